From an optimization exercise on the open Yosys and OpenROAD flow, aimed at small area; shortcuts taken in it are not production practice.
Where RTL was checked, it was by simulation tests only, not by an equivalence proof against the original.
Runs are listed by start time; runs that overlapped did not see each other's results, and the first one shown may already differ from the original design.
The series may have gaps, and a smaller design here may also do less where the tests do not look.
Only the layout flow was run in runs 1 to 5; the RTL was not checked for function there.
Power and IR drop assume default switching activity.

`design.v`:
```
package lx_bus_pkg;
  localparam int DATA_WIDTH = 32;
  localparam int ADDR_WIDTH = 32;
  localparam int MSG_WIDTH = 4;
  localparam int CACHE_WORDS = 4;
  localparam int BUS_WORDS = 2;
  localparam int BEATS = CACHE_WORDS / BUS_WORDS;
  localparam int LINE_OFFSET_BITS = 2;
  typedef enum logic [MSG_WIDTH-1:0] {
    NO_REQ     = 4'd0,
    R_REQ      = 4'd1,
    WB_REQ     = 4'd2,
    RFO_BCAST  = 4'd6,
    MEM_RESP   = 4'd10,
    MEM_RESP_S = 4'd11,
    MEM_C_RESP = 4'd12
  } msg_t;
  typedef logic [DATA_WIDTH-1:0] word_t;
  typedef word_t [BUS_WORDS-1:0] beat_t;
  typedef union packed {
    word_t [CACHE_WORDS-1:0] words;
    beat_t [BEATS-1:0] beats;
  } line_t;
  typedef logic beat_index_t;
  typedef enum logic [2:0] {
    IDLE,
    READ_LINE,
    SEND_BEATS,
    RECEIVE,
    WRITE_LINE,
    WAIT_CLEAR
  } state_t;
endpackage
module line_buffer
(
  input  logic        clock,
  input  logic        reset,
  input  logic        store_line,
  input  logic        store_beat,
  input  lx_bus_pkg::beat_index_t beat_index,
  input  lx_bus_pkg::line_t       line_in,
  input  lx_bus_pkg::beat_t       beat_in,
  output lx_bus_pkg::line_t       line_out,
  output lx_bus_pkg::beat_t       beat_out
);
  lx_bus_pkg::line_t line_q;
  always_ff @(posedge clock) begin
    if (reset) begin
      line_q <= '0;
    end else if (store_line) begin
      for (int w = 0; w < lx_bus_pkg::CACHE_WORDS; w++) begin
        line_q.words[w] <= line_in.words[w];
      end
    end else if (store_beat) begin
      line_q.beats[beat_index] <= beat_in;
    end
  end
  assign line_out = line_q;
  always_comb begin
    if (store_line) begin
      beat_out = line_in.beats[beat_index];
    end else begin
      beat_out = line_q.beats[beat_index];
    end
  end
endmodule
module bus_driver
(
  input  logic                  clock,
  input  logic                  reset,
  input  logic                  send_beat,
  input  logic                  respond,
  input  logic                  clear_bus,
  input  lx_bus_pkg::msg_t                  resp_msg,
  input  logic [lx_bus_pkg::ADDR_WIDTH-1:0] resp_address,
  input  lx_bus_pkg::beat_t                 beat_in,
  output lx_bus_pkg::msg_t                  bus_msg_out,
  output logic [lx_bus_pkg::ADDR_WIDTH-1:0] bus_address_out,
  output lx_bus_pkg::beat_t                 bus_data_out
);
  always_ff @(posedge clock) begin
    if (reset || clear_bus) begin
      bus_msg_out     <= lx_bus_pkg::NO_REQ;
      bus_address_out <= '0;
      bus_data_out    <= '0;
    end else begin
      if (respond) begin
        bus_msg_out     <= resp_msg;
        bus_address_out <= resp_address;
      end
      if (send_beat) begin
        bus_data_out <= beat_in;
      end
    end
  end
endmodule
module cache_driver
(
  input  logic                  clock,
  input  logic                  reset,
  input  logic                  cache_request,
  input  logic                  cache_write,
  input  logic                  cache_release,
  input  lx_bus_pkg::msg_t                  req_msg,
  input  logic [lx_bus_pkg::ADDR_WIDTH-1:0] req_address,
  input  lx_bus_pkg::line_t                 line_in,
  output lx_bus_pkg::msg_t                  cache_msg_out,
  output logic [lx_bus_pkg::ADDR_WIDTH-1:0] cache_address_out,
  output lx_bus_pkg::line_t                 cache_data_out
);
  logic [lx_bus_pkg::ADDR_WIDTH-1:0] line_address;
  assign line_address = {req_address[lx_bus_pkg::ADDR_WIDTH-1:lx_bus_pkg::LINE_OFFSET_BITS],
                         {lx_bus_pkg::LINE_OFFSET_BITS{1'b0}}};
  always_ff @(posedge clock) begin
    if (reset || cache_release) begin
      cache_msg_out     <= lx_bus_pkg::NO_REQ;
      cache_address_out <= '0;
      cache_data_out    <= '0;
    end else if (cache_request || cache_write) begin
      cache_msg_out     <= req_msg;
      cache_address_out <= line_address;
      if (cache_write) begin
        cache_data_out <= line_in;
      end else begin
        cache_data_out <= '0;
      end
    end
  end
endmodule
module lx_bus_control
(
  input  logic                  clock,
  input  logic                  reset,
  input  logic                  req_ready,
  input  lx_bus_pkg::msg_t                  bus_msg_in,
  input  logic [lx_bus_pkg::ADDR_WIDTH-1:0] bus_address_in,
  input  lx_bus_pkg::msg_t                  cache_msg_in,
  output logic [lx_bus_pkg::ADDR_WIDTH-1:0] req_address,
  output lx_bus_pkg::msg_t                  req_msg,
  output lx_bus_pkg::beat_index_t           beat_index,
  output logic                  store_line,
  output logic                  store_beat,
  output logic                  send_beat,
  output logic                  respond,
  output logic                  clear_bus,
  output logic                  cache_request,
  output logic                  cache_write,
  output logic                  cache_release
);
  lx_bus_pkg::state_t      state;
  lx_bus_pkg::beat_index_t beat_count;
  logic        read_request;
  logic        write_request;
  logic        accept;
  logic        read_done;
  logic        write_done;
  logic        bus_idle;
  logic        read_flow;
  logic        last_beat;
  assign read_request  = (bus_msg_in == lx_bus_pkg::R_REQ) || (bus_msg_in == lx_bus_pkg::RFO_BCAST);
  assign write_request = (bus_msg_in == lx_bus_pkg::WB_REQ);
  assign accept        = (state == lx_bus_pkg::IDLE) && req_ready && (read_request || write_request);
  assign read_done     = (cache_msg_in == lx_bus_pkg::MEM_RESP) || (cache_msg_in == lx_bus_pkg::MEM_RESP_S);
  assign write_done    = (cache_msg_in == lx_bus_pkg::MEM_RESP);
  assign bus_idle      = (bus_msg_in == lx_bus_pkg::NO_REQ);
  assign read_flow     = (req_msg == lx_bus_pkg::R_REQ) || (req_msg == lx_bus_pkg::RFO_BCAST);
  assign last_beat     = (beat_count == lx_bus_pkg::beat_index_t'(lx_bus_pkg::BEATS - 1));
  assign beat_index    = beat_count;
  always_ff @(posedge clock) begin
    if (reset) begin
      state      <= lx_bus_pkg::IDLE;
      beat_count <= '0;
      req_msg    <= lx_bus_pkg::NO_REQ;
    end else begin
      case (state)
        lx_bus_pkg::IDLE: begin
          if (accept) begin
            req_msg    <= bus_msg_in;
            beat_count <= '0;
            state      <= read_request ? lx_bus_pkg::READ_LINE : lx_bus_pkg::RECEIVE;
          end
        end
        lx_bus_pkg::READ_LINE: begin
          if (read_done) begin
            beat_count <= beat_count + 1'b1;
            state      <= lx_bus_pkg::SEND_BEATS;
          end
        end
        lx_bus_pkg::SEND_BEATS: begin
          beat_count <= beat_count + 1'b1;
          if (last_beat) begin
            state <= lx_bus_pkg::WAIT_CLEAR;
          end
        end
        lx_bus_pkg::RECEIVE: begin
          beat_count <= beat_count + 1'b1;
          if (last_beat) begin
            state <= lx_bus_pkg::WRITE_LINE;
          end
        end
        lx_bus_pkg::WRITE_LINE: begin
          if (write_done) begin
            state <= lx_bus_pkg::WAIT_CLEAR;
          end
        end
        lx_bus_pkg::WAIT_CLEAR: begin
          if (bus_idle) begin
            state <= lx_bus_pkg::IDLE;
          end
        end
        default: begin
          state <= lx_bus_pkg::IDLE;
        end
      endcase
    end
  end
  always_ff @(posedge clock) begin
    if (accept) begin
      req_address <= bus_address_in;
    end
  end
  always_comb begin
    store_line    = 1'b0;
    store_beat    = 1'b0;
    send_beat     = 1'b0;
    respond       = 1'b0;
    clear_bus     = 1'b0;
    cache_request = 1'b0;
    cache_write   = 1'b0;
    cache_release = 1'b0;
    case (state)
      lx_bus_pkg::READ_LINE: begin
        cache_request = !read_done;
        store_line    = read_done;
        cache_release = read_done;
        respond       = read_done;
        send_beat     = read_done;
      end
      lx_bus_pkg::SEND_BEATS: send_beat = 1'b1;
      lx_bus_pkg::RECEIVE:    store_beat = 1'b1;
      lx_bus_pkg::WRITE_LINE: begin
        cache_write   = !write_done;
        cache_release = write_done;
        respond       = write_done;
      end
      lx_bus_pkg::WAIT_CLEAR: clear_bus = read_flow || bus_idle;
      default: begin
      end
    endcase
  end
endmodule
module lx_bus_interface
(
  input  logic                  clock,
  input  logic                  reset,
  input  logic                  req_ready,
  input  lx_bus_pkg::msg_t                  bus_msg_in,
  input  logic [lx_bus_pkg::ADDR_WIDTH-1:0] bus_address_in,
  input  lx_bus_pkg::beat_t                 bus_data_in,
  output lx_bus_pkg::msg_t                  bus_msg_out,
  output logic [lx_bus_pkg::ADDR_WIDTH-1:0] bus_address_out,
  output lx_bus_pkg::beat_t                 bus_data_out,
  input  lx_bus_pkg::msg_t                  cache_msg_in,
  input  lx_bus_pkg::line_t                 cache_data_in,
  output lx_bus_pkg::msg_t                  cache_msg_out,
  output logic [lx_bus_pkg::ADDR_WIDTH-1:0] cache_address_out,
  output lx_bus_pkg::line_t                 cache_data_out
);
  logic [lx_bus_pkg::ADDR_WIDTH-1:0] req_address;
  lx_bus_pkg::msg_t                  req_msg;
  lx_bus_pkg::beat_index_t           beat_index;
  logic                  store_line;
  logic                  store_beat;
  logic                  send_beat;
  logic                  respond;
  logic                  clear_bus;
  logic                  cache_request;
  logic                  cache_write;
  logic                  cache_release;
  lx_bus_pkg::line_t                 buffered_line;
  lx_bus_pkg::beat_t                 selected_beat;
  lx_bus_control i_lx_bus_control (
    .clock          (clock),
    .reset          (reset),
    .req_ready      (req_ready),
    .bus_msg_in     (bus_msg_in),
    .bus_address_in (bus_address_in),
    .cache_msg_in   (cache_msg_in),
    .req_address    (req_address),
    .req_msg        (req_msg),
    .beat_index     (beat_index),
    .store_line     (store_line),
    .store_beat     (store_beat),
    .send_beat      (send_beat),
    .respond        (respond),
    .clear_bus      (clear_bus),
    .cache_request  (cache_request),
    .cache_write    (cache_write),
    .cache_release  (cache_release)
  );
  line_buffer i_line_buffer (
    .clock      (clock),
    .reset      (reset),
    .store_line (store_line),
    .store_beat (store_beat),
    .beat_index (beat_index),
    .line_in    (cache_data_in),
    .beat_in    (bus_data_in),
    .line_out   (buffered_line),
    .beat_out   (selected_beat)
  );
  bus_driver i_bus_driver (
    .clock           (clock),
    .reset           (reset),
    .send_beat       (send_beat),
    .respond         (respond),
    .clear_bus       (clear_bus),
    .resp_msg        (cache_msg_in),
    .resp_address    (req_address),
    .beat_in         (selected_beat),
    .bus_msg_out     (bus_msg_out),
    .bus_address_out (bus_address_out),
    .bus_data_out    (bus_data_out)
  );
  cache_driver i_cache_driver (
    .clock             (clock),
    .reset             (reset),
    .cache_request     (cache_request),
    .cache_write       (cache_write),
    .cache_release     (cache_release),
    .req_msg           (req_msg),
    .req_address       (req_address),
    .line_in           (buffered_line),
    .cache_msg_out     (cache_msg_out),
    .cache_address_out (cache_address_out),
    .cache_data_out    (cache_data_out)
  );
endmodule
```
`run.sh`:
```
#!/bin/bash
# synth_recipe.tcl (not shown) runs the flow's synth.tcl, then flattens the netlist and writes it again
# the make line also repeats each setting of config.mk as NAME=value (left out here)
make -C /OpenROAD-flow-scripts/flow DESIGN_CONFIG=/design/flow/config.mk WORK_HOME=/design/flow/orfs CLKGATE_MAP_FILE= SYNTH_SCRIPT=/design/flow/synth_recipe.tcl finish
```
`config.mk`:
```
export PLATFORM = sky130hd
export DESIGN_NAME = lx_bus_interface
export DESIGN_NICKNAME = lx_bus_interface
export VERILOG_FILES = /design/flow/design.v
export SDC_FILE = /design/flow/constraint.sdc
export NUM_CORES = 4
export LEC_CHECK = 0
export CAP_MARGIN = 20
export CORE_MARGIN = 2
export CORE_UTILIZATION = 40
export SLEW_MARGIN = 20
```
`constraint.sdc`:
```
create_clock -name core_clock -period 4.0 [get_ports {clock}]
set_input_delay 0.8000 -clock core_clock [delete_from_list [all_inputs] [get_ports {clock}]]
set_output_delay 0.8000 -clock core_clock [all_outputs]
set_load 0.01 [all_outputs]
```
==> flow_summary_export.csv, run 1 <==
group,metric,value,unit
run_status,status,"timing/DRC/antenna clean",
worst_setup_path,crit_required,4.45,ns
timing,rsz0062_at_grt,"no",
die,die_area,45220,sq um
cts,cts_setup_buffers,0,
cts,numCtsBuffers,47,
die,die_h,212.6,um
cts,numClockSinks,430,
grt,grt_pass1_wl,97220,um
timing,fin_crit,2.855,ns
timing,hold_viol,0,
worst_setup_path,worst_path_max_delay_cell,"dfxtp_1",
timing,fin_setup_tns,0,ns
timing,timing.fmax,350.2,MHz
power_and_ir_drop,pwr-share-comb,0.241,
power_and_ir_drop,pwr-share-seq,0.395,
flow_run,maxCapViolations,0,
power_and_ir_drop,powerDensity,522.9,nW/um^2
yosys,syn_inst,1942,
power_and_ir_drop,power.switching,3998,uW
timing,setup-violations-final,0,
yosys,yosysTopAreaCell,"dfxtp_1",
grt,grt_pass1_vias,16090,
power_and_ir_drop,p_leak,0.008089,uW
yosys,synth-async-reset-ratio,0,
grt,track_usage,0.2809,
power_and_ir_drop,p_int,8751,uW
cts,clk_pin_slew_worst_paths,0.06,ns
yosys,yosys_warnings,4,
cells_and_area,area_growth,40.03,%
worst_setup_path,start_kind,"register",
route,viasPerCell,5.614,
place,io_buffers,496,
worst_setup_path,path_cells,"nor2b_1 -> and2_2 -> buf_4 -> nand2_1 -> a311oi_1",
yosys,synthAdderAreaFrac,0,
die,die_width,212.6,um
grt,grt-ovfl-total,0,
yosys,synth-seq-cells,430,
route,wire_per_inst,22.15,um
hold_path,worstHoldPathCells,2,
cts,cts_max_level,2,
yosys,synthTopCellsByCount,"nand2_1, dfxtp_1, nor2_1",
power_and_ir_drop,ir_worst_vdd,0.2964,mV
die,io_pins,499,
cts,cts_root_buf,"clkbuf_16",
place,dpl_cell_area,22660,sq um
worst_setup_path,arrival,3.30,ns
route,num_vias,16650,
worst_setup_path,path_buf_inv,1,
hold_path,min_from,"i_cache_driver.cache_address_out[13]",
grt,antenna_found_initial,14,
timing,finalMaxSlewViolations,0,
yosys,synth_seq_area_share,0.5128,
place,place_congestion,0.8429,
worst_setup_path,cp_max_fo,24,
cells_and_area,final_area,24380,sq um
cts,clock_latency,0.57,ns
timing,slew_headroom,0.2819,
yosys,synth_comb_area_leader,"compound AO/OA/AOI/OAI gates",
yosys,yosysMostFrequentCell,"nand2_1",
hold_path,hold_end,"i_cache_driver.cache_address_out[13]",
power_and_ir_drop,switching_share,0.3136,
worst_setup_path,r2r_start,"i_lx_bus_control.state[1]",
worst_setup_path,crit_family,"simple AND/OR/NAND/NOR gates",
die,placementRows,76,
route,drtIter0Drc,1189,
worst_setup_path,path_class,"register to register",
power_and_ir_drop,pwr-share-clk,0.364,
worst_setup_path,reg2regPathDepth,5,
hold_path,hp-class,"register to register",
route,drt_pre_antenna_iters,5,
grt,grt_max_degree,89,
die,start_util,0.4051,
yosys,synth_area,17410,sq um
cts,cts.path.max_buffers,3,
yosys,synth_compound_area_frac,0.2036,
cts,hold_buffers,0,
cells_and_area,drive_gt1_frac,0.08312,
route,antenna_left,0,
worst_setup_path,reg2reg_setup_slack,1.14,ns
cts,ctsResizeCount,0,
worst_setup_path,max_stage_delay,0.77,ns
yosys,avgSynthCellArea,8.967,sq um
yosys,synth_edf_count,32,
timing,finalCritPeriodShare,0.7138,
die,core,42980,sq um
route,drc_errors,0,
yosys,synth_flop_cell,"dfxtp_1",
route,wirelength,65680,um
timing,skew,0.01574,ns
yosys,synthMuxAreaShare,0.03607,
cells_and_area,final_nets,2567,
yosys,synthTopCellsByArea,"dfxtp_1, nand2_1, a22oi_1",
cts,cts_tree,"done",
yosys,synth_xor_area_frac,0,
yosys,synth_cell_types,53,
yosys,synth_top_area_share,0.4576,
yosys,synth-simple-area-share,0.1923,
worst_setup_path,end_kind,"register",
timing,worstMarginPinSlew,1.075,ns
place,dp_hpwl,42340,um
## final cells by class
cell class | count | area, sq um
Tap cell | 585 | 732.0
Clock inverter | 12 | 162.7
Inverter | 2 | 7.507
Antenna cell | 11 | 27.53
Fill cell | 3915 | 18600
Clock buffer | 75 | 1505
Timing Repair Buffer | 530 | 5400
Multi-Input combinational cell | 1321 | 7616
Sequential cell | 430 | 8932
## worst reg2reg max path: cells and delay by family, from the launching register on
kind | cells | cell delay, ns
flip-flops | 1 | 0.77
AND/OR/NAND/NOR | 3 | 1.15
buffers and inverters | 1 | 0.49
AO/OA/AOI/OAI | 1 | 0.33
## power by group through the flow
stage | registers (uW) | logic, uW | clock network [uW]
after CTS | 5040 | 3070 | 4730
after detailed placement | 5130 | 3060 | 0
after global placement | 5120 | 3030 | 0
final | 5040 | 3070 | 4640
after global routing | 5080 | 3300 | 4910
after floorplan | 5040 | 1710 | 0
## kinds of logic after synthesis
kind of cell | count (synthesis)
and+or+nand+nor | 815
AOI/OAI and AO/OA | 475
DFF | 430
buffers and inverters | 192
muxes | 29
other | 1
## cell usage in the layout (no fill, tap or decap), types with 5 or more instances in the layout
cell type	count
nor2_1	246
or3_1	5
clkbuf_8	16
a311oi_1	101
nand3_1	128
clkinv_2	7
dfxtp_1	397
o221a_2	33
a21oi_1	132
a22oi_1	157
clkdlybuf4s50_1	495
o21ai_0	6
edfxtp_1	32
buf_4	21
nand3b_1	6
a22o_1	27
buf_12	13
clkbuf_1	9
diode_2	11
clkbuf_16	50
mux4_2	27
nand2_1	403
## metrics by stage
step                total power [uW]  worst slack, ns  hold slack [ns]  instances  utilization
floorplan                       6748            1.003           0.4417       1943            -
global placement                8143           0.7154           0.4427       2867       0.5271
detailed placement              8188           0.6533           0.4453       2867       0.5272
CTS                            12830            1.140           0.4538       2954       0.5660
global route                   13280           0.9752           0.4698       2963       0.5671
finish                         12750            1.145           0.4508       2966       0.5673
## how the worst max path moves through the flow
| stage | startpoint | endpoint | slack [ns] | depth (start not counted) |
|---|---|---|---|---|
| 6_report | i_lx_bus_control.state[1] | register | 1.14 | 5 |
| 5_1_grt | i_lx_bus_control.state[1] | register | 0.98 | 5 |
| 4_1_cts | i_lx_bus_control.state[1] | register | 1.14 | 5 |
| 3_5_place_dp | cache_msg_in[2] | i_bus_driver.bus_data_out[11] | 0.65 | 6 |
| 3_3_place_gp | cache_msg_in[2] | i_bus_driver.bus_data_out[30] | 0.72 | 6 |
| 2_1_floorplan | bus_msg_in[1] | i_lx_bus_control.beat_count | 1.00 | 5 |
## routing by layer
metal / routed length [um] / up-vias / track usage
met5: 55 / - / 0
met4: 2453 / 8 / 0.1264
met3: 6218 / 136 / 0.08139
met2: 30680 / 737 / 0.4561
met1: 26270 / 8031 / 0.3454
li1: - / 7739 / -
==> run 2: changes to the inputs <==
==> design.v (replaced) <==
package lx_bus_pkg;
  localparam int DATA_WIDTH = 32;
  localparam int ADDR_WIDTH = 32;
  localparam int MSG_WIDTH = 4;
  localparam int CACHE_WORDS = 4;
  localparam int BUS_WORDS = 2;
  localparam int BEATS = CACHE_WORDS / BUS_WORDS;
  localparam int LINE_OFFSET_BITS = 2;
  typedef enum logic [MSG_WIDTH-1:0] {
    NO_REQ     = 4'd0,
    R_REQ      = 4'd1,
    WB_REQ     = 4'd2,
    RFO_BCAST  = 4'd6,
    MEM_RESP   = 4'd10,
    MEM_RESP_S = 4'd11,
    MEM_C_RESP = 4'd12
  } msg_t;
  typedef logic [DATA_WIDTH-1:0] word_t;
  typedef word_t [BUS_WORDS-1:0] beat_t;
  typedef union packed {
    word_t [CACHE_WORDS-1:0] words;
    beat_t [BEATS-1:0] beats;
  } line_t;
  typedef logic beat_index_t;
  typedef enum logic [2:0] {
    IDLE,
    READ_LINE,
    SEND_BEATS,
    RECEIVE,
    WRITE_LINE,
    WAIT_CLEAR
  } state_t;
endpackage
module lx_bus_interface
(
  input  logic                  clock,
  input  logic                  reset,
  input  logic                  req_ready,
  input  lx_bus_pkg::msg_t                  bus_msg_in,
  input  logic [lx_bus_pkg::ADDR_WIDTH-1:0] bus_address_in,
  input  lx_bus_pkg::beat_t                 bus_data_in,
  output lx_bus_pkg::msg_t                  bus_msg_out,
  output logic [lx_bus_pkg::ADDR_WIDTH-1:0] bus_address_out,
  output lx_bus_pkg::beat_t                 bus_data_out,
  input  lx_bus_pkg::msg_t                  cache_msg_in,
  input  lx_bus_pkg::line_t                 cache_data_in,
  output lx_bus_pkg::msg_t                  cache_msg_out,
  output logic [lx_bus_pkg::ADDR_WIDTH-1:0] cache_address_out,
  output lx_bus_pkg::line_t                 cache_data_out
);
  logic idle, rl, crd, crf, sb, wc1, wcr, r0, r1, wl, cwr, wcw;
  logic rfo;      
  logic resp_s;   
  logic [3:0] bmsg, cmsg;
  logic read_request, write_request, accept_rd, accept_wr;
  logic read_done, write_done, bus_idle;
  assign bmsg = bus_msg_in;
  assign cmsg = cache_msg_in;
  assign read_request  = (bmsg == 4'd1) || (bmsg == 4'd6);
  assign write_request = (bmsg == 4'd2);
  assign accept_rd     = idle && req_ready && read_request;
  assign accept_wr     = idle && req_ready && write_request;
  assign read_done     = (cmsg == 4'd10) || (cmsg == 4'd11);
  assign write_done    = (cmsg == 4'd10);
  assign bus_idle      = (bmsg == 4'd0);
  always_ff @(posedge clock) begin
    if (reset) begin
      idle <= 1'b1;
      rl   <= 1'b0;
      crd  <= 1'b0;
      crf  <= 1'b0;
      sb   <= 1'b0;
      wc1  <= 1'b0;
      wcr  <= 1'b0;
      r0   <= 1'b0;
      r1   <= 1'b0;
      wl   <= 1'b0;
      cwr  <= 1'b0;
      wcw  <= 1'b0;
    end else begin
      idle <= (idle && !accept_rd && !accept_wr) || ((wc1 || wcr || wcw) && bus_idle);
      rl   <= accept_rd || (rl && !read_done);
      crd  <= rl && !read_done && !rfo;
      crf  <= rl && !read_done && rfo;
      sb   <= rl && read_done;
      wc1  <= sb;
      wcr  <= (wc1 || wcr) && !bus_idle;
      r0   <= accept_wr;
      r1   <= r0;
      wl   <= r1 || (wl && !write_done);
      cwr  <= wl && !write_done;
      wcw  <= (wl && write_done) || (wcw && !bus_idle);
    end
  end
  always_ff @(posedge clock) begin
    if (idle) rfo <= (bmsg == 4'd6);
    if (rl)   resp_s <= cmsg[0];
  end
  logic [31:0] addr_n, addr;
  assign addr = ~addr_n;
  always_ff @(posedge clock) begin
    addr_n <= ~((idle ? bus_address_in : addr));
  end
  logic [63:0] lo_n, hi_n, lo, hi;
  logic [63:0] cin_lo, cin_hi;
  assign lo = ~lo_n;
  assign hi = ~hi_n;
  assign cin_lo = cache_data_in[63:0];
  assign cin_hi = cache_data_in[127:64];
  logic ld_lo, ld_hi;
  assign ld_lo = rl || r0;
  assign ld_hi = rl || r1;
  always_ff @(posedge clock) begin
    lo_n <= ~((lo | {64{ld_lo}}) & (cin_lo | {64{!rl}}) & (bus_data_in | {64{!r0}}));
    hi_n <= ~((hi | {64{ld_hi}}) & (cin_hi | {64{!rl}}) & (bus_data_in | {64{!r1}}));
  end
  logic bshow, cshow;
  assign bshow = sb || wc1 || wcw;
  assign cshow = crd || crf || cwr;
  assign bus_msg_out       = lx_bus_pkg::msg_t'({bshow, 1'b0, bshow, (sb || wc1) && resp_s});
  assign bus_address_out   = addr & {32{bshow}};
  assign bus_data_out      = (lo & {64{sb}}) | (hi & {64{wc1}});
  assign cache_msg_out     = lx_bus_pkg::msg_t'({1'b0, crf, crf || cwr, crd});
  assign cache_address_out = {addr[31:2] & {30{cshow}}, 2'b00};
  assign cache_data_out    = {hi & {64{cwr}}, lo & {64{cwr}}};
endmodule
--- a/config.mk
+++ b/config.mk
@@ -5,6 +5,7 @@
 export SDC_FILE = /design/flow/constraint.sdc
 export NUM_CORES = 4
 export LEC_CHECK = 0
+export ABC_AREA = 1
 export CAP_MARGIN = 20
 export CORE_MARGIN = 2
 export CORE_UTILIZATION = 40
==> run 2 against run 1 <==
  * Synthesized area down 58%
  * Synthesized cell count fell by 56%
  * The flow now stops in I/O pin placement (3_2_place_iop)
==> flow_summary_export.csv, run 2 <==
group,metric,value,unit
run_status,status,"did not finish",
run_status,lastStage,"I/O pin placement (3_2_place_iop)",
run_status,stop_error,"[ERROR PPL-0024] Number of IO pins (499) exceeds maximum number of available positions (498). Increase the die perimeter from 557.28um to 678.64um.",
yosys,synthTopCellsByArea,"dfxtp_1, o221ai_1, edfxtp_1",
yosys,yosys_warnings,1,
yosys,synth_seq_area_share,0.5220,
yosys,synthTopCellsByCount,"nor2_1, nand2_1, dfxtp_1",
yosys,avgSynthCellArea,8.527,sq um
yosys,synth_area,7325,sq um
die,placementRows,49,
die,start_util,0.4077,
yosys,synth_cell_types,19,
yosys,synth_edf_count,34,
yosys,yosysTopAreaCell,"dfxtp_1",
yosys,synth-seq-cells,174,
yosys,synth_top_area_share,0.3826,
yosys,syn_inst,859,
yosys,synth_flop_cell,"dfxtp_1",
die,die_width,139.3,um
yosys,yosysMostFrequentCell,"nor2_1",
yosys,synth-async-reset-ratio,0,
die,die_h,139.3,um
[run 2: cell families after synthesis]
kind of cell / share of synthesized area
simple gates: 0.1860
compound gates: 0.2093
flops: 0.5220
buf+inv: 0.08217
other cells: 0.0005120
==> run 3: changes to the inputs <==
--- a/design.v
+++ b/design.v
@@ -99,7 +99,7 @@
   logic [31:0] addr_n, addr;
   assign addr = ~addr_n;
   always_ff @(posedge clock) begin
-    addr_n <= ~((idle ? bus_address_in : addr));
+    addr_n <= ~((bus_address_in & {32{idle}}) | (addr & {32{!idle}}));
   end
   logic [63:0] lo_n, hi_n, lo, hi;
   logic [63:0] cin_lo, cin_hi;
--- a/config.mk
+++ b/config.mk
@@ -7,6 +7,6 @@
 export LEC_CHECK = 0
 export ABC_AREA = 1
 export CAP_MARGIN = 20
-export CORE_MARGIN = 2
-export CORE_UTILIZATION = 40
+export CORE_AREA = 5 5 175 175
+export DIE_AREA = 0 0 180 180
 export SLEW_MARGIN = 20
==> run 3 against run 2 <==
  * The run now finishes clean
  * Synthesized cell count unchanged
  * Synthesized area is the same
==> flow_summary_export.csv, run 3 <==
group,metric,value,unit
yosys,yosys_warnings,1,
yosys,synth_cell_types,19,
worst_setup_path,end_kind,"primary output",
yosys,yosysMostFrequentCell,"nor2_1",
die,die_width,180,um
worst_setup_path,cp_max_fo,32,
place,io_buffers,494,
yosys,avgSynthCellArea,8.527,sq um
cells_and_area,area_growth,79.23,%
place,place_congestion,0.8537,
cells_and_area,mostFrequentLayoutCells,"clkdlybuf4s50_1, nor2_1, nand2_1",
route,drt_pre_antenna_iters,5,
place,dp_hpwl,27050,um
cts,numCtsBuffers,17,
die,die_h,180,um
worst_setup_path,r2r_start,"rl",
die,die_area,32400,sq um
run_status,status,"timing/DRC/antenna clean",
yosys,synth-async-reset-ratio,0,
power_and_ir_drop,ir_worst_vdd,0.2713,mV
die,io_pins,499,
yosys,synth_flop_cell,"dfxtp_1",
timing,hold_viol,0,
timing,rsz0062_at_grt,"no",
cts,cts_setup_buffers,0,
timing,worstMarginPinSlew,1.119,ns
timing,setup-violations-final,0,
route,drtIter0Drc,527,
yosys,synth_seq_area_share,0.5220,
timing,timing.fmax,316.1,MHz
route,drc_errors,0,
flow_run,maxCapViolations,0,
cts,numClockSinks,174,
worst_setup_path,path_class,"register to primary output",
cts,cts_tree,"done",
grt,grt_pass1_wl,55380,um
yosys,synth_edf_count,34,
timing,finalCritPeriodShare,0.7910,
cells_and_area,fin_cells,1710,
worst_setup_path,start_kind,"register",
cells_and_area,final_area,13130,sq um
timing,skew,0.01474,ns
cts,clock_latency,0.43,ns
worst_setup_path,startpoint,"wc1",
grt,grt_busiest_layer,"met2",
cells_and_area,final_nets,1543,
route,antenna_left,0,
yosys,synth_top_area_share,0.3826,
cts,cts_root_buf,"clkbuf_16",
grt,grt-ovfl-total,0,
yosys,yosysTopAreaCell,"dfxtp_1",
grt,grt_pass1_vias,8748,
worst_setup_path,arrival,2.36,ns
hold_path,min_from,"rfo",
yosys,synthTopCellsByCount,"nor2_1, nand2_1, dfxtp_1",
worst_setup_path,crit_required,3.20,ns
power_and_ir_drop,powerDensity,417.0,nW/um^2
timing,fin_crit,3.164,ns
cells_and_area,drive_gt1_frac,0.04164,
grt,use_met1,0.2598,
yosys,synthTopCellsByArea,"dfxtp_1, o221ai_1, edfxtp_1",
grt,track_usage,0.2159,
route,num_vias,8486,
cts,cts_max_level,4,
yosys,synth_area,7325,sq um
route,viasPerCell,4.963,
route,wire_per_inst,21.36,um
cells_and_area,multiInputGateArea,2923,sq um
grt,grt_max_degree,100,
place,placed_cells,1673,
die,placementRows,62,
die,start_util,0.2559,
grt,met3_usage,0.06892,
timing,slew_headroom,0.2538,
route,wirelength,36530,um
grt,antenna_found_initial,5,
place,dpl_cell_area,12520,sq um
yosys,syn_inst,859,
grt,met2_usage,0.3581,
timing,fin_setup_tns,0,ns
yosys,synth-seq-cells,174,
cells_and_area,layout_commonest_cell,"clkdlybuf4s50_1",
power_and_ir_drop,p_leak,0.005265,uW
cts,cts.path.max_buffers,2,
cts,ctsResizeCount,0,
hold_path,hp-class,"register to register",
timing,finalMaxSlewViolations,0,
cts,clk_pin_slew_worst_paths,0.07,ns
die,core,28630,sq um
cells_and_area,fillers,2766,
cts,hold_buffers,0,
cells_and_area,regArea,3824,sq um
timing,timing.hold.ws,0.4502,ns
-- run 3: cell counts after synthesis --
Identical to the previous run, type by type.
-- run 3: per-layer routing --
metal	wire, um	up-vias
li1	-	3944
met1	14480	3996
met2	17680	482
met3	3132	64
met4	1237	0
met5	0	-
-- run 3: layout make-up --
cell class / count / share of cell area
clock inverter: 14 / 0.01077
antenna: 5 / 0.0009531
clock buffer: 18 / 0.03431
multi-input combinational: 556 / 0.2226
inverter: 51 / 0.01496
timing repair buffer: 508 / 0.3885
sequential: 174 / 0.2913
tap: 384 / 0.03660
-- run 3: metrics by stage --
stage	total power, uW	utilization	setup WS, ns
2_1_floorplan	3253	-	2.192
3_3_place_gp	3789	0.4375	1.374
3_5_place_dp	3809	0.4375	1.283
4_1_cts	5508	0.4582	0.8122
5_1_grt	5775	0.4586	0.6249
6_report	5475	0.4586	0.8360
-- run 3: worst max-delay path, stage by stage, from the launching register on --
cell,delay [ns]
dfxtp_1,0.34
nor2_1,0.13
nand2_1,0.12
inv_1,0.71
nor2_1,0.11
clkdlybuf4s50_1,0.52
-- run 3: path summary, 6_finish.rpt --
check	endpoint	slack, ns	depth (start not counted)
worst max-delay path	bus_address_out[27]	0.84	5
worst min register to register	crd	0.45	1
worst max register to register	lo_n[3]	2.00	3
worst min-delay path	crd	0.45	1
-- run 3: cells by family (layout without fill, tap and decap cells) --
group	Yosys count	in the layout	share of synthesized area
AO/OA/AOI/OAI	194	194	0.2093
flip-flops	174	174	0.5220
other	1	9	0.0005120
buffers and inverters	132	591	0.08217
AND/OR/NAND/NOR	358	358	0.1860
-- run 3: where the power goes --
group / total (uW) / switching [uW] / internal, uW
clock: 1690 / 818 / 869
sequential: 2860 / 509 / 2360
combinational: 923 / 355 / 568
==> run 4: changes to the inputs <==
==> flow/run.sh (new file) <==
#!/bin/bash
# Standard ORFS layout, except that the port buffers that buffer_ports inserts
# are the smallest buffer (buf_1) instead of the tool's default choice.
set -euo pipefail
export BUFFER_PORTS_ARGS="-buffer_cell sky130_fd_sc_hd__buf_1"
bash standard.sh > standard_flow.log 2>&1
==> standard.sh (new file) <==
#!/bin/bash
# synth_recipe.tcl (not shown) runs the flow's synth.tcl, then flattens the netlist and writes it again
# the make line also repeats each setting of config.mk as NAME=value (left out here)
make -C /OpenROAD-flow-scripts/flow DESIGN_CONFIG=/design/flow/config.mk WORK_HOME=/design/flow/orfs CLKGATE_MAP_FILE= SYNTH_SCRIPT=/design/flow/synth_recipe.tcl "${@:-finish}"
removed: run.sh
==> run 4 against run 3 <==
  * Via count shrank 0.48%
  * Fmax grew 15%
  * Setup slack better by 0.41 ns
  * Highest routed layer unchanged
  * Synthesized area stayed put
  * Critical endpoint is now bus_address_out[22]
  * Flip-flop and latch count unchanged
  * Critical path type unchanged
  * Final area fell by 24%
==> flow_summary_export.csv, run 4 <==
group,metric,value,unit
cts,cts_max_level,4,
cts,cts_root_buf,"clkbuf_16",
die,die_h,180,um
route,drtIter0Drc,523,
cts,ctsResizeCount,0,
grt,met2_usage,0.3214,
timing,rsz0062_at_grt,"no",
worst_setup_path,crit_family,"buffers and inverters",
timing,fin_setup_tns,0,ns
timing,finalMaxSlewViolations,0,
route,drt_pre_antenna_iters,6,
timing,timing.fmax,363.6,MHz
timing,finalCritPeriodShare,0.6876,
timing,skew,0.01868,ns
grt,grt_max_degree,102,
worst_setup_path,arrival,1.95,ns
cts,clk_pin_slew_worst_paths,0.07,ns
yosys,syn_inst,859,
worst_setup_path,path_buf_inv,2,
power_and_ir_drop,p_leak,0.004048,uW
die,placementRows,62,
cells_and_area,area_growth,36.81,%
yosys,synth_seq_area_share,0.5220,
yosys,yosysTopAreaCell,"dfxtp_1",
cts,cts.path.max_buffers,2,
grt,grt_pass1_wl,49080,um
cells_and_area,final_nets,1543,
place,place_congestion,0.9011,
grt,grt_pass1_vias,8457,
power_and_ir_drop,ir_worst_vdd,0.2239,mV
run_status,status,"timing/DRC/antenna clean",
cells_and_area,fin_cells,1707,
worst_setup_path,cp_max_fo,32,
grt,met3_usage,0.04729,
place,placed_cells,1672,
yosys,avgSynthCellArea,8.527,sq um
cts,numClockSinks,174,
yosys,synthTopCellsByArea,"dfxtp_1, o221ai_1, edfxtp_1",
worst_setup_path,path_cells,"nor2_1 -> nand2_1 -> inv_1 -> nor2_1 -> buf_1",
yosys,synth_cell_types,19,
worst_setup_path,worst_path_max_delay_cell,"inv_1",
die,core,28630,sq um
timing,timing.hold.ws,0.4580,ns
route,viasPerCell,4.947,
cts,numCtsBuffers,17,
yosys,synth_top_area_share,0.3826,
route,wirelength,32310,um
cells_and_area,drive_gt1_frac,0.04239,
place,dp_hpwl,23970,um
yosys,synthTopCellsByCount,"nor2_1, nand2_1, dfxtp_1",
route,drc_errors,0,
worst_setup_path,worst_path_most_repeated_cell,"nor2_1",
grt,antenna_found_initial,2,
cells_and_area,mostFrequentLayoutCells,"buf_1, nor2_1, nand2_1",
timing,slew_headroom,0.3363,
yosys,synth_area,7325,sq um
route,wire_per_inst,18.93,um
worst_setup_path,start_kind,"register",
route,antenna_left,0,
grt,grt-ovfl-total,0,
grt,track_usage,0.1885,
power_and_ir_drop,powerDensity,524.0,nW/um^2
yosys,yosysMostFrequentCell,"nor2_1",
die,die_area,32400,sq um
flow_run,maxCapViolations,0,
hold_path,hp-class,"register to register",
route,num_vias,8445,
yosys,synth-seq-cells,174,
timing,fin_crit,2.751,ns
die,io_pins,499,
yosys,yosys_warnings,1,
die,die_width,180,um
cts,cts_setup_buffers,0,
worst_setup_path,end_kind,"primary output",
worst_setup_path,max_stage_delay,0.70,ns
die,start_util,0.2559,
cts,hold_buffers,0,
worst_setup_path,path_class,"register to primary output",
grt,use_met1,0.2326,
cts,clock_latency,0.43,ns
place,io_buffers,494,
cts,cts_tree,"done",
worst_setup_path,crit_required,3.20,ns
timing,hold_viol,0,
yosys,synth_edf_count,34,
yosys,synth_flop_cell,"dfxtp_1",
timing,setup-violations-final,0,
cells_and_area,layout_commonest_cell,"buf_1",
grt,grt_busiest_layer,"met2",
yosys,synth-async-reset-ratio,0,
timing,worstMarginPinSlew,0.9932,ns
cells_and_area,final_util,0.3501,
-- run 4: cell counts after synthesis --
No cell type changed its count.
-- run 4: per-stage QoR --
step | setup WS, ns | cell area, sq um | total power [uW]
after floorplan | 2.192 | 7336 | 3253
after global placement | 1.414 | 9388 | 3576
after detailed placement | 1.345 | 9388 | 3602
after CTS | 0.8706 | 9983 | 5303
after global routing | 1.050 | 10020 | 5578
final | 1.249 | 10020 | 5251
-- run 4: logic make-up (layout without fill, tap and decap cells) --
family          Yosys count  after routing  share of synthesized area
compound gates          194            194                     0.2093
buf+inv                 132            591                    0.08217
flops                   174            174                     0.5220
other cells               1              6                  0.0005120
simple gates            358            358                     0.1860
-- run 4: layout make-up --
cell class	instances	area, sq um
multi-input cells	556	2928
clock inverters	15	170.2
repair buffers	508	1992
well taps	384	480.5
clock buffers	17	425.4
fillers	3061	18600
diodes	2	5.005
flip-flops and latches	174	3824
inverters	51	196.4
-- run 4: worst reg2reg max path: cells and delay by family, from the launching register on --
kind	cells	cell delay [ns]
buf+inv	1	0.52
flops	1	0.43
compound gates	1	0.09
simple gates	2	0.92
-- run 4: final timing paths --
path                            start             endpoint  slack [ns]  cells after the start
worst min-delay path              rfo                  crd        0.46                      1
worst max register to register     rl              hi_n[0]        1.96                      4
worst max-delay path              wc1  bus_address_out[22]        1.25                      5
worst min register to register    rfo                  crd        0.46                      1
-- run 4: metal layers --
metal	share of wire	routed length (um)
met1	0.41	13110
met2	0.49	15860
met3	0.078	2528
met4	0.025	813
met5	0	0
-- run 4: power breakdown --
| group | switching [uW] | internal, uW | leakage, uW |
|---|---|---|---|
| Combinational | 353 | 403 | 0.00223 |
| Sequential | 472 | 2360 | 0.00153 |
| Clock | 825 | 843 | 0.000292 |
| Total | 1650 | 3600 | 0.00405 |
==> run 5: changes to the inputs <==
--- a/config.mk
+++ b/config.mk
@@ -6,7 +6,8 @@
 export NUM_CORES = 4
 export LEC_CHECK = 0
 export ABC_AREA = 1
-export CAP_MARGIN = 20
+export CAP_MARGIN = 0
 export CORE_AREA = 5 5 175 175
+export CTS_BUF_LIST = sky130_fd_sc_hd__clkbuf_8
 export DIE_AREA = 0 0 180 180
-export SLEW_MARGIN = 20
+export SLEW_MARGIN = 0
==> run 5 against run 4 <==
  * Still clean
  * Combinational power barely moved
  * Die area unchanged
  * Critical path depth decreased by 1
  * Largest cell class unchanged
==> flow_summary_export.csv, run 5 <==
group,metric,value,unit
cts,numCtsBuffers,17,
power_and_ir_drop,pwr-share-clk,0.260,
power_and_ir_drop,powerDensity,493.6,nW/um^2
grt,grt_pass1_wl,49090,um
worst_setup_path,r2r_start,"rl",
timing,finalMaxSlewViolations,0,
timing,timing.fmax,319.6,MHz
yosys,synth-seq-cells,174,
yosys,synth_seq_area_share,0.5220,
yosys,synth_flop_cell,"dfxtp_1",
cts,cts_setup_buffers,0,
cells_and_area,fin_cells,1705,
place,dp_hpwl,23970,um
worst_setup_path,path_buf_inv,1,
hold_path,hp-class,"register to register",
timing,rsz0062_at_grt,"no",
worst_setup_path,worst_path_max_delay_cell,"nor2_2",
timing,fin_crit,3.129,ns
yosys,synth_edf_count,34,
cts,cts_max_level,4,
route,wire_per_inst,19.02,um
route,viasPerCell,4.953,
yosys,synthTopCellsByCount,"nor2_1, nand2_1, dfxtp_1",
worst_setup_path,start_kind,"register",
yosys,yosys_warnings,1,
timing,setup-violations-final,0,
worst_setup_path,path_cells,"or2_2 -> nor2_2 -> nor2_1 -> buf_1",
grt,met2_usage,0.3234,
grt,grt_busiest_layer,"met2",
die,die_area,32400,sq um
power_and_ir_drop,pwr-share-seq,0.585,
cells_and_area,area_growth,33.72,%
timing,hold_viol,0,
cts,clock_latency,0.46,ns
power_and_ir_drop,switching_share,0.3318,
cts,ctsResizeCount,0,
route,wirelength,32440,um
grt,use_met1,0.2319,
worst_setup_path,cp_max_fo,30,
die,start_util,0.2559,
yosys,synth_area,7325,sq um
timing,finalCritPeriodShare,0.7822,
yosys,synthTopCellsByArea,"dfxtp_1, o221ai_1, edfxtp_1",
timing,slew_headroom,0.2305,
grt,track_usage,0.1886,
die,placementRows,62,
cts,clk_pin_slew_worst_paths,0.11,ns
grt,grt_pass1_vias,8494,
route,drc_errors,0,
die,core,28630,sq um
worst_setup_path,path_class,"register to primary output",
power_and_ir_drop,pwr-share-comb,0.156,
die,io_pins,499,
yosys,synth_cell_types,19,
yosys,synth-async-reset-ratio,0,
power_and_ir_drop,p_int,3230,uW
cells_and_area,final_nets,1542,
grt,grt-ovfl-total,0,
die,die_width,180,um
worst_setup_path,end_kind,"primary output",
grt,grt_max_degree,102,
cts,cts_tree,"done",
grt,antenna_found_initial,1,
worst_setup_path,crit_required,3.20,ns
power_and_ir_drop,power.switching,1604,uW
timing,fin_setup_tns,0,ns
timing,worstMarginPinSlew,1.153,ns
timing,skew,0.02334,ns
worst_setup_path,crit_family,"simple AND/OR/NAND/NOR gates",
cells_and_area,mostFrequentLayoutCells,"buf_1, nor2_1, nand2_1",
yosys,syn_inst,859,
route,drtIter0Drc,522,
cts,cts.path.max_buffers,2,
yosys,avgSynthCellArea,8.527,sq um
yosys,yosysMostFrequentCell,"nor2_1",
cts,cts_root_buf,"clkbuf_8",
yosys,yosysTopAreaCell,"dfxtp_1",
yosys,synth_top_area_share,0.3826,
hold_path,min_from,"rfo",
run_status,status,"timing/DRC/antenna clean",
route,antenna_left,0,
cells_and_area,drive_gt1_frac,0.04167,
power_and_ir_drop,ir_worst_vdd,0.1804,mV
cells_and_area,layout_commonest_cell,"buf_1",
place,io_buffers,494,
power_and_ir_drop,p_leak,0.003944,uW
worst_setup_path,startpoint,"cwr",
cts,hold_buffers,0,
flow_run,maxCapViolations,0,
route,drt_pre_antenna_iters,5,
grt,met3_usage,0.04931,
route,num_vias,8445,
worst_setup_path,max_stage_delay,0.87,ns
die,die_h,180,um
place,place_congestion,0.9011,
worst_setup_path,arrival,2.33,ns
place,placed_cells,1672,
cts,numClockSinks,174,
-- run 5: area by class of cell --
class,instances,area (sq um)
fill,3090,18830
sequential,174,3824
multi-input combinational,556,2923
timing repair buffer,507,1964
tap,384,480.5
clock buffer,17,234.0
inverter,51,196.4
clock inverter,15,170.2
antenna,1,2.502
-- run 5: path summary, 6_finish.rpt --
kind	end	slack [ns]	depth (start not counted)
worst min-delay path	crd	0.47	1
worst max register to register	lo_n[11]	1.83	3
worst min register to register	crd	0.47	1
worst max-delay path	cache_address_out[6]	0.87	4
-- run 5: metrics by stage --
stage	power, uW	worst slack [ns]	hold slack, ns	cell area (sq um)	utilization
final	4835	0.8711	0.4674	9794	0.3422
after global routing	5153	0.6667	0.4946	9794	0.3422
after CTS	4877	0.8108	0.4873	9792	0.3421
after detailed placement	3602	1.345	0.4631	9388	0.3280
after global placement	3576	1.414	0.4573	9388	0.3280
after floorplan	3253	2.192	0.4113	7336	-
-- run 5: cells by family (layout without fill, tap and decap cells) --
kind of cell           count (synthesis)  after routing  share of synthesized area
AO/OA/AOI/OAI                        194            194                     0.2093
AND/OR/NAND/NOR                      358            358                     0.1860
other                                  1              5                  0.0005120
buffers and inverters                132            590                    0.08217
flip-flops                           174            174                     0.5220
-- run 5: worst register-to-register path, delay by kind of cell, from the launching register on --
| kind | cells | cell delay [ns] |
|---|---|---|
| AOI/OAI and AO/OA | 1 | 0.17 |
| buffers and inverters | 2 | 1.40 |
| DFF | 1 | 0.44 |
-- run 5: layer usage --
metal / up-vias / routed length, um
li1: 3934 / -
met1: 3975 / 13030
met2: 490 / 16110
met3: 46 / 2612
met4: 0 / 685
met5: - / 0
-- run 5: power by group through the flow --
stage	sequential, uW	clock, uW	combinational [uW]
floorplan	2700	0	554
global placement	2850	0	727
finish	2830	1250	754
global route	2890	1380	883
CTS	2810	1300	758
detailed placement	2840	0	759
==> run 6: changes to the inputs <==
--- a/design.v
+++ b/design.v
@@ -48,9 +48,10 @@
   output logic [lx_bus_pkg::ADDR_WIDTH-1:0] cache_address_out,
   output lx_bus_pkg::line_t                 cache_data_out
 );
-  logic idle, rl, crd, crf, sb, wc1, wcr, r0, r1, wl, cwr, wcw;
+  logic idle, aw, rl, crd, crf, sb, wc1, r0, r1, wl, cwr, wcw;
+  logic wcr;
   logic rfo;      
-  logic resp_s;   
+  logic bm0;      
   logic [3:0] bmsg, cmsg;
   logic read_request, write_request, accept_rd, accept_wr;
   logic read_done, write_done, bus_idle;
@@ -63,43 +64,45 @@
   assign read_done     = (cmsg == 4'd10) || (cmsg == 4'd11);
   assign write_done    = (cmsg == 4'd10);
   assign bus_idle      = (bmsg == 4'd0);
+  assign wcr           = aw && !idle;
   always_ff @(posedge clock) begin
     if (reset) begin
       idle <= 1'b1;
+      aw   <= 1'b1;
       rl   <= 1'b0;
       crd  <= 1'b0;
       crf  <= 1'b0;
       sb   <= 1'b0;
       wc1  <= 1'b0;
-      wcr  <= 1'b0;
       r0   <= 1'b0;
       r1   <= 1'b0;
       wl   <= 1'b0;
       cwr  <= 1'b0;
       wcw  <= 1'b0;
+      bm0  <= 1'b0;
     end else begin
       idle <= (idle && !accept_rd && !accept_wr) || ((wc1 || wcr || wcw) && bus_idle);
+      aw   <= (idle && !accept_rd && !accept_wr) || wc1 || wcr || (wcw && bus_idle);
       rl   <= accept_rd || (rl && !read_done);
       crd  <= rl && !read_done && !rfo;
       crf  <= rl && !read_done && rfo;
       sb   <= rl && read_done;
       wc1  <= sb;
-      wcr  <= (wc1 || wcr) && !bus_idle;
       r0   <= accept_wr;
       r1   <= r0;
       wl   <= r1 || (wl && !write_done);
       cwr  <= wl && !write_done;
       wcw  <= (wl && write_done) || (wcw && !bus_idle);
+      bm0  <= (rl && read_done && cmsg[0]) || (sb && bm0);
     end
   end
   always_ff @(posedge clock) begin
     if (idle) rfo <= (bmsg == 4'd6);
-    if (rl)   resp_s <= cmsg[0];
   end
   logic [31:0] addr_n, addr;
   assign addr = ~addr_n;
   always_ff @(posedge clock) begin
-    addr_n <= ~((bus_address_in & {32{idle}}) | (addr & {32{!idle}}));
+    addr_n <= ~((bus_address_in & {32{aw}}) | (addr & {32{!idle}}));
   end
   logic [63:0] lo_n, hi_n, lo, hi;
   logic [63:0] cin_lo, cin_hi;
@@ -117,7 +120,7 @@
   logic bshow, cshow;
   assign bshow = sb || wc1 || wcw;
   assign cshow = crd || crf || cwr;
-  assign bus_msg_out       = lx_bus_pkg::msg_t'({bshow, 1'b0, bshow, (sb || wc1) && resp_s});
+  assign bus_msg_out       = lx_bus_pkg::msg_t'({bshow, 1'b0, bshow, bm0});
   assign bus_address_out   = addr & {32{bshow}};
   assign bus_data_out      = (lo & {64{sb}}) | (hi & {64{wc1}});
   assign cache_msg_out     = lx_bus_pkg::msg_t'({1'b0, crf, crf || cwr, crd});
--- a/config.mk
+++ b/config.mk
@@ -6,8 +6,7 @@
 export NUM_CORES = 4
 export LEC_CHECK = 0
 export ABC_AREA = 1
-export CAP_MARGIN = 0
+export CAP_MARGIN = 20
 export CORE_AREA = 5 5 175 175
-export CTS_BUF_LIST = sky130_fd_sc_hd__clkbuf_8
 export DIE_AREA = 0 0 180 180
-export SLEW_MARGIN = 0
+export SLEW_MARGIN = 20
==> run 6 against run 5 <==
  * Clock power grew 45%
  * Critical path depth stayed put
  * Wire length is 0.76% lower
  * Synthesized cell count grew 5.5%
==> flow_summary_export.csv, run 6 <==
group,metric,value,unit
run_status,status,"timing/DRC/antenna clean",
route,wirelength,32190,um
power_and_ir_drop,p_leak,0.003965,uW
timing,timing.fmax,335.6,MHz
yosys,yosys_warnings,1,
yosys,synth_top_area_share,0.4781,
worst_setup_path,crit_required,3.20,ns
timing,fin_setup_tns,0,ns
route,antenna_left,0,
yosys,synth_cell_types,18,
timing,hold_viol,0,
route,num_vias,8647,
yosys,synth_flop_cell,"dfxtp_1",
timing,worstMarginPinSlew,1.025,ns
yosys,syn_inst,906,
hold_path,worstHoldPathCells,1,
hold_path,hp-class,"register to register",
timing,timing.hold.ws,0.4289,ns
yosys,synth-async-reset-ratio,0,
timing,rsz0062_at_grt,"no",
yosys,synthTopCellsByArea,"dfxtp_1, o221ai_1, nor2_1",
timing,skew,0.01527,ns
cells_and_area,mostFrequentLayoutCells,"buf_1, nor2_1, dfxtp_1",
die,die_width,180,um
cts,ctsResizeCount,0,
die,io_pins,499,
place,placed_cells,1709,
cts,cts_tree,"done",
grt,grt_pass1_vias,8504,
cells_and_area,fillers,3082,
die,die_h,180,um
place,dpl_cell_area,9278,sq um
yosys,synth_area,7243,sq um
yosys,synthTopCellsByCount,"nor2_1, dfxtp_1, nand2_1",
power_and_ir_drop,powerDensity,548.3,nW/um^2
power_and_ir_drop,ir_worst_vdd,0.2443,mV
yosys,yosysTopAreaCell,"dfxtp_1",
cells_and_area,num_antenna_cells,0,
worst_setup_path,critPathCapture,"bus_data_out[53]",
die,core,28630,sq um
worst_setup_path,worst_path_max_delay_cell,"inv_2",
cts,clock_latency,0.42,ns
route,drtIter0Drc,594,
route,viasPerCell,4.967,
grt,grt_max_degree,87,
worst_setup_path,end_kind,"primary output",
worst_setup_path,start_kind,"register",
place,io_buffers,494,
worst_setup_path,max_stage_delay,0.56,ns
yosys,avgSynthCellArea,7.995,sq um
cells_and_area,fin_cells,1741,
route,wire_per_inst,18.49,um
cts,numCtsBuffers,17,
yosys,synth_seq_area_share,0.4823,
cts,numClockSinks,174,
cells_and_area,area_growth,36.88,%
timing,finalCritPeriodShare,0.7450,
cells_and_area,final_nets,1579,
timing,slew_headroom,0.3166,
die,start_util,0.2530,
yosys,synth-seq-cells,174,
die,placementRows,62,
worst_setup_path,path_cells,"inv_2 -> buf_4 -> o22ai_1 -> buf_1",
worst_setup_path,reg2regPathDepth,4,
timing,finalMaxSlewViolations,0,
cells_and_area,final_area,9915,sq um
cells_and_area,final_util,0.3464,
cells_and_area,drive_gt1_frac,0.04274,
grt,track_usage,0.1855,
cts,clk_pin_slew_worst_paths,0.07,ns
place,place_congestion,0.9105,
cts,cts.path.max_buffers,2,
worst_setup_path,startpoint,"sb",
worst_setup_path,arrival,2.18,ns
timing,fin_crit,2.980,ns
worst_setup_path,reg2reg_setup_slack,2.08,ns
worst_setup_path,r2r-end,"lo_n[24]",
cts,cts_max_level,4,
cells_and_area,layout_commonest_cell,"buf_1",
cts,cts_root_buf,"clkbuf_16",
worst_setup_path,r2r_start,"rl",
grt,grt_pass1_wl,48510,um
worst_setup_path,cp_max_fo,34,
grt,grt-ovfl-total,0,
timing,setup-violations-final,0,
yosys,yosysMostFrequentCell,"nor2_1",
die,die_area,32400,sq um
worst_setup_path,path_class,"register to primary output",
cts,hold_buffers,0,
cts,cts_setup_buffers,0,
cells_and_area,reg_top3,"hi_n (64), lo_n (64), addr_n (32)",
route,drt_pre_antenna_iters,5,
grt,antenna_found_initial,0,
place,dp_hpwl,23200,um
route,drc_errors,0,
yosys,synth_edf_count,1,
flow_run,maxCapViolations,0,
-- run 6: through the flow --
step	setup slack, ns	power (uW)
6_report	1.020	5436
3_3_place_gp	1.531	3615
4_1_cts	1.011	5484
2_1_floorplan	2.192	3264
5_1_grt	0.9269	5742
3_5_place_dp	1.478	3640
-- run 6: cell type report --
class	count	area, sq um	share of cell area
clock inverters	13	178.9	0.01805
repair buffers	507	1984	0.2002
clock buffers	19	452.9	0.04568
flip-flops and latches	174	3495	0.3525
inverters	20	80.08	0.008077
well taps	384	480.5	0.04846
multi-input cells	624	3243	0.3271
-- run 6: worst max-delay path, delay by kind of cell, from the launching register on --
family | cells | cell delay [ns]
AOI/OAI and AO/OA | 1 | 0.15
buffers and inverters | 3 | 1.22
DFF | 1 | 0.35
-- run 6: cells by family after synthesis --
kind of cell / Yosys count / synth area share
buffers and inverters: 111 / 0.07480
AOI/OAI and AO/OA: 227 / 0.2344
and+or+nand+nor: 393 / 0.2080
DFF: 174 / 0.4823
other: 1 / 0.0005177
-- run 6: worst min path at each step --
stage / startpoint / slack (ns) / end
after global routing: rfo / 0.44 / crd
after floorplan: rfo / 0.41 / crd
final: rfo / 0.43 / crd
after global placement: rfo / 0.42 / crd
after CTS: rfo / 0.43 / crd
after detailed placement: rfo / 0.43 / crd
-- run 6: where the power goes --
part	internal [uW]	switching, uW	total, uW
registers	2310	531	2840
clock network	1040	774	1810
logic	425	362	787
-- run 6: routing by layer --
metal | GRT usage | vias to the layer above | part of all wire
li1 | - | 4080 | -
met1 | 0.2320 | 4043 | 0.41
met2 | 0.3125 | 467 | 0.49
met3 | 0.03961 | 57 | 0.075
met4 | 0.07315 | 0 | 0.030
met5 | 0 | - | 0
==> run 7: changes to the inputs <==
--- a/config.mk
+++ b/config.mk
@@ -8,5 +8,7 @@
 export ABC_AREA = 1
 export CAP_MARGIN = 20
 export CORE_AREA = 5 5 175 175
+export CTS_CLUSTER_DIAMETER = 100
+export CTS_CLUSTER_SIZE = 30
 export DIE_AREA = 0 0 180 180
 export SLEW_MARGIN = 20
==> run 7 against run 6 <==
  * Highest routed layer unchanged
  * Global-route usage unchanged
  * Largest cell class unchanged
  * Combinational power hardly changed
  * Final area stayed put
  * Synthesized cell count unchanged
  * Clock skew unchanged
  * Register-to-register slack hardly changed
  * Utilization stayed put
  * Non-clock buffer count stayed put
  * Clock-buffer cell count did not move
  * Total power did not move
  * Clock power is essentially flat
==> flow_summary_export.csv, run 7 <==
group,metric,value,unit
yosys,yosys_warnings,1,
timing,timing.fmax,335.6,MHz
cells_and_area,area_growth,36.88,%
worst_setup_path,path_class,"register to primary output",
yosys,syn_inst,906,
yosys,synth_area,7243,sq um
timing,finalMaxSlewViolations,0,
yosys,synth-seq-cells,174,
timing,hold_viol,0,
cts,cts_max_level,4,
cells_and_area,regArea,3495,sq um
power_and_ir_drop,ir_worst_vdd,0.2443,mV
cts,hold_buffers,0,
cts,cts_root_buf,"clkbuf_16",
yosys,synthTopCellsByCount,"nor2_1, dfxtp_1, nand2_1",
die,io_pins,499,
grt,grt_pass1_vias,8504,
route,wirelength,32190,um
grt,grt_max_degree,87,
power_and_ir_drop,finalPower,5436,uW
yosys,yosysMostFrequentCell,"nor2_1",
power_and_ir_drop,pwr-share-comb,0.145,
yosys,avgSynthCellArea,7.995,sq um
worst_setup_path,end_kind,"primary output",
route,viasPerCell,4.967,
cells_and_area,fin_cells,1741,
run_status,status,"timing/DRC/antenna clean",
cells_and_area,layout_commonest_cell,"buf_1",
die,die_width,180,um
power_and_ir_drop,pwr-share-clk,0.333,
worst_setup_path,cp_max_fo,34,
place,place_congestion,0.9105,
yosys,synth_flop_cell,"dfxtp_1",
grt,grt_pass1_wl,48510,um
cts,cts_tree,"done",
die,start_util,0.2530,
yosys,synthTopCellsByArea,"dfxtp_1, o221ai_1, nor2_1",
power_and_ir_drop,p_int,3769,uW
cts,cts_setup_buffers,0,
route,num_vias,8647,
die,placementRows,62,
power_and_ir_drop,switching_share,0.3066,
die,die_h,180,um
flow_run,maxCapViolations,0,
worst_setup_path,crit_required,3.20,ns
yosys,synth_cell_types,18,
cells_and_area,multiInputGateArea,3243,sq um
grt,grt-ovfl-total,0,
cts,numClockSinks,174,
worst_setup_path,start_kind,"register",
cells_and_area,num_antenna_cells,0,
worst_setup_path,arrival,2.18,ns
die,core,28630,sq um
route,drt_pre_antenna_iters,5,
timing,fin_setup_tns,0,ns
place,placed_cells,1709,
die,die_area,32400,sq um
route,wire_per_inst,18.49,um
yosys,synth_edf_count,1,
cts,cts.path.max_buffers,2,
cells_and_area,mostFrequentLayoutCells,"buf_1, nor2_1, dfxtp_1",
timing,rsz0062_at_grt,"no",
cells_and_area,reg_top3,"hi_n (64), lo_n (64), addr_n (32)",
route,drc_errors,0,
timing,setup-violations-final,0,
timing,finalCritPeriodShare,0.7450,
power_and_ir_drop,pwr-share-seq,0.522,
cts,clk_pin_slew_worst_paths,0.07,ns
hold_path,hp-class,"register to register",
route,antenna_left,0,
cells_and_area,final_area,9915,sq um
route,drtIter0Drc,594,
cells_and_area,fillers,3082,
cells_and_area,final_nets,1579,
timing,fin_crit,2.980,ns
cts,numCtsBuffers,17,
power_and_ir_drop,power.switching,1666,uW
power_and_ir_drop,powerDensity,548.3,nW/um^2
cells_and_area,drive_gt1_frac,0.04274,
timing,skew,0.01527,ns
place,dpl_cell_area,9278,sq um
yosys,yosysTopAreaCell,"dfxtp_1",
yosys,synth_top_area_share,0.4781,
place,io_buffers,494,
yosys,synth_seq_area_share,0.4823,
grt,antenna_found_initial,0,
timing,worstMarginPinSlew,1.025,ns
power_and_ir_drop,p_leak,0.003965,uW
grt,track_usage,0.1855,
timing,slew_headroom,0.3166,
place,dp_hpwl,23200,um
cts,clock_latency,0.42,ns
yosys,synth-async-reset-ratio,0,
cts,ctsResizeCount,0,
run 7: cell counts after synthesis:
No cell type changed its count.
run 7: stage by stage:
stage	setup WS [ns]	util	hold slack [ns]
2_1_floorplan	2.192	-	0.4113
3_3_place_gp	1.531	0.3235	0.4178
3_5_place_dp	1.478	0.3241	0.4260
4_1_cts	1.011	0.3462	0.4301
5_1_grt	0.9269	0.3464	0.4387
6_report	1.020	0.3464	0.4289
run 7: power groups by stage:
stage / Sequential [uW] / Clock, uW / Combinational (uW)
after floorplan: 2650 / 0 / 610
after global placement: 2860 / 0 / 757
after detailed placement: 2850 / 0 / 794
after CTS: 2820 / 1870 / 793
after global routing: 2900 / 1930 / 913
final: 2840 / 1810 / 787
run 7: layer usage:
| layer | vias up | share of wire | global-route usage |
|---|---|---|---|
| li1 | 4080 | - | - |
| met1 | 4043 | 0.41 | 0.2320 |
| met2 | 467 | 0.49 | 0.3125 |
| met3 | 57 | 0.075 | 0.03961 |
| met4 | 0 | 0.030 | 0.07315 |
| met5 | - | 0 | 0 |
run 7: worst paths after layout:
path              startpoint  slack (ns)          endpoint  depth (start not counted)
setup / recovery          sb        1.02  bus_data_out[53]                          4
hold / removal           rfo        0.43               crd                          1
setup reg to reg          rl        2.08          lo_n[24]                          4
hold reg to reg          rfo        0.43               crd                          1
run 7: critical path, cell delays in order (launching register included):
cell,delay (ns)
dfxtp_1,0.35
inv_2,0.56
buf_4,0.50
o22ai_1,0.15
buf_1,0.16
run 7: final cells by class:
cell class / instances / area share
Sequential cell: 174 / 0.3525
Multi-Input combinational cell: 624 / 0.3271
Timing Repair Buffer: 507 / 0.2002
Tap cell: 384 / 0.04846
Clock buffer: 19 / 0.04568
Clock inverter: 13 / 0.01805
Inverter: 20 / 0.008077
run 7: cell families (layout without fill, tap and decap cells):
kind of cell	count (synthesis)	in the layout	synth area share
other	1	4	0.0005177
buffers and inverters	111	559	0.07480
AND/OR/NAND/NOR	393	393	0.2080
flip-flops	174	174	0.4823
AO/OA/AOI/OAI	227	227	0.2344
==> run 8: changes to the inputs <==
--- a/config.mk
+++ b/config.mk
@@ -8,7 +8,7 @@
 export ABC_AREA = 1
 export CAP_MARGIN = 20
 export CORE_AREA = 5 5 175 175
-export CTS_CLUSTER_DIAMETER = 100
-export CTS_CLUSTER_SIZE = 30
+export CTS_BUF_LIST = sky130_fd_sc_hd__clkbuf_8
 export DIE_AREA = 0 0 180 180
+export PLACE_DENSITY = 0.85
 export SLEW_MARGIN = 20
==> run 8 against run 7 <==
  * Cell count stayed put
  * Register-to-register slack worse by 0.09 ns
  * Via count increased by 2.5%
  * Still clean on timing, DRC and antenna
  * Synthesized area stayed put
  * Critical endpoint is now bus_data_out[52]
  * Critical path type unchanged
  * Synthesized cell count did not move
==> flow_summary_export.csv, run 8 <==
group,metric,value,unit
run_status,status,"timing/DRC/antenna clean",
worst_setup_path,arrival,2.00,ns
power_and_ir_drop,ir_worst_vdd,0.2023,mV
cts,numClockSinks,174,
yosys,yosys_warnings,1,
grt,grt_pass1_wl,47800,um
grt,track_usage,0.1820,
timing,timing.fmax,357.7,MHz
cts,cts_root_buf,"clkbuf_8",
yosys,synth_top_area_share,0.4781,
timing,skew,0.01381,ns
route,antenna_left,0,
cells_and_area,final_nets,1579,
route,wire_per_inst,18.28,um
worst_setup_path,crit_required,3.20,ns
power_and_ir_drop,p_leak,0.003849,uW
yosys,synth_edf_count,1,
timing,finalMaxSlewViolations,0,
place,dp_hpwl,23490,um
hold_path,hp-class,"register to register",
route,drc_errors,0,
cells_and_area,mostFrequentLayoutCells,"buf_1, nor2_1, dfxtp_1",
cts,clock_latency,0.45,ns
timing,worstMarginPinSlew,1.001,ns
timing,slew_headroom,0.3311,
cts,cts.path.max_buffers,2,
grt,grt_pass1_vias,8644,
die,start_util,0.2530,
grt,grt-ovfl-total,0,
yosys,synthTopCellsByArea,"dfxtp_1, o221ai_1, nor2_1",
flow_run,maxCapViolations,0,
route,drt_pre_antenna_iters,5,
worst_setup_path,path_cells,"inv_2 -> buf_4 -> o22ai_1 -> buf_1",
worst_setup_path,cp_max_fo,31,
die,die_area,32400,sq um
route,wirelength,31820,um
cells_and_area,layout_commonest_cell,"buf_1",
grt,antenna_found_initial,2,
timing,hold_viol,0,
cts,cts_max_level,4,
timing,fin_setup_tns,0,ns
cells_and_area,reg_top3,"hi_n (64), lo_n (64), addr_n (32)",
cts,clk_pin_slew_worst_paths,0.10,ns
route,num_vias,8864,
yosys,synth-async-reset-ratio,0,
yosys,synth-seq-cells,174,
route,drtIter0Drc,788,
worst_setup_path,start_kind,"register",
die,placementRows,62,
place,placed_cells,1707,
route,viasPerCell,5.091,
cells_and_area,fin_cells,1741,
cells_and_area,final_area,9668,sq um
worst_setup_path,worst_path_max_delay_cell,"buf_4",
die,core,28630,sq um
worst_setup_path,path_class,"register to primary output",
cells_and_area,final_util,0.3377,
yosys,synth_cell_types,18,
yosys,synth_seq_area_share,0.4823,
power_and_ir_drop,powerDensity,505.6,nW/um^2
timing,rsz0062_at_grt,"no",
die,die_h,180,um
place,io_buffers,494,
yosys,synth_flop_cell,"dfxtp_1",
cells_and_area,drive_gt1_frac,0.04053,
yosys,synthTopCellsByCount,"nor2_1, dfxtp_1, nand2_1",
cts,numCtsBuffers,17,
die,io_pins,499,
yosys,yosysTopAreaCell,"dfxtp_1",
yosys,avgSynthCellArea,7.995,sq um
power_and_ir_drop,finalPower,4888,uW
worst_setup_path,max_stage_delay,0.44,ns
place,dpl_cell_area,9243,sq um
cts,ctsResizeCount,0,
cts,cts_tree,"done",
yosys,synth_area,7243,sq um
timing,fin_crit,2.796,ns
die,die_width,180,um
place,place_congestion,0.9927,
yosys,syn_inst,906,
grt,grt_max_degree,100,
timing,finalCritPeriodShare,0.6989,
cells_and_area,num_antenna_cells,0,
worst_setup_path,end_kind,"primary output",
cells_and_area,area_growth,33.48,%
cts,hold_buffers,0,
cts,cts_setup_buffers,0,
yosys,yosysMostFrequentCell,"nor2_1",
timing,setup-violations-final,0,
==> run 8: final cells by class <==
type	count	area, sq um
clock buffer	17	234.0
tap	384	480.5
multi-input combinational	624	3238
inverter	20	80.08
fill	2988	18960
sequential	174	3496
clock inverter	15	147.6
timing repair buffer	507	1992
==> run 8: worst paths after layout <==
path / end / depth (start not counted) / start / slack [ns]
hold / removal: crd / 1 / rfo / 0.44
hold reg to reg: crd / 1 / rfo / 0.44
setup / recovery: bus_data_out[52] / 4 / sb / 1.20
setup reg to reg: hi_n[15] / 4 / rl / 1.99
==> run 8: stage by stage <==
step | setup WS, ns | hold slack (ns)
after floorplan | 2.192 | 0.4113
after global placement | 1.678 | 0.4187
after detailed placement | 1.603 | 0.4285
after CTS | 1.070 | 0.4448
after global routing | 1.105 | 0.4619
final | 1.204 | 0.4361
==> run 8: metal layers <==
layer,vias up,wire length (um),GRT usage
met4,4,1294,0.08747
met5,-,21,0
li1,4081,-,-
met2,616,15110,0.3051
met3,86,3483,0.05174
met1,4077,11910,0.2148
==> run 8: kinds of logic (layout without fill, tap and decap cells) <==
| group | count (synthesis) | after routing | share of synthesized area |
|---|---|---|---|
| other | 1 | 4 | 0.0005177 |
| DFF | 174 | 174 | 0.4823 |
| and+or+nand+nor | 393 | 393 | 0.2080 |
| buffers and inverters | 111 | 559 | 0.07480 |
| AOI/OAI and AO/OA | 227 | 227 | 0.2344 |
==> run 8: critical path: cells and delay by family (launching register included) <==
kind | cells | cell delay, ns
compound gates | 1 | 0.18
buf+inv | 3 | 1.00
flops | 1 | 0.35
==> run 8: where the power goes <==
group | total [uW] | internal, uW | switching, uW
clock network | 1230 | 553 | 675
registers | 2870 | 2310 | 563
logic | 791 | 423 | 368
==> run 9: changes to the inputs <==
==> flow/run.sh (replaced) <==
#!/bin/bash
# Standard ORFS layout with two changes that only affect how the layout is
# built: the port buffers are the smallest buffer (buf_1) instead of the
# tool's default choice, and clock tree synthesis uses clkbuf_8 buffers and
# inserts no dummy loads.
set -euo pipefail
export BUFFER_PORTS_ARGS="-buffer_cell sky130_fd_sc_hd__buf_1"
export CTS_ARGS="-sink_clustering_enable -repair_clock_nets -dont_use_dummy_load -buf_list sky130_fd_sc_hd__clkbuf_8"
bash standard.sh > standard_flow.log 2>&1
--- a/config.mk
+++ b/config.mk
@@ -8,7 +8,5 @@
 export ABC_AREA = 1
 export CAP_MARGIN = 20
 export CORE_AREA = 5 5 175 175
-export CTS_BUF_LIST = sky130_fd_sc_hd__clkbuf_8
 export DIE_AREA = 0 0 180 180
-export PLACE_DENSITY = 0.85
 export SLEW_MARGIN = 20
==> run 9 against run 8 <==
  * Setup slack lost 0.18 ns
  * Clock skew grew 0.028 ns
  * Critical path type unchanged
  * First-iteration DRC count shrank 28%
  * Still clean
  * Fmax shrank 5.9%
  * Largest power group unchanged
  * Non-clock buffer count is the same
  * Wire length grew 0.27%
  * Total power shrank 6.3%
  * Combinational power shrank 0.9%
  * Sequential power is essentially flat
  * Via count shrank 2.9%
  * Largest cell class unchanged
==> flow_summary_export.csv, run 9 <==
group,metric,value,unit
run_status,status,"timing/DRC/antenna clean",
place,io_buffers,494,
cts,cts.path.max_buffers,2,
yosys,avgSynthCellArea,7.995,sq um
cells_and_area,multiInputGateArea,3243,sq um
die,core,28630,sq um
place,dp_hpwl,23200,um
worst_setup_path,cp_max_fo,34,
die,io_pins,499,
cts,clock_latency,0.45,ns
die,die_area,32400,sq um
yosys,synth_top_area_share,0.4781,
die,die_width,180,um
worst_setup_path,path_class,"register to primary output",
cells_and_area,regArea,3495,sq um
grt,grt_busiest_layer,"met2",
timing,finalCritPeriodShare,0.7431,
cells_and_area,layout_commonest_cell,"buf_1",
die,die_h,180,um
grt,met3_usage,0.03779,
yosys,synth-async-reset-ratio,0,
yosys,synth-seq-cells,174,
die,start_util,0.2530,
cells_and_area,mostFrequentLayoutCells,"buf_1, nor2_1, dfxtp_1",
route,wirelength,31910,um
grt,grt-ovfl-total,0,
route,drc_errors,0,
route,antenna_left,0,
route,wire_per_inst,18.49,um
timing,hold_viol,0,
timing,setup-violations-final,0,
grt,grt_pass1_wl,48080,um
cts,cts_root_buf,"clkbuf_8",
yosys,synth_seq_area_share,0.4823,
worst_setup_path,end_kind,"primary output",
route,num_vias,8611,
yosys,synth_edf_count,1,
grt,track_usage,0.1837,
grt,use_met1,0.2311,
timing,fin_setup_tns,0,ns
timing,slew_headroom,0.3240,
route,drtIter0Drc,570,
yosys,synthTopCellsByCount,"nor2_1, dfxtp_1, nand2_1",
yosys,yosysTopAreaCell,"dfxtp_1",
grt,met2_usage,0.3090,
worst_setup_path,startpoint,"sb",
worst_setup_path,crit_required,3.20,ns
timing,fin_crit,2.972,ns
cells_and_area,fillers,3118,
yosys,synthTopCellsByArea,"dfxtp_1, o221ai_1, nor2_1",
power_and_ir_drop,ir_worst_vdd,0.2152,mV
cells_and_area,reg_top3,"hi_n (64), lo_n (64), addr_n (32)",
worst_setup_path,reg2regPathDepth,4,
timing,finalMaxSlewViolations,0,
place,place_congestion,0.9105,
cts,cts_setup_buffers,0,
cts,cts_tree,"done",
route,viasPerCell,4.989,
cells_and_area,final_nets,1579,
yosys,yosysMostFrequentCell,"nor2_1",
timing,timing.fmax,336.4,MHz
worst_setup_path,r2r_start,"rl",
cells_and_area,area_growth,31.39,%
timing,timing.hold.ws,0.4083,ns
yosys,synth_area,7243,sq um
timing,rsz0062_at_grt,"no",
timing,skew,0.04161,ns
cts,numClockSinks,174,
cts,numCtsBuffers,17,
yosys,syn_inst,906,
worst_setup_path,arrival,2.17,ns
cts,cts_max_level,4,
cts,clk_pin_slew_worst_paths,0.09,ns
cells_and_area,drive_gt1_frac,0.03204,
cts,hold_buffers,0,
grt,grt_pass1_vias,8437,
worst_setup_path,critPathCapture,"bus_data_out[53]",
worst_setup_path,reg2reg_setup_slack,2.10,ns
cts,ctsResizeCount,0,
timing,worstMarginPinSlew,1.014,ns
grt,antenna_found_initial,0,
hold_path,hp-class,"register to register",
yosys,synth_cell_types,18,
route,drt_pre_antenna_iters,5,
yosys,yosys_warnings,1,
worst_setup_path,r2r-end,"lo_n[45]",
grt,grt_max_degree,87,
die,placementRows,62,
power_and_ir_drop,powerDensity,481.5,nW/um^2
flow_run,maxCapViolations,0,
yosys,synth_flop_cell,"dfxtp_1",
cells_and_area,num_antenna_cells,0,
power_and_ir_drop,p_leak,0.003780,uW
worst_setup_path,start_kind,"register",
run 9: changes by cell type in the layout (fill, tap and decap cells not counted), moves of 2 or more:
cell        before  now
bufinv_16        2    0
inv_1           18   14
clkinvlp_4       5    0
inv_6            3    0
run 9: how the worst min path moves through the flow:
stage	startpoint	endpoint	slack, ns	cells past startpoint
after floorplan	rfo	crd	0.41	1
after global routing	rfo	crd	0.43	1
after detailed placement	rfo	crd	0.43	1
final	rfo	crd	0.41	1
after global placement	rfo	crd	0.42	1
after CTS	rfo	crd	0.41	1
run 9: metal layers:
layer,part of all wire,vias to the layer above
met1,0.41,4008
met2,0.48,479
met5,0,-
met4,0.029,0
li1,-,4069
met3,0.079,55
run 9: critical path, cell delays in order (launching register included):
cell and delay [ns]:
dfxtp_1 0.36, inv_2 0.55, buf_4 0.49, o22ai_1 0.14, buf_1 0.16
run 9: cells by family (layout without fill, tap and decap cells):
family / after synthesis / count (layout) / synth area share
AO/OA/AOI/OAI: 227 / 227 / 0.2344
buffers and inverters: 111 / 544 / 0.07480
flip-flops: 174 / 174 / 0.4823
other: 1 / 4 / 0.0005177
AND/OR/NAND/NOR: 393 / 393 / 0.2080
run 9: layout make-up:
cell class,instances,area share
multi-input combinational,624,0.3408
timing repair buffer,507,0.2085
sequential,174,0.3672
tap,384,0.05049
clock buffer,17,0.02459
inverter,20,0.008414
run 9: power by group:
part / internal, uW / total, uW / switching, uW
clock network: 378 / 960 / 581
registers: 2310 / 2840 / 532
logic: 425 / 784 / 359
run 9: metrics by stage:
step	instances	utilization	instance area (sq um)	setup WS, ns	total power [uW]
2_1_floorplan	909	-	7254	2.192	3264
3_3_place_gp	1708	0.3235	9261	1.531	3615
3_5_place_dp	1709	0.3241	9278	1.478	3640
4_1_cts	1726	0.3323	9512	0.9937	4630
5_1_grt	1726	0.3325	9517	0.8929	4878
6_report	1726	0.3325	9517	1.028	4582
==> run 10: changes to the inputs <==
--- a/flow/run.sh
+++ b/flow/run.sh
@@ -5,5 +5,5 @@
 # inserts no dummy loads.
 set -euo pipefail
 export BUFFER_PORTS_ARGS="-buffer_cell sky130_fd_sc_hd__buf_1"
-export CTS_ARGS="-sink_clustering_enable -repair_clock_nets -dont_use_dummy_load -buf_list sky130_fd_sc_hd__clkbuf_8"
+export CTS_ARGS="-sink_clustering_enable -repair_clock_nets -dont_use_dummy_load -buf_list sky130_fd_sc_hd__clkbuf_8 -root_buf sky130_fd_sc_hd__clkbuf_16"
 bash standard.sh > standard_flow.log 2>&1
==> run 10 against run 9 <==
  * Total power grew 0.50%
  * Cell count is the same
  * Combinational power is essentially flat
  * Sequential power is essentially flat
  * Fmax grew 2.1%
  * Critical path depth is the same
  * First-iteration DRC count grew 0.35%
  * Synthesized area is the same
  * Via count shrank 0.45%
  * Wire length is essentially flat
  * Final area grew 0.12%
  * Synthesized cell count is the same
  * Critical path type unchanged
  * Critical endpoint unchanged
  * Largest cell class unchanged
  * Largest power group unchanged
==> flow_summary_export.csv, run 10 <==
group,metric,value,unit
cts,cts_max_level,4,
route,wire_per_inst,18.50,um
die,start_util,0.2530,
cts,cts_root_buf,"clkbuf_16",
worst_setup_path,cp_max_fo,34,
route,num_vias,8572,
timing,fin_crit,2.911,ns
grt,grt-ovfl-total,0,
yosys,synth_flop_cell,"dfxtp_1",
cts,hold_buffers,0,
route,drc_errors,0,
timing,rsz0062_at_grt,"no",
cts,clock_latency,0.39,ns
power_and_ir_drop,ir_worst_vdd,0.2145,mV
yosys,yosysTopAreaCell,"dfxtp_1",
worst_setup_path,end_kind,"primary output",
yosys,synthTopCellsByArea,"dfxtp_1, o221ai_1, nor2_1",
timing,fin_setup_tns,0,ns
cells_and_area,fin_cells,1726,
die,placementRows,62,
cells_and_area,drive_gt1_frac,0.03204,
grt,track_usage,0.1837,
yosys,yosysMostFrequentCell,"nor2_1",
cts,cts_setup_buffers,0,
place,place_congestion,0.9105,
cells_and_area,area_growth,31.54,%
grt,grt_max_degree,87,
worst_setup_path,arrival,2.11,ns
grt,grt_pass1_wl,48080,um
grt,antenna_found_initial,0,
die,die_area,32400,sq um
route,wirelength,31930,um
cts,ctsResizeCount,0,
yosys,syn_inst,906,
yosys,synth_edf_count,1,
yosys,synth_cell_types,18,
timing,skew,0.04041,ns
cells_and_area,num_antenna_cells,0,
power_and_ir_drop,finalPower,4605,uW
cts,clk_pin_slew_worst_paths,0.09,ns
run_status,status,"timing/DRC/antenna clean",
cells_and_area,final_util,0.3329,
worst_setup_path,crit_required,3.20,ns
die,core,28630,sq um
timing,worstMarginPinSlew,1.004,ns
worst_setup_path,path_class,"register to primary output",
timing,setup-violations-final,0,
timing,timing.fmax,343.5,MHz
yosys,yosys_warnings,1,
grt,grt_pass1_vias,8437,
yosys,synthTopCellsByCount,"nor2_1, dfxtp_1, nand2_1",
yosys,synth_seq_area_share,0.4823,
place,io_buffers,494,
die,io_pins,499,
cells_and_area,reg_top3,"hi_n (64), lo_n (64), addr_n (32)",
yosys,synth-async-reset-ratio,0,
flow_run,maxCapViolations,0,
cells_and_area,mostFrequentLayoutCells,"buf_1, nor2_1, dfxtp_1",
cts,numCtsBuffers,17,
cells_and_area,fillers,3119,
cts,numClockSinks,174,
route,drtIter0Drc,572,
route,viasPerCell,4.966,
yosys,synth_top_area_share,0.4781,
die,die_width,180,um
cells_and_area,layout_commonest_cell,"buf_1",
place,dp_hpwl,23200,um
route,antenna_left,0,
cts,cts_tree,"done",
route,drt_pre_antenna_iters,5,
yosys,synth-seq-cells,174,
hold_path,hp-class,"register to register",
timing,finalCritPeriodShare,0.7278,
cells_and_area,final_nets,1579,
timing,finalMaxSlewViolations,0,
power_and_ir_drop,powerDensity,483.3,nW/um^2
yosys,synth_area,7243,sq um
cts,cts.path.max_buffers,2,
worst_setup_path,start_kind,"register",
timing,hold_viol,0,
die,die_h,180,um
place,placed_cells,1709,
yosys,avgSynthCellArea,7.995,sq um
timing,slew_headroom,0.3308,
power_and_ir_drop,p_leak,0.003785,uW
==> run 10: worst paths after layout <==
kind | start | to | slack [ns] | depth (start not counted)
setup / recovery | sb | bus_data_out[53] | 1.09 | 4
hold / removal | rfo | crd | 0.41 | 1
setup reg to reg | rl | lo_n[45] | 2.11 | 4
hold reg to reg | rfo | crd | 0.41 | 1
==> run 10: report_power, final <==
group | total, uW | leakage, uW | internal, uW | switching (uW)
combinational | 785 | 0.00219 | 425 | 360
sequential | 2840 | 0.00146 | 2310 | 529
clock | 985 | 0.000127 | 404 | 580
==> run 10: per-layer routing <==
layer / up-vias / global-route usage / routed length, um
li1: 4071 / - / -
met2: 474 / 0.3090 / 15450
met5: - / 0 / 0
met3: 51 / 0.03779 / 2601
met4: 0 / 0.07223 / 923
met1: 3976 / 0.2311 / 12960
==> run 10: layout make-up <==
type / count / area [sq um] / area share
Sequential cell: 174 / 3495 / 0.3668
Inverter: 20 / 80.08 / 0.008404
Multi-Input combinational cell: 624 / 3243 / 0.3404
Clock buffer: 17 / 245.2 / 0.02574
Timing Repair Buffer: 507 / 1984 / 0.2083
Tap cell: 384 / 480.5 / 0.05043
==> run 10: cell families after synthesis <==
family,after synthesis,share of synthesized area
other,1,0.0005177
AOI/OAI and AO/OA,227,0.2344
and+or+nand+nor,393,0.2080
buffers and inverters,111,0.07480
DFF,174,0.4823
==> run 10: worst max-delay path, cell delays in order (launching register included) <==
cell and delay [ns]:
dfxtp_1 0.36, inv_2 0.55, buf_4 0.49, o22ai_1 0.14, buf_1 0.16
==> run 10: through the flow <==
stage	area (sq um)	hold slack, ns	setup WS, ns
2_1_floorplan	7254	0.4113	2.192
3_3_place_gp	9261	0.4178	1.531
3_5_place_dp	9278	0.4260	1.478
4_1_cts	9523	0.4144	1.076
5_1_grt	9528	0.4257	0.9727
6_report	9528	0.4081	1.089
==> run 11: changes to the inputs <==
--- a/flow/run.sh
+++ b/flow/run.sh
@@ -5,5 +5,5 @@
 # inserts no dummy loads.
 set -euo pipefail
 export BUFFER_PORTS_ARGS="-buffer_cell sky130_fd_sc_hd__buf_1"
-export CTS_ARGS="-sink_clustering_enable -repair_clock_nets -dont_use_dummy_load -buf_list sky130_fd_sc_hd__clkbuf_8 -root_buf sky130_fd_sc_hd__clkbuf_16"
+export CTS_ARGS="-sink_clustering_enable -repair_clock_nets -dont_use_dummy_load -buf_list sky130_fd_sc_hd__clkbuf_8"
 bash standard.sh > standard_flow.log 2>&1
--- a/config.mk
+++ b/config.mk
@@ -9,4 +9,5 @@
 export CAP_MARGIN = 20
 export CORE_AREA = 5 5 175 175
 export DIE_AREA = 0 0 180 180
+export PLACE_DENSITY = 0.85
 export SLEW_MARGIN = 20
==> run 11 against run 10 <==
  * Still clean on timing, DRC and antenna
  * Largest power group unchanged
  * Final area is essentially flat
  * Flip-flop and latch count is the same
  * Hold slack gained 0.029 ns
  * Synthesized area is the same
  * Total power grew 0.15%
  * Cell count is essentially flat
  * First-iteration DRC count grew 46%
==> flow_summary_export.csv, run 11 <==
group,metric,value,unit
yosys,synth_top_area_share,0.4781,
die,start_util,0.2530,
cells_and_area,drive_gt1_frac,0.03279,
cts,numClockSinks,174,
cells_and_area,area_growth,31.47,%
yosys,yosys_warnings,1,
die,placementRows,62,
flow_run,maxCapViolations,0,
worst_setup_path,reg2reg_setup_slack,1.99,ns
cts,cts_setup_buffers,0,
cts,cts.path.max_buffers,2,
yosys,synth_area,7243,sq um
cts,ctsResizeCount,0,
power_and_ir_drop,p_leak,0.003781,uW
grt,use_met1,0.2143,
cts,cts_tree,"done",
power_and_ir_drop,switching_share,0.3262,
yosys,yosysTopAreaCell,"dfxtp_1",
power_and_ir_drop,pwr-share-comb,0.171,
worst_setup_path,startpoint,"sb",
worst_setup_path,start_kind,"register",
cts,cts_root_buf,"clkbuf_8",
route,drt_pre_antenna_iters,5,
timing,setup-violations-final,0,
worst_setup_path,r2r_start,"rl",
power_and_ir_drop,powerDensity,484.3,nW/um^2
yosys,synthTopCellsByCount,"nor2_1, dfxtp_1, nand2_1",
yosys,synth_edf_count,1,
timing,slew_headroom,0.3187,
yosys,synth-async-reset-ratio,0,
worst_setup_path,end_kind,"primary output",
timing,finalMaxSlewViolations,0,
yosys,yosysMostFrequentCell,"nor2_1",
hold_path,min_from,"rfo",
grt,grt_pass1_wl,47640,um
yosys,synth_seq_area_share,0.4823,
die,die_h,180,um
cts,clock_latency,0.43,ns
die,die_area,32400,sq um
grt,grt_pass1_vias,8613,
worst_setup_path,cp_max_fo,31,
route,wirelength,31810,um
worst_setup_path,crit_required,3.20,ns
hold_path,hold_end,"crd",
route,num_vias,8885,
die,io_pins,499,
route,drc_errors,0,
hold_path,worstHoldPathCells,1,
cells_and_area,layout_commonest_cell,"buf_1",
grt,track_usage,0.1816,
timing,finalCritPeriodShare,0.6985,
route,antenna_left,0,
hold_path,hp-class,"register to register",
yosys,synth-seq-cells,174,
yosys,syn_inst,906,
power_and_ir_drop,pwr-share-seq,0.622,
worst_setup_path,r2r-end,"hi_n[15]",
run_status,status,"timing/DRC/antenna clean",
place,place_congestion,0.9927,
grt,met3_usage,0.05174,
route,drtIter0Drc,833,
route,wire_per_inst,18.42,um
power_and_ir_drop,pwr-share-clk,0.207,
cts,numCtsBuffers,17,
grt,grt_busiest_layer,"met2",
grt,met2_usage,0.3042,
die,core,28630,sq um
timing,fin_crit,2.794,ns
cells_and_area,fillers,2999,
place,io_buffers,494,
timing,fin_setup_tns,0,ns
timing,timing.hold.ws,0.4366,ns
die,die_width,180,um
cts,hold_buffers,0,
place,dp_hpwl,23490,um
cells_and_area,final_nets,1579,
power_and_ir_drop,ir_worst_vdd,0.1768,mV
timing,worstMarginPinSlew,1.020,ns
timing,hold_viol,0,
cts,clk_pin_slew_worst_paths,0.09,ns
timing,rsz0062_at_grt,"no",
yosys,synthTopCellsByArea,"dfxtp_1, o221ai_1, nor2_1",
yosys,avgSynthCellArea,7.995,sq um
worst_setup_path,path_class,"register to primary output",
grt,grt_max_degree,100,
cells_and_area,mostFrequentLayoutCells,"buf_1, nor2_1, dfxtp_1",
cts,cts_max_level,4,
power_and_ir_drop,p_int,3108,uW
grt,grt-ovfl-total,0,
timing,timing.fmax,357.9,MHz
worst_setup_path,reg2regPathDepth,4,
yosys,synth_cell_types,18,
worst_setup_path,arrival,1.99,ns
power_and_ir_drop,power.switching,1504,uW
yosys,synth_flop_cell,"dfxtp_1",
route,viasPerCell,5.145,
grt,antenna_found_initial,2,
cells_and_area,reg_top3,"hi_n (64), lo_n (64), addr_n (32)",
timing,skew,0.01970,ns
==> run 11: through the flow <==
| stage | util | setup WS [ns] | std cells | power, uW | area, sq um |
|---|---|---|---|---|---|
| global route | 0.3326 | 1.125 | 1726 | 4891 | 9520 |
| global placement | 0.3228 | 1.678 | 1707 | 3603 | 9241 |
| CTS | 0.3311 | 1.091 | 1724 | 4625 | 9477 |
| detailed placement | 0.3229 | 1.603 | 1707 | 3663 | 9243 |
| finish | 0.3327 | 1.206 | 1727 | 4612 | 9523 |
| floorplan | - | 2.192 | 909 | 3264 | 7254 |
==> run 11: final cells by class <==
class | count | area (sq um) | area share
sequential | 174 | 3496 | 0.3671
tap | 384 | 480.5 | 0.05045
multi-input combinational | 624 | 3238 | 0.3400
clock buffer | 17 | 234.0 | 0.02457
timing repair buffer | 507 | 1992 | 0.2092
inverter | 20 | 80.08 | 0.008409
antenna | 1 | 2.502 | 0.0002628
==> run 11: per-layer routing <==
metal / share of wire / up-vias
met1: 0.38 / 4130
met5: 0.00041 / -
met2: 0.48 / 614
met4: 0.039 / 2
li1: - / 4072
met3: 0.11 / 67
==> run 11: how the worst max path moves through the flow <==
stage                                  endpoint  slack [ns]  depth (start not counted)
after floorplan           cache_address_out[10]        2.19                          4
after global placement           bus_msg_out[3]        1.68                          3
after detailed placement    bus_address_out[30]        1.60                          3
after CTS                   bus_address_out[30]        1.09                          3
after global routing           bus_data_out[52]        1.12                          4
final                          bus_data_out[52]        1.21                          4
==> run 11: cells by family after synthesis <==
| group | share of synthesized area |
|---|---|
| AND/OR/NAND/NOR | 0.2080 |
| flip-flops | 0.4823 |
| AO/OA/AOI/OAI | 0.2344 |
| buffers and inverters | 0.07480 |
| other | 0.0005177 |
==> run 11: power by group through the flow <==
stage / combinational (uW) / sequential, uW / clock (uW)
3_3_place_gp: 739 / 2860 / 0
4_1_cts: 789 / 2840 / 992
2_1_floorplan: 610 / 2650 / 0
6_report: 790 / 2870 / 954
3_5_place_dp: 797 / 2870 / 0
5_1_grt: 911 / 2920 / 1060
==> run 11: critical path, stage by stage (launching register included) <==
cell and delay (ns):
dfxtp_1 0.35, inv_2 0.39, buf_4 0.46, o22ai_1 0.18
buf_1 0.17
==> run 12: changes to the inputs <==
--- a/flow/run.sh
+++ b/flow/run.sh
@@ -5,5 +5,7 @@
 # inserts no dummy loads.
 set -euo pipefail
 export BUFFER_PORTS_ARGS="-buffer_cell sky130_fd_sc_hd__buf_1"
+export GPL_TIMING_DRIVEN=0
+export REMOVE_ABC_BUFFERS=1
 export CTS_ARGS="-sink_clustering_enable -repair_clock_nets -dont_use_dummy_load -buf_list sky130_fd_sc_hd__clkbuf_8"
 bash standard.sh > standard_flow.log 2>&1
==> run 12 against run 11 <==
  * Still clean
  * Sequential share of layout area fell by 0.45 points
  * Via count rose by 0.38%
  * Global-route usage fell by 0.86 points
  * Clock-buffer cell count did not move
  * Critical path depth rose by 1
  * Highest routed layer is now met4
==> flow_summary_export.csv, run 12 <==
group,metric,value,unit
die,start_util,0.2530,
cts,hold_buffers,0,
grt,track_usage,0.1730,
timing,slew_headroom,0.5582,
cells_and_area,final_util,0.3368,
cts,cts_setup_buffers,0,
worst_setup_path,r2r_start,"rl",
power_and_ir_drop,powerDensity,473.8,nW/um^2
place,place_congestion,0.9731,
route,num_vias,8919,
timing,fin_setup_tns,0,ns
route,wirelength,30060,um
timing,fin_crit,2.687,ns
place,dp_hpwl,22760,um
worst_setup_path,startpoint,"cwr",
yosys,yosysMostFrequentCell,"nor2_1",
cells_and_area,fillers,2978,
power_and_ir_drop,p_leak,0.003839,uW
yosys,synth-seq-cells,174,
timing,worst_slack,1.313,ns
cts,cts_tree,"done",
timing,skew,0.02845,ns
grt,grt_max_degree,81,
route,drc_errors,0,
cts,cts_max_level,4,
cells_and_area,mostFrequentLayoutCells,"buf_1, nor2_1, dfxtp_1",
timing,rsz0062_at_grt,"no",
yosys,synth_top_area_share,0.4781,
yosys,synth-async-reset-ratio,0,
cts,clk_pin_slew_worst_paths,0.08,ns
worst_setup_path,start_kind,"register",
route,antenna_left,0,
cells_and_area,drive_gt1_frac,0.03207,
timing,finalCritPeriodShare,0.6718,
timing,timing.fmax,372.2,MHz
power_and_ir_drop,pwr-share-seq,0.615,
cells_and_area,fin_cells,1726,
hold_path,hp-class,"register to register",
worst_setup_path,end_kind,"primary output",
timing,setup-violations-final,0,
cts,cts_root_buf,"clkbuf_8",
timing,worstMarginPinSlew,0.6628,ns
cts,numClockSinks,174,
yosys,synth_flop_cell,"dfxtp_1",
die,placementRows,62,
timing,finalMaxSlewViolations,0,
yosys,synthTopCellsByCount,"nor2_1, dfxtp_1, nand2_1",
power_and_ir_drop,pwr-share-comb,0.175,
power_and_ir_drop,switching_share,0.3175,
cts,numCtsBuffers,17,
yosys,yosysTopAreaCell,"dfxtp_1",
place,io_buffers,494,
cells_and_area,final_nets,1578,
power_and_ir_drop,p_int,3118,uW
run_status,status,"timing/DRC/antenna clean",
die,die_h,180,um
yosys,syn_inst,906,
cells_and_area,layout_commonest_cell,"buf_1",
grt,grt_pass1_wl,46660,um
cells_and_area,area_growth,33.11,%
worst_setup_path,crit_required,3.20,ns
place,dp_slack,1.789,ns
yosys,synth_seq_area_share,0.4823,
yosys,synth_edf_count,1,
flow_run,maxCapViolations,0,
die,core,28630,sq um
yosys,synthTopCellsByArea,"dfxtp_1, o221ai_1, nor2_1",
grt,grt_pass1_vias,8945,
power_and_ir_drop,power.switching,1450,uW
power_and_ir_drop,pwr-share-clk,0.210,
cts,ctsResizeCount,0,
worst_setup_path,cp_max_fo,23,
route,viasPerCell,5.167,
grt,grt-ovfl-total,0,
cts,clock_latency,0.43,ns
yosys,yosys_warnings,1,
grt,antenna_found_initial,0,
yosys,synth_area,7243,sq um
power_and_ir_drop,finalPower,4568,uW
cts,cts.path.max_buffers,2,
route,drt_pre_antenna_iters,5,
yosys,synth_cell_types,18,
place,placed_cells,1708,
cells_and_area,reg_top3,"hi_n (64), lo_n (64), addr_n (32)",
route,wire_per_inst,17.41,um
die,die_area,32400,sq um
timing,hold_viol,0,
die,io_pins,499,
hold_path,min_from,"bm0",
power_and_ir_drop,ir_worst_vdd,0.2070,mV
yosys,avgSynthCellArea,7.995,sq um
route,drtIter0Drc,741,
worst_setup_path,path_class,"register to primary output",
worst_setup_path,arrival,1.89,ns
die,die_width,180,um
## run 12: cell counts after synthesis
Identical to the previous run, type by type.
## run 12: kinds of logic after synthesis
group           synth area share
compound gates            0.2344
flops                     0.4823
other cells            0.0005177
simple gates              0.2080
buf+inv                  0.07480
## run 12: metal layers
layer | share of wire | up-vias | GRT usage
met1 | 0.39 | 4183 | 0.2065
met2 | 0.48 | 614 | 0.2920
li1 | - | 4056 | -
met4 | 0.031 | 0 | 0.07955
met3 | 0.098 | 66 | 0.04466
met5 | 0 | - | 0
## run 12: worst paths after layout
kind,slack [ns],endpoint,depth (start not counted)
hold / removal,0.46,bm0,2
hold reg to reg,0.46,bm0,2
setup reg to reg,2.46,lo_n[14],3
setup / recovery,1.31,cache_address_out[27],5
## run 12: critical path: stages (launching register included)
cell,delay (ns)
dfxtp_1,0.36
or2_2,0.34
nor2_2,0.28
buf_6,0.25
nor2_1,0.09
buf_1,0.14
## run 12: layout make-up
class | count | area [sq um] | share of cell area
diodes | 1 | 2.502 | 0.0002595
clock buffers | 17 | 234.0 | 0.02427
inverters | 20 | 95.09 | 0.009862
multi-input cells | 624 | 3238 | 0.3358
flip-flops and latches | 174 | 3496 | 0.3626
well taps | 384 | 480.5 | 0.04983
repair buffers | 506 | 2096 | 0.2174
## run 12: power groups by stage
stage               clock network, uW  logic, uW  registers (uW)
floorplan                           0        572            2670
global placement                    0        740            2800
detailed placement                  0        805            2820
CTS                               996        802            2790
global route                     1080        919            2880
finish                            957        800            2810
## run 12: through the flow
step	instance area (sq um)	hold WS [ns]
after global routing	9639	0.4497
after floorplan	6788	0.4113
after CTS	9638	0.4604
after global placement	9123	0.4276
final	9642	0.4613
after detailed placement	9404	0.4466
==> run 13: changes to the inputs <==
--- a/flow/run.sh
+++ b/flow/run.sh
@@ -5,7 +5,5 @@
 # inserts no dummy loads.
 set -euo pipefail
 export BUFFER_PORTS_ARGS="-buffer_cell sky130_fd_sc_hd__buf_1"
-export GPL_TIMING_DRIVEN=0
-export REMOVE_ABC_BUFFERS=1
 export CTS_ARGS="-sink_clustering_enable -repair_clock_nets -dont_use_dummy_load -buf_list sky130_fd_sc_hd__clkbuf_8"
 bash standard.sh > standard_flow.log 2>&1
--- a/config.mk
+++ b/config.mk
@@ -7,7 +7,7 @@
 export LEC_CHECK = 0
 export ABC_AREA = 1
 export CAP_MARGIN = 20
-export CORE_AREA = 5 5 175 175
-export DIE_AREA = 0 0 180 180
+export CORE_AREA = 4 4 168 168
+export DIE_AREA = 0 0 172 172
 export PLACE_DENSITY = 0.85
 export SLEW_MARGIN = 20
==> run 13 against run 12 <==
  * Sequential power about the same
  * Register-to-register slack worse by 0.45 ns
  * Synthesized area unchanged
  * Non-clock buffer count down 2
  * Total power up 0.46%
  * Clock skew up 0.018 ns
  * Wire length up 1.9%
  * Flip-flop and latch count unchanged
  * Hold slack worse by 0.026 ns
  * Combinational power down 1%
  * Largest power group unchanged
==> flow_summary_export.csv, run 13 <==
group,metric,value,unit
run_status,status,"timing/DRC/antenna clean",
cts,numCtsBuffers,17,
grt,grt_pass1_vias,8351,
worst_setup_path,start_kind,"register",
cells_and_area,mostFrequentLayoutCells,"buf_1, nor2_1, dfxtp_1",
worst_setup_path,reg2reg_setup_slack,2.01,ns
timing,skew,0.04685,ns
cts,cts.path.max_buffers,2,
worst_setup_path,path_cells,"inv_2 -> buf_4 -> o22ai_1 -> buf_1",
die,die_h,172,um
cells_and_area,reg_top3,"hi_n (64), lo_n (64), addr_n (32)",
power_and_ir_drop,power.switching,1483,uW
hold_path,min_from,"wl",
yosys,synth-async-reset-ratio,0,
yosys,synth_seq_area_share,0.4823,
place,dp_slack,1.438,ns
cts,cts_tree,"done",
timing,worstMarginPinSlew,1.084,ns
power_and_ir_drop,p_int,3106,uW
hold_path,worstHoldPathCells,2,
cts,ctsResizeCount,0,
yosys,synth_area,7243,sq um
power_and_ir_drop,pwr-share-seq,0.620,
grt,met2_usage,0.3150,
route,wirelength,30640,um
yosys,yosys_warnings,1,
yosys,avgSynthCellArea,7.995,sq um
power_and_ir_drop,finalPower,4589,uW
timing,setup-violations-final,0,
worst_setup_path,path_class,"register to primary output",
timing,finalMaxSlewViolations,0,
timing,fin_setup_tns,0,ns
grt,grt_max_degree,96,
route,wire_per_inst,18.30,um
grt,track_usage,0.1885,
place,dp_hpwl,22090,um
timing,rsz0062_at_grt,"no",
worst_setup_path,r2r-end,"lo_n[56]",
cts,cts_setup_buffers,0,
worst_setup_path,max_stage_delay,0.64,ns
die,die_width,172,um
cells_and_area,fin_cells,1674,
grt,grt-ovfl-total,0,
place,place_congestion,0.9649,
timing,worst_slack,1.042,ns
yosys,synthTopCellsByArea,"dfxtp_1, o221ai_1, nor2_1",
worst_setup_path,crit_required,3.20,ns
timing,slew_headroom,0.2774,
yosys,synth_edf_count,1,
yosys,yosysTopAreaCell,"dfxtp_1",
grt,antenna_found_initial,1,
cts,cts_root_buf,"clkbuf_8",
worst_setup_path,worst_path_max_delay_cell,"inv_2",
cts,clk_pin_slew_worst_paths,0.11,ns
die,placementRows,59,
cells_and_area,num_antenna_cells,0,
route,num_vias,8822,
route,drc_errors,0,
die,start_util,0.2756,
grt,met3_usage,0.05578,
power_and_ir_drop,switching_share,0.3231,
place,io_buffers,494,
hold_path,hp-class,"register to register",
power_and_ir_drop,ir_worst_vdd,0.2458,mV
grt,use_met1,0.2249,
die,die_area,29580,sq um
worst_setup_path,cp_max_fo,46,
place,placed_cells,1656,
cts,cts_max_level,4,
route,viasPerCell,5.270,
route,drt_pre_antenna_iters,5,
worst_setup_path,end_kind,"primary output",
timing,timing.fmax,338.1,MHz
worst_setup_path,r2r_start,"rl",
route,drtIter0Drc,548,
cts,numClockSinks,174,
worst_setup_path,reg2regPathDepth,3,
grt,grt_busiest_layer,"met2",
worst_setup_path,arrival,2.16,ns
yosys,synth-seq-cells,174,
yosys,synth_flop_cell,"dfxtp_1",
die,core,26280,sq um
cells_and_area,drive_gt1_frac,0.03062,
power_and_ir_drop,p_leak,0.003761,uW
flow_run,maxCapViolations,0,
grt,grt_pass1_wl,44390,um
yosys,synth_top_area_share,0.4781,
power_and_ir_drop,powerDensity,487.1,nW/um^2
cells_and_area,layout_commonest_cell,"buf_1",
route,antenna_left,0,
cts,hold_buffers,0,
cells_and_area,area_growth,30.07,%
power_and_ir_drop,pwr-share-clk,0.208,
cells_and_area,final_nets,1576,
die,io_pins,499,
cts,clock_latency,0.46,ns
yosys,synthTopCellsByCount,"nor2_1, dfxtp_1, nand2_1",
yosys,synth_cell_types,18,
power_and_ir_drop,pwr-share-comb,0.172,
hold_path,hold_end,"cwr",
yosys,syn_inst,906,
timing,finalCritPeriodShare,0.7394,
timing,hold_viol,0,
yosys,yosysMostFrequentCell,"nor2_1",
timing,fin_crit,2.958,ns
run 13: worst max-delay path, delay by kind of cell, from the launching register on:
family | cells | cell delay (ns)
AOI/OAI and AO/OA | 1 | 0.12
DFF | 1 | 0.34
buffers and inverters | 3 | 1.22
run 13: layout make-up:
cell class | instances | area, sq um
Fill cell | 2731 | 16860
Tap cell | 335 | 419.2
Inverter | 20 | 80.08
Clock buffer | 17 | 234.0
Sequential cell | 174 | 3496
Timing Repair Buffer | 504 | 1949
Multi-Input combinational cell | 624 | 3243
run 13: cells by family (layout without fill, tap and decap cells):
kind of cell,after synthesis,in the layout,share of synthesized area
and+or+nand+nor,393,393,0.2080
AOI/OAI and AO/OA,227,227,0.2344
DFF,174,174,0.4823
buffers and inverters,111,541,0.07480
other,1,4,0.0005177
run 13: how the worst max path moves through the flow:
stage                     start               endpoint  slack (ns)  cells past startpoint
final                        sb        bus_data_out[4]        1.04                      4
after global routing         sb        bus_data_out[4]        0.89                      4
after global placement      cwr  cache_address_out[23]        1.53                      4
after CTS                   cwr  cache_address_out[31]        0.90                      4
after detailed placement    cwr  cache_address_out[31]        1.44                      4
after floorplan             cwr  cache_address_out[10]        2.19                      4
run 13: per-stage QoR:
stage	hold slack, ns	instance area (sq um)	util
after floorplan	0.4113	7254	-
after global placement	0.4290	9165	0.3487
after detailed placement	0.4320	9166	0.3488
after CTS	0.4303	9400	0.3577
after global routing	0.4548	9422	0.3585
final	0.4358	9422	0.3585
run 13: per-layer routing:
metal / up-vias / wire length [um]
li1: 4059 / -
met1: 4087 / 11610
met2: 609 / 14800
met3: 65 / 3222
met4: 2 / 987
met5: - / 20
run 13: power by group through the flow:
stage / combinational (uW) / sequential [uW] / clock [uW]
after floorplan: 610 / 2650 / 0
after global placement: 739 / 2840 / 0
after detailed placement: 790 / 2850 / 0
after CTS: 788 / 2820 / 993
after global routing: 908 / 2920 / 1060
final: 791 / 2840 / 954
==> run 14: changes to the inputs <==
--- a/config.mk
+++ b/config.mk
@@ -7,7 +7,7 @@
 export LEC_CHECK = 0
 export ABC_AREA = 1
 export CAP_MARGIN = 20
-export CORE_AREA = 4 4 168 168
-export DIE_AREA = 0 0 172 172
-export PLACE_DENSITY = 0.85
+export CORE_AREA = 5 5 175 175
+export DIE_AREA = 0 0 180 180
+export PLACE_DENSITY = 0.92
 export SLEW_MARGIN = 20
==> run 14 against run 13 <==
  * Clock-buffer cell count unchanged
  * Combinational power rose by 3.0%
  * Register-to-register slack lost 0.11 ns
  * Utilization fell by 2.6 points
  * Cell count increased by 3.1%
  * Sequential power is essentially flat
  * First-iteration DRC count rose by 33%
  * Clock power down 0.9%
  * Flip-flop and latch count unchanged
  * Total power shrank 0.19%
  * Wire length increased by 4.5%
  * Critical path type unchanged
  * Largest power group unchanged
==> flow_summary_export.csv, run 14 <==
group,metric,value,unit
timing,finalCritPeriodShare,0.7035,
place,dp_slack,1.384,ns
cells_and_area,layout_commonest_cell,"buf_1",
timing,timing.hold.ws,0.4512,ns
grt,grt_pass1_vias,8981,
die,placementRows,62,
power_and_ir_drop,ir_worst_vdd,0.2022,mV
power_and_ir_drop,pwr-share-seq,0.616,
worst_setup_path,r2r-end,"hi_n[53]",
timing,setup-violations-final,0,
timing,worstMarginPinSlew,1.111,ns
grt,track_usage,0.1829,
route,wire_per_inst,18.55,um
route,num_vias,8962,
yosys,synth_edf_count,1,
place,io_buffers,494,
cells_and_area,drive_gt1_frac,0.03132,
route,drt_pre_antenna_iters,8,
cts,clock_latency,0.46,ns
cts,numClockSinks,174,
worst_setup_path,r2r_start,"rl",
cts,cts_max_level,4,
grt,grt-ovfl-total,0,
route,viasPerCell,5.192,
timing,timing.fmax,355.4,MHz
die,die_area,32400,sq um
die,io_pins,499,
worst_setup_path,end_kind,"primary output",
yosys,synthTopCellsByCount,"nor2_1, dfxtp_1, nand2_1",
timing,fin_setup_tns,0,ns
yosys,synth_seq_area_share,0.4823,
cts,numCtsBuffers,17,
yosys,synth_flop_cell,"dfxtp_1",
yosys,avgSynthCellArea,7.995,sq um
cts,cts_setup_buffers,0,
worst_setup_path,reg2reg_setup_slack,1.90,ns
worst_setup_path,cp_max_fo,36,
grt,use_met1,0.2139,
route,wirelength,32020,um
hold_path,hp-class,"register to register",
power_and_ir_drop,p_int,3107,uW
place,placed_cells,1707,
grt,met2_usage,0.3120,
grt,grt_pass1_wl,48460,um
cells_and_area,mostFrequentLayoutCells,"buf_1, nor2_1, dfxtp_1",
worst_setup_path,crit_required,3.20,ns
power_and_ir_drop,switching_share,0.3217,
cts,ctsResizeCount,0,
route,drtIter0Drc,731,
cts,cts_tree,"done",
grt,grt_max_degree,105,
die,die_width,180,um
timing,skew,0.03728,ns
worst_setup_path,startpoint,"sb",
cts,cts.path.max_buffers,2,
flow_run,maxCapViolations,0,
hold_path,hold_end,"cwr",
yosys,synth_area,7243,sq um
cells_and_area,reg_top3,"hi_n (64), lo_n (64), addr_n (32)",
worst_setup_path,arrival,2.01,ns
timing,fin_crit,2.814,ns
yosys,synth_top_area_share,0.4781,
run_status,status,"timing/DRC/antenna clean",
power_and_ir_drop,powerDensity,481.5,nW/um^2
die,core,28630,sq um
power_and_ir_drop,power.switching,1474,uW
cells_and_area,area_growth,31.35,%
cts,cts_root_buf,"clkbuf_8",
power_and_ir_drop,p_leak,0.003777,uW
worst_setup_path,reg2regPathDepth,4,
timing,worst_slack,1.186,ns
yosys,synth-seq-cells,174,
grt,grt_busiest_layer,"met2",
place,place_congestion,1.023,
timing,hold_viol,0,
yosys,synth_cell_types,18,
yosys,yosys_warnings,1,
hold_path,min_from,"wl",
cells_and_area,fin_cells,1726,
cells_and_area,fillers,2992,
route,antenna_left,0,
yosys,synthTopCellsByArea,"dfxtp_1, o221ai_1, nor2_1",
yosys,yosysTopAreaCell,"dfxtp_1",
timing,rsz0062_at_grt,"no",
die,die_h,180,um
cells_and_area,final_nets,1578,
power_and_ir_drop,pwr-share-clk,0.206,
worst_setup_path,start_kind,"register",
worst_setup_path,path_class,"register to primary output",
timing,finalMaxSlewViolations,0,
grt,met3_usage,0.04951,
yosys,yosysMostFrequentCell,"nor2_1",
hold_path,worstHoldPathCells,2,
place,dp_hpwl,23360,um
cts,clk_pin_slew_worst_paths,0.11,ns
power_and_ir_drop,pwr-share-comb,0.178,
timing,slew_headroom,0.2592,
grt,antenna_found_initial,0,
yosys,synth-async-reset-ratio,0,
cts,hold_buffers,0,
route,drc_errors,0,
die,start_util,0.2530,
yosys,syn_inst,906,
## run 14: power by group through the flow
stage	registers (uW)	logic (uW)	clock network [uW]
global placement	2790	755	0
global route	2880	938	1060
CTS	2800	815	986
floorplan	2650	610	0
finish	2820	815	945
detailed placement	2820	819	0
## run 14: metal layers
| metal | routed length, um | up-vias | share of wire |
|---|---|---|---|
| met4 | 964 | 0 | 0.030 |
| met1 | 12190 | 4210 | 0.38 |
| met5 | 0 | - | 0 |
| met2 | 15620 | 616 | 0.49 |
| li1 | - | 4062 | - |
| met3 | 3234 | 74 | 0.10 |
## run 14: area by class of cell
cell class | count | area (sq um) | share of cell area
Timing Repair Buffer | 506 | 1977 | 0.2078
Clock buffer | 17 | 234.0 | 0.02459
Multi-Input combinational cell | 624 | 3243 | 0.3409
Inverter | 20 | 82.58 | 0.008680
Antenna cell | 1 | 2.502 | 0.0002630
Sequential cell | 174 | 3495 | 0.3673
Tap cell | 384 | 480.5 | 0.05050
## run 14: worst max path at each step
stage | depth (start not counted) | slack (ns) | endpoint
floorplan | 4 | 2.19 | cache_address_out[10]
global placement | 4 | 1.54 | cache_address_out[15]
detailed placement | 4 | 1.38 | cache_address_out[24]
CTS | 4 | 0.84 | cache_address_out[24]
global route | 4 | 1.09 | cache_address_out[24]
finish | 4 | 1.19 | bus_data_out[33]
## run 14: stage by stage
step	utilization	total power (uW)	cell area (sq um)
after floorplan	-	3264	7254
after global placement	0.3233	3550	9254
after detailed placement	0.3233	3643	9254
final	0.3324	4581	9514
after CTS	0.3315	4600	9488
after global routing	0.3323	4881	9512
## run 14: worst max-delay path: stages (launching register included)
cell	delay, ns
dfxtp_1	0.34
inv_2	0.65
buf_12	0.29
o22ai_1	0.11
buf_1	0.17
## run 14: kinds of logic (layout without fill, tap and decap cells)
group                  count (synthesis)  after routing  share of synthesized area
AO/OA/AOI/OAI                        227            227                     0.2344
flip-flops                           174            174                     0.4823
buffers and inverters                111            543                    0.07480
AND/OR/NAND/NOR                      393            393                     0.2080
other                                  1              5                  0.0005177
==> run 15: changes to the inputs <==
--- a/config.mk
+++ b/config.mk
@@ -9,5 +9,5 @@
 export CAP_MARGIN = 20
 export CORE_AREA = 5 5 175 175
 export DIE_AREA = 0 0 180 180
-export PLACE_DENSITY = 0.92
+export PLACE_DENSITY = 0.7
 export SLEW_MARGIN = 20
==> run 15 against run 14 <==
  * Cell count hardly changed
  * Synthesized cell count stayed put
  * Critical path type unchanged
  * Still clean on timing, DRC and antenna
  * Wire length is 0.49% higher
  * Flip-flop and latch count stayed put
  * Global-route usage is 0.28 points higher
  * Critical path depth stayed put
  * Register-to-register slack better by 0.06 ns
  * Largest cell class unchanged
  * Synthesized area stayed put
  * Sequential power hardly changed
  * Combinational power is 1% lower
  * Final area hardly changed
==> flow_summary_export.csv, run 15 <==
group,metric,value,unit
timing,slew_headroom,0.2749,
cells_and_area,layout_commonest_cell,"buf_1",
yosys,synth-async-reset-ratio,0,
flow_run,maxCapViolations,0,
hold_path,hp-class,"register to register",
cts,clk_pin_slew_worst_paths,0.07,ns
route,drtIter0Drc,733,
yosys,yosysTopAreaCell,"dfxtp_1",
place,dpl_cell_area,9271,sq um
cts,cts_root_buf,"clkbuf_8",
cts,cts_max_level,4,
grt,antenna_found_initial,1,
power_and_ir_drop,p_leak,0.003778,uW
grt,met3_usage,0.05174,
timing,timing.hold.ws,0.4220,ns
yosys,synth_top_area_share,0.4781,
cells_and_area,fin_cells,1727,
grt,use_met1,0.2205,
yosys,syn_inst,906,
yosys,synth_flop_cell,"dfxtp_1",
worst_setup_path,path_buf_inv,3,
place,dp_slack,1.408,ns
worst_setup_path,cp_max_fo,46,
yosys,synth_seq_area_share,0.4823,
timing,hold_viol,0,
worst_setup_path,start_kind,"register",
place,placed_cells,1710,
worst_setup_path,crit_family,"buffers and inverters",
grt,grt_pass1_vias,8653,
grt,track_usage,0.1857,
timing,fin_crit,3.008,ns
cts,hold_buffers,0,
grt,met2_usage,0.3196,
worst_setup_path,max_stage_delay,0.73,ns
worst_setup_path,worst_path_max_delay_cell,"inv_2",
yosys,synthTopCellsByArea,"dfxtp_1, o221ai_1, nor2_1",
timing,fin_setup_tns,0,ns
grt,grt-ovfl-total,0,
cts,cts_setup_buffers,0,
place,place_congestion,0.9533,
die,start_util,0.2530,
worst_setup_path,r2r_start,"rl",
cells_and_area,mostFrequentLayoutCells,"buf_1, nor2_1, dfxtp_1",
yosys,synthTopCellsByCount,"nor2_1, dfxtp_1, nand2_1",
cts,numClockSinks,174,
die,die_area,32400,sq um
cells_and_area,multiInputGateArea,3243,sq um
timing,finalCritPeriodShare,0.7519,
run_status,status,"timing/DRC/antenna clean",
worst_setup_path,startpoint,"wc1",
cts,ctsResizeCount,0,
cells_and_area,reg_top3,"hi_n (64), lo_n (64), addr_n (32)",
timing,setup-violations-final,0,
die,core,28630,sq um
route,antenna_left,0,
route,wire_per_inst,18.63,um
worst_setup_path,arrival,2.21,ns
timing,timing.fmax,332.5,MHz
worst_setup_path,path_cells,"inv_2 -> buf_4 -> o22ai_1 -> buf_1",
yosys,synth_area,7243,sq um
cells_and_area,final_nets,1580,
timing,worstMarginPinSlew,1.085,ns
die,placementRows,62,
timing,finalMaxSlewViolations,0,
cells_and_area,area_growth,31.32,%
grt,grt_pass1_wl,49080,um
power_and_ir_drop,powerDensity,484.3,nW/um^2
cts,cts_tree,"done",
yosys,yosys_warnings,1,
place,io_buffers,494,
timing,skew,0.04404,ns
die,die_h,180,um
cells_and_area,final_area,9512,sq um
route,num_vias,8794,
yosys,synth_edf_count,1,
power_and_ir_drop,ir_worst_vdd,0.2037,mV
yosys,synth-seq-cells,174,
cts,clock_latency,0.44,ns
timing,worst_slack,0.9923,ns
cells_and_area,regArea,3495,sq um
die,die_width,180,um
yosys,avgSynthCellArea,7.995,sq um
worst_setup_path,path_class,"register to primary output",
worst_setup_path,end_kind,"primary output",
yosys,synth_cell_types,18,
yosys,yosysMostFrequentCell,"nor2_1",
die,io_pins,499,
cts,cts.path.max_buffers,2,
cells_and_area,num_antenna_cells,0,
route,wirelength,32170,um
timing,rsz0062_at_grt,"no",
cts,numCtsBuffers,17,
grt,grt_busiest_layer,"met2",
route,viasPerCell,5.092,
route,drc_errors,0,
grt,grt_max_degree,65,
cells_and_area,fillers,3117,
hold_path,min_from,"rfo",
cells_and_area,drive_gt1_frac,0.03276,
place,dp_hpwl,24040,um
route,drt_pre_antenna_iters,5,
worst_setup_path,crit_required,3.20,ns
[run 15: cell families (layout without fill, tap and decap cells)]
logic type	after synthesis	in the layout	synth area share
AND/OR/NAND/NOR	393	393	0.2080
buffers and inverters	111	545	0.07480
other	1	4	0.0005177
AO/OA/AOI/OAI	227	227	0.2344
flip-flops	174	174	0.4823
[run 15: final timing paths]
kind / to / slack (ns) / cells after the start
worst max register to register: lo_n[12] / 1.96 / 4
worst max-delay path: bus_data_out[14] / 0.99 / 4
worst min register to register: crd / 0.42 / 1
worst min-delay path: crd / 0.42 / 1
[run 15: per-layer routing]
| layer | share of wire | wire length (um) |
|---|---|---|
| met1 | 0.38 | 12240 |
| met2 | 0.49 | 15750 |
| met3 | 0.098 | 3167 |
| met4 | 0.031 | 1004 |
| met5 | 0.00028 | 9 |
[run 15: where the power goes]
group          switching [uW]  internal [uW]
clock network             577            379
logic                     381            423
registers                 540           2310
[run 15: final cells by class]
type	count	area share
multi-input combinational	624	0.3410
tap	384	0.05051
timing repair buffer	508	0.2081
sequential	174	0.3674
inverter	20	0.008419
clock buffer	17	0.02460
[run 15: worst reg2reg max path, cell delays in order, from the launching register on]
cell and delay, ns:
dfxtp_1 0.41, nor2_4 0.85, buf_4 0.49, nand2_1 0.11, o221ai_1 0.08
[run 15: stage by stage]
step	utilization	total power, uW
after CTS	0.3321	4628
final	0.3323	4607
after global routing	0.3323	4890
after global placement	0.3234	3616
after floorplan	-	3264
after detailed placement	0.3239	3659

separate check: timing with driven ports:
In the flow no input, the clock included, has a driving cell. The finished layouts below were timed again as built, in two steps.
Step 1 sets driving cells, clkbuf_16 on the clock port and buf_2 on the other inputs (assumed; they add their load-dependent delay and slew).
Step 2 adds t to the input delays and takes it off the output delays; t is the mean of the earliest and latest rising clock arrival at the registers after step 1. Input paths then give back, and output paths get back, about the clock's delay inside the block.
Three values: no drivers, after step 1, after step 2; two values: the first two.
run | t, ns | setup WS [ns] | worst register clock-pin slew, ns | pins driven straight from the clock port
run 1 | 0.621 | 1.145 / 1.145 / 0.628 | 0.06 / 0.06 | 1
run 3 | 0.473 | 0.836 / 0.784 / 1.257 | 0.08 / 0.08 | 1
run 4 | 0.468 | 1.249 / 1.198 / 1.666 | 0.09 / 0.09 | 1
run 5 | 0.490 | 0.871 / 0.824 / 1.314 | 0.12 / 0.12 | 1
run 6 | 0.461 | 1.020 / 0.974 / 1.435 | 0.08 / 0.08 | 1
run 7 | 0.461 | 1.020 / 0.974 / 1.435 | 0.08 / 0.08 | 1
run 8 | 0.480 | 1.204 / 1.166 / 1.647 | 0.11 / 0.11 | 1
run 9 | 0.468 | 1.028 / 0.989 / 1.457 | 0.12 / 0.12 | 1
run 10 | 0.410 | 1.089 / 1.045 / 1.455 | 0.11 / 0.11 | 1
run 11 | 0.471 | 1.206 / 1.167 / 1.637 | 0.11 / 0.11 | 1
run 12 | 0.456 | 1.313 / 1.281 / 1.736 | 0.11 / 0.11 | 1
run 13 | 0.473 | 1.042 / 1.002 / 1.474 | 0.12 / 0.12 | 1
run 14 | 0.476 | 1.186 / 1.150 / 1.626 | 0.11 / 0.11 | 1
run 15 | 0.461 | 0.992 / 0.953 / 1.414 | 0.11 / 0.11 | 1
After both steps setup and hold are still met in every run listed. For run 1, which loses most, drivers alone change the setup slack by 0.000 ns; drivers and shift together by -0.517 ns.
